Context: an optimization exercise on an open-source flow, tuned for small area. The choices shown serve that exercise and are no tape-out recipe. Only simulation tests tie the RTL to the original design; equivalence was not proved. The runs stand in the order in which they began. Some may have run side by side, so a run need not build on the results above it, and the first need not be the original design. Not every run is shown, and edits may drop behaviour that the tests do not exercise. No activity file was given, so power comes from the tool's default toggle rates. No driver is modelled on the clock port, so clocking that relies on it looks cheaper here than on a real chip.

--- flow/design.v ---
module char_buf_arbiter #(
  parameter int         COLS       = 10,
  parameter int         ROWS       = 16,
  parameter logic [7:0] CLEAR_CHAR = 8'h20
) (
  input  logic       clk,
  input  logic       rst,
  input  logic [7:0] rd_xy,
  output logic [7:0] rd_code,
  input  logic       a_req,
  input  logic [7:0] a_xy,
  input  logic [7:0] a_code,
  output logic       a_gnt,
  input  logic       b_req,
  input  logic [7:0] b_xy,
  input  logic [7:0] b_code,
  output logic       b_gnt,
  input  logic       clr_req,
  output logic       busy
);
  localparam int NENT = COLS * 16;
  logic       clearing_q;    
  logic [7:0] clr_addr_q;    
  logic       rr_last_b_q;   
  logic [7:0] rd_code_q;
  logic [7:0] mem [NENT];
  logic       idle;
  logic       we;
  logic [7:0] wr_addr;
  logic [7:0] wr_data;
  function automatic logic on_screen(input logic [7:0] xy);
    on_screen = (xy < 8'(NENT));
  endfunction
  assign idle  = !rst && !clearing_q;
  assign busy  = !idle;
  assign a_gnt = idle && !clr_req && a_req && (!b_req || rr_last_b_q);
  assign b_gnt = idle && !clr_req && b_req && !(a_req && rr_last_b_q);
  always_comb begin
    if (clearing_q) begin
      wr_addr = clr_addr_q;
      wr_data = CLEAR_CHAR;
    end else if (a_gnt) begin
      wr_addr = a_xy;
      wr_data = a_code;
    end else begin
      wr_addr = b_xy;
      wr_data = b_code;
    end
  end
  assign we = !rst && (clearing_q || a_gnt || b_gnt) && on_screen(wr_addr);
  always_ff @(posedge clk) begin
    if (rst) begin
      clearing_q  <= 1'b1;
      clr_addr_q  <= '0;
      rr_last_b_q <= 1'b1;
    end else begin
      if (clearing_q) begin
        clr_addr_q <= clr_addr_q + 8'd1;
        if (clr_addr_q == 8'hFF) clearing_q <= 1'b0;
      end else if (clr_req) begin
        clearing_q <= 1'b1;
      end
      if (a_gnt) rr_last_b_q <= 1'b0;
      else if (b_gnt) rr_last_b_q <= 1'b1;
    end
  end
  always_ff @(posedge clk) begin
    for (int i = 0; i < NENT; i++)
      if (we && wr_addr == 8'(i)) mem[i] <= wr_data;
  end
  always_ff @(posedge clk) begin
    if (rst)                   rd_code_q <= '0;
    else if (on_screen(rd_xy)) rd_code_q <= mem[rd_xy];
    else                       rd_code_q <= CLEAR_CHAR;
  end
  assign rd_code = rd_code_q;
endmodule
--- flow/run.sh ---
#!/bin/bash
# synth_recipe.tcl (not shown) runs the flow's synth.tcl, then flattens the netlist and writes it again
# the make line also repeats each setting of config.mk as NAME=value (left out here)
make -C /OpenROAD-flow-scripts/flow DESIGN_CONFIG=/design/flow/config.mk WORK_HOME=/design/flow/orfs CLKGATE_MAP_FILE= SYNTH_SCRIPT=/design/flow/synth_recipe.tcl finish
--- flow/config.mk ---
export PLATFORM = sky130hd
export DESIGN_NAME = char_buf_arbiter
export DESIGN_NICKNAME = char_buf_arbiter
export VERILOG_FILES = /design/flow/design.v
export SDC_FILE = /design/flow/constraint.sdc
export NUM_CORES = 4
export LEC_CHECK = 0
export CAP_MARGIN = 20
export CORE_MARGIN = 2
export CORE_UTILIZATION = 40
export SLEW_MARGIN = 20
--- flow/constraint.sdc ---
create_clock -name core_clock -period 5.0 [get_ports {clk}]
set_input_delay 1.0000 -clock core_clock [delete_from_list [all_inputs] [get_ports {clk}]]
set_output_delay 1.0000 -clock core_clock [all_outputs]
set_load 0.01 [all_outputs]
==> reports/results.tsv, run 1 <==
stage	metric	value	unit
min_path	worst min path class	reg -> reg	
placement	hpwl dp	200000	microns
setup_path	Startpoint Class	input port	
final_layout	Layout fillers	10400	
floorplan	Ports	56	
yosys	Post-synth EDFFs	1280	
yosys	Seq/Total Area, Yosys	77.7	%
floorplan	total core area	124000	sq um
grt	largest net degree at the start of global routing	120	
timing	Hold Fails Final Rpt	0	
timing	setup violators final	0	
drt	Wirelength per Cell	52.5	microns
drt	routed vias	39000	
setup_path	Worst EP arrival	5.14	ns
yosys	Async SR Flop Fraction	0	%
setup_path	crit-path max FO	32	
yosys	synthesized cell area	49900	sq um
clock_tree	Post-CTS Hold Fix Bufs	0	
grt	met2 usage	61.0	%
final_layout	Area growth syn-to-layout	23.2	%
grt	initial antenna violation count	34	
outcome	status	finished clean	
yosys	synth unique cells	77	
grt	routing usage on met3	19.9	%
clock_tree	Skew-Pair Late Insertion Delay	0.83	ns
yosys	post-synthesis register bit count	1298	
floorplan	chip height	357	microns
clock_tree	CTS tree	built	
timing	Final min period	4.47	ns
setup_path	Critical Path RT	5.67	ns
yosys	Avg Inst Size Synth	16.2	sq um
setup_path	kind of critical path	in -> reg	
drt	DRC	0	
power	maximum VDD drop	348	uV
clock_tree	clock-pin slew on the worst setup and hold paths	0.06	ns
drt	Starting DRT DRC Count	8454	
clock_tree	postcts setup bufs	0	
timing	Max Freq	224	MHz
drt	post-route ant nets	0	
setup_path	max incr delay on CP	0.92	ns
grt	GRT Max-Usage Layer	met2	
grt	grt ovf	0	
floorplan	initial core utilization	40.3	%
setup_path	nature of the critical path endpoint	flop	
final_layout	layout net count	3690	
clock_tree	Post-CTS Resized	0	
timing	minimum hold slack	0.519	ns
clock_tree	worst-case clock buffer depth	3	
floorplan	placement row count	129	
grt	vias in the first global route	35200	
clock_tree	CTS Buf Count	141	
drt	1st-pass router iterations	8	
final_layout	Final Cell Area	61600	sq um
yosys	Post-synth top flop	edfxtp_1	
grt	met1 Use GR	54.8	%
timing	RSZ-0062 raised after global routing	false	
timing	Worst Tran Pin Value	1.32	ns
power	PD cells	379	nW/um^2
setup_path	slowest stage cell, crit path	nor4_1	
placement	port bufs	55	
timing	Fin Setup TNS	0	ns
clock_tree	clk sinks	1298	
timing	final worst slack	0.530	ns
timing	post-route clock period utilization	89.4	%
drt	via/cell ratio	7.21	
placement	Place WS	0.0181	ns
yosys	Mapped Cells	3086	
job	max_cap viols	0	
setup_path	crit path cell chain	clkdlybuf4s50_1 -> buf_12 -> and4bb_4 -> buf_4 -> nand3_1 -> nand4_1 -> nor4_1 -> nand4_1 -> nor4_1 -> buf_4 -> a31oi_1	
floorplan	die area	128000	sq um
final_layout	share of cells above drive strength 1	22.7	%
drt	DRT Wirelength	284000	microns
timing	Clock Skew	0.0506	ns
grt	global-route wire length before repair	361000	microns
yosys	synth warn	2	
placement	GP Congestion	1.11	
clock_tree	CTS H-Tree Depth	4	
timing	Slew HR	11.5	%
grt	GRT Util Overall	44.2	%
placement	placed inst area	57000	sq um
floorplan	die span in x	357	microns
timing	Slew Viols, Final	0	
power	Leakage Power	0.0203	uW
clock_tree	root cell of the clock tree	clkbuf_16	
## power breakdown
group	internal, uW	total, uW	switching, uW
clock	6020	10600	4590
combinational	277	919	642
sequential	11800	11800	15.2
total	18100	23300	5250
## flip-flops by register name, indices dropped and copies added, names as in the netlist
signal       cells
clearing_q       1
clr_addr_q       8
mem           1280
rd_code_q        8
rr_last_b_q      1
## synthesized netlist by cell type (42+ instances only)
| cell | n | area (sq um) |
|---|---|---|
| nor4_1 | 42 | 263 |
| o22ai_1 | 109 | 682 |
| clkbuf_1 | 83 | 312 |
| nand2_1 | 98 | 368 |
| edfxtp_1 | 1280 | 38400 |
| nor2_1 | 270 | 1010 |
| buf_2 | 103 | 515 |
| nand3_1 | 145 | 726 |
| a21oi_1 | 43 | 215 |
| a32oi_1 | 113 | 990 |
| nand4_1 | 70 | 438 |
| a22oi_1 | 276 | 2070 |
## metal layers
metal | vias up | share of wire [%]
met4 | 34 | 9.2
met5 | - | 0.070
met1 | 19800 | 34
li1 | 14000 | -
met3 | 995 | 16
met2 | 4225 | 40
## critical path: cells and delay by family
kind / cells / cell delay, ns
AND/OR/NAND/NOR: 6 / 2.69
buffers and inverters: 4 / 1.31
AO/OA/AOI/OAI: 1 / 0.08
## metrics by stage
step / cells / power, uW / utilization (%)
2_1_floorplan: 3086 / 12300 / -
3_3_place_gp: 5137 / 12900 / 46.0
3_5_place_dp: 5137 / 12900 / 46.0
4_1_cts: 5391 / 23200 / 49.7
5_1_grt: 5392 / 23700 / 49.7
6_report: 5408 / 23300 / 49.7
## path summary, 6_finish.rpt
| kind | startpoint | end | slack [ns] | cells past startpoint |
|---|---|---|---|---|
| worst min register to register | clr_addr_q[7] | clr_addr_q[7] | 0.52 | 2 |
| worst max register to register | clearing_q | mem[72][7] | 1.06 | 9 |
| worst min-delay path | clr_addr_q[7] | clr_addr_q[7] | 0.52 | 2 |
| worst max-delay path | rd_xy[6] | rd_code_q[4] | 0.53 | 11 |
## kinds of logic after synthesis
| kind of cell | Yosys count | synth area share (%) |
|---|---|---|
| flip-flops | 1298 | 77.7 |
| AND/OR/NAND/NOR | 782 | 8.19 |
| AO/OA/AOI/OAI | 756 | 11.6 |
| buffers and inverters | 230 | 2.18 |
| multiplexers | 14 | 0.283 |
| XOR/XNOR | 5 | 0.0877 |
| adder cells (fa/ha/maj) | 1 | 0.0250 |
## final cells by class
class / count / area (sq um) / share of cell area (%)
clock inverter: 76 / 827 / 1.34
antenna: 16 / 40.0 / 0.0650
sequential: 1298 / 38800 / 63.0
clock buffer: 178 / 3720 / 6.04
tap: 1637 / 2050 / 3.33
inverter: 2 / 7.51 / 0.0122
timing repair buffer: 643 / 5760 / 9.35
multi-input combinational: 1558 / 10400 / 16.8
## cells in the final DEF (no fill, tap or decap), types with 13 or more instances in the layout
| master | instances |
|---|---|
| and3_1 | 26 |
| clkinv_1 | 29 |
| buf_12 | 66 |
| buf_4 | 521 |
| a222oi_1 | 34 |
| nor2_1 | 270 |
| clkinv_2 | 14 |
| o22ai_1 | 108 |
| edfxtp_1 | 1280 |
| a22o_1 | 41 |
| a22oi_1 | 276 |
| nor3_1 | 14 |
| o21ai_0 | 22 |
| mux2i_1 | 13 |
| a32o_1 | 13 |
| diode_2 | 16 |
| a21oi_1 | 36 |
| clkbuf_1 | 33 |
| or4_1 | 21 |
| dfxtp_1 | 18 |
| a31oi_1 | 19 |
| clkbuf_16 | 142 |
| a221oi_1 | 34 |
| nand3_1 | 144 |
| nand2_1 | 97 |
| nor4_1 | 40 |
| a32oi_1 | 113 |
| bufinv_16 | 14 |
| nand4_1 | 70 |
| clkdlybuf4s50_1 | 48 |
==> run 2: changes to the inputs <==
--- a/flow/design.v
+++ b/flow/design.v
@@ -1,3 +1,74 @@
+module cb_aoi222 (
+  input  logic a1, a2, b1, b2, c1, c2,
+  output logic y
+);
+  assign y = !((a1 & a2) | (b1 & b2) | (c1 & c2));
+endmodule
+module cb_nand4 (
+  input  logic a, b, c, d,
+  output logic y
+);
+  assign y = !(a & b & c & d);
+endmodule
+module cb_nor2 (
+  input  logic a, b,
+  output logic y
+);
+  assign y = !(a | b);
+endmodule
+module cb_or4 (
+  input  logic a, b, c, d,
+  output logic y
+);
+  assign y = a | b | c | d;
+endmodule
+module cb_nand2 (
+  input  logic a, b,
+  output logic y
+);
+  assign y = !(a & b);
+endmodule
+module cb_rd_bit (
+  input  logic [159:0] sel,
+  input  logic [159:0] d,
+  output logic [3:0]   y
+);
+  logic [53:0] l1;
+  logic [13:0] l2;
+  for (genvar i = 0; i < 53; i++) begin : g_l1
+    cb_aoi222 u (.a1(sel[3*i]), .a2(d[3*i]), .b1(sel[3*i+1]), .b2(d[3*i+1]),
+                 .c1(sel[3*i+2]), .c2(d[3*i+2]), .y(l1[i]));
+  end
+  cb_nand2 u_l1_last (.a(sel[159]), .b(d[159]), .y(l1[53]));
+  for (genvar i = 0; i < 13; i++) begin : g_l2
+    cb_nand4 u (.a(l1[4*i]), .b(l1[4*i+1]), .c(l1[4*i+2]), .d(l1[4*i+3]),
+                .y(l2[i]));
+  end
+  cb_nand2 u_l2_last (.a(l1[52]), .b(l1[53]), .y(l2[13]));
+  cb_or4 u_l3_0 (.a(l2[0]),  .b(l2[1]),  .c(l2[2]),  .d(l2[3]),  .y(y[0]));
+  cb_or4 u_l3_1 (.a(l2[4]),  .b(l2[5]),  .c(l2[6]),  .d(l2[7]),  .y(y[1]));
+  cb_or4 u_l3_2 (.a(l2[8]),  .b(l2[9]),  .c(l2[10]), .d(l2[11]), .y(y[2]));
+  assign y[3] = l2[12] | l2[13];
+endmodule
+module cb_dec #(
+  parameter int COLS = 10
+) (
+  input  logic               en,
+  input  logic [7:0]         xy,
+  output logic [COLS*16-1:0] out
+);
+  logic [COLS-1:0] col_n;
+  logic [15:0]     row_n;
+  always_comb begin
+    for (int c = 0; c < COLS; c++) col_n[c] = !(en && xy[7:4] == 4'(c));
+    for (int r = 0; r < 16; r++)   row_n[r] = !(xy[3:0] == 4'(r));
+  end
+  for (genvar c = 0; c < COLS; c++) begin : g_c
+    for (genvar r = 0; r < 16; r++) begin : g_r
+      cb_nor2 u (.a(col_n[c]), .b(row_n[r]), .y(out[c*16+r]));
+    end
+  end
+endmodule
 module char_buf_arbiter #(
   parameter int         COLS       = 10,
   parameter int         ROWS       = 16,
@@ -24,13 +95,13 @@
   logic       rr_last_b_q;   
   logic [7:0] rd_code_q;
   logic [7:0] mem [NENT];
-  logic       idle;
-  logic       we;
-  logic [7:0] wr_addr;
-  logic [7:0] wr_data;
-  function automatic logic on_screen(input logic [7:0] xy);
-    on_screen = (xy < 8'(NENT));
-  endfunction
+  logic            idle;
+  logic            wr_en;
+  logic [7:0]      wr_addr;
+  logic [7:0]      wr_data;
+  logic [NENT-1:0] wr_sel;
+  logic [NENT-1:0] rd_sel;
+  logic [7:0]      rd_data;
   assign idle  = !rst && !clearing_q;
   assign busy  = !idle;
   assign a_gnt = idle && !clr_req && a_req && (!b_req || rr_last_b_q);
@@ -47,7 +118,7 @@
       wr_data = b_code;
     end
   end
-  assign we = !rst && (clearing_q || a_gnt || b_gnt) && on_screen(wr_addr);
+  assign wr_en = !rst && (clearing_q || a_gnt || b_gnt);
   always_ff @(posedge clk) begin
     if (rst) begin
       clearing_q  <= 1'b1;
@@ -64,14 +135,25 @@
       else if (b_gnt) rr_last_b_q <= 1'b1;
     end
   end
+  cb_dec #(.COLS(COLS)) u_wr_dec (.en(wr_en), .xy(wr_addr), .out(wr_sel));
+  cb_dec #(.COLS(COLS)) u_rd_dec (.en(1'b1),  .xy(rd_xy),   .out(rd_sel));
   always_ff @(posedge clk) begin
     for (int i = 0; i < NENT; i++)
-      if (we && wr_addr == 8'(i)) mem[i] <= wr_data;
+      if (wr_sel[i]) mem[i] <= wr_data;
+  end
+  for (genvar b = 0; b < 8; b++) begin : g_rd
+    logic [NENT-1:0] col_bits;
+    for (genvar i = 0; i < NENT; i++) begin : g_e
+      assign col_bits[i] = mem[i][b];
+    end
+    logic [3:0] part;
+    cb_rd_bit u_bit (.sel(rd_sel), .d(col_bits), .y(part));
+    assign rd_data[b] = |part;
   end
   always_ff @(posedge clk) begin
-    if (rst)                   rd_code_q <= '0;
-    else if (on_screen(rd_xy)) rd_code_q <= mem[rd_xy];
-    else                       rd_code_q <= CLEAR_CHAR;
+    if (rst)                    rd_code_q <= '0;
+    else if (rd_xy < 8'(NENT))  rd_code_q <= rd_data;
+    else                        rd_code_q <= CLEAR_CHAR;
   end
   assign rd_code = rd_code_q;
 endmodule
--- a/flow/config.mk
+++ b/flow/config.mk
@@ -7,5 +7,8 @@
 export LEC_CHECK = 0
 export CAP_MARGIN = 20
 export CORE_MARGIN = 2
-export CORE_UTILIZATION = 40
+export CORE_UTILIZATION = 60
+export CTS_BUF_LIST = sky130_fd_sc_hd__clkbuf_4 sky130_fd_sc_hd__clkbuf_8
 export SLEW_MARGIN = 20
+export SYNTH_HIERARCHICAL = 1
+export SYNTH_MINIMUM_KEEP_SIZE = 0
==> reports/results.tsv, run 2 <==
stage	metric	value	unit	change
outcome	status	finished clean		unchanged
setup_path	Critical Path RT	5.68	ns	was 5.67 ns
setup_path	Worst Path Buf+Inv	1		was 4
power	Clk pwr share	40.6	%	was 45.5%
final_layout	Top reg by flops	mem		unchanged
floorplan	Ports	56		unchanged
setup_path	Startpoint Class	input port		unchanged
timing	Max Freq	232	MHz	was 224 MHz
grt	grt ovf	0		unchanged
yosys	Post-synth EDFFs	1280		unchanged
setup_path	Top delay family on crit path	simple AND/OR/NAND/NOR gates		unchanged
final_layout	max FFs per register	1280		unchanged
power	Comb power frac	1.4	%	was 3.9%
setup_path	kind of critical path	in -> reg		unchanged
drt	Starting DRT DRC Count	5648		was 8454
floorplan	die area	79400	sq um	was 128000 sq um
yosys	Synth top area share	83.0	%	was 77.0%
power	maximum VDD drop	256	uV	was 348 uV
yosys	Post-synth top flop	edfxtp_1		unchanged
power	P_sw	4170	uW	was 5250 uW
yosys	Mapped Cells	2391		was 3086
yosys	synth cell count leaders	edfxtp_1 (1280), a222oi_1 (424), nor2_1 (340)		was edfxtp_1 (1280), a22oi_1 (276), nor2_1 (270)
setup_path	cell mode on critical path	nor2_1		
yosys	ranking of synthesized cells by area	edfxtp_1 (83%), a222oi_1 (9.2%), nor2_1 (2.8%)		was edfxtp_1 (77%), a22oi_1 (4.1%), nor2_1 (2.0%)
floorplan	die span in x	282	microns	was 357 microns
final_layout	Largest regs	mem x1280, clr_addr_q x8, rd_code_q x8		unchanged
setup_path	slowest stage cell, crit path	a222oi_1		was nor4_1
placement	placed inst area	50400	sq um	was 57000 sq um
final_layout	share of cells above drive strength 1	19.0	%	was 22.7%
clock_tree	root cell of the clock tree	clkbuf_8		was clkbuf_16
final_layout	final core occ	71.1	%	was 49.7%
final_layout	Layout fillers	4814		was 10400
power	switching share of power	20.5	%	was 22.5%
yosys	post-synthesis register bit count	1298		unchanged
yosys	Seq/Total Area, Yosys	83.8	%	was 77.7%
final_layout	layout net count	2941		was 3690
placement	port bufs	55		unchanged
placement	GP Congestion	0.941		was 1.11
power	PD cells	375	nW/um^2	was 379 nW/um^2
grt	vias in the first global route	27000		was 35200
drt	routed vias	28400		was 39000
timing	RSZ-0062 raised after global routing	false		unchanged
setup_path	crit path cell chain	clkdlybuf4s50_1 -> nor2b_2 -> nand3_1 -> nor2_1 -> a222oi_1 -> nand4_1 -> or4_1 -> nor4_1 -> nor2_1		was clkdlybuf4s50_1 -> buf_12 -> and4bb_4 -> buf_4 -> nand3_1 -> nand4_1 -> nor4_1 -> nand4_1 -> nor4_1 -> buf_4 -> a31oi_1
clock_tree	Post-CTS Hold Fix Bufs	0		unchanged
timing	post-route clock period utilization	86.1	%	was 89.4%
placement	Placed Cells	3729		was 5137
yosys	leading area contributor after synthesis	edfxtp_1		unchanged
timing	Final min period	4.30	ns	was 4.47 ns
min_path	worst min path class	reg -> reg		unchanged
floorplan	initial core utilization	60.8	%	was 40.3%
clock_tree	worst-case clock buffer depth	3		unchanged
clock_tree	clk sinks	1298		unchanged
timing	Worst Tran Pin Value	1.20	ns	was 1.32 ns
timing	final worst slack	0.696	ns	was 0.530 ns
timing	setup violators final	0		unchanged
yosys	synth unique cells	40		was 77
setup_path	nature of the critical path endpoint	flop		unchanged
drt	post-route ant nets	0		unchanged
placement	hpwl dp	84700	microns	was 200000 microns
yosys	Avg Inst Size Synth	19.4	sq um	was 16.2 sq um
power	Leakage Power	0.0178	uW	was 0.0203 uW
yosys	synth warn	9		was 2
final_layout	commonest non-fill, non-tap cell in the layout	edfxtp_1		unchanged
final_layout	Area growth syn-to-layout	17.0	%	was 23.2%
floorplan	total core area	76200	sq um	was 124000 sq um
yosys	Async SR Flop Fraction	0	%	unchanged
grt	initial antenna violation count	6		was 34
clock_tree	Skew-Pair Late Insertion Delay	0.85	ns	was 0.83 ns
clock_tree	CTS H-Tree Depth	4		unchanged
floorplan	placement row count	101		was 129
setup_path	Worst EP arrival	4.99	ns	was 5.14 ns
drt	DRT Wirelength	132000	microns	was 284000 microns
drt	via/cell ratio	6.93		was 7.21
grt	largest net degree at the start of global routing	130		was 120
timing	Clock Skew	0.0386	ns	was 0.0506 ns
clock_tree	CTS Buf Count	194		was 141
drt	DRC	0		unchanged
drt	1st-pass router iterations	9		was 8
yosys	most frequent cell after synthesis	edfxtp_1		unchanged
yosys	synthesized cell area	46300	sq um	was 49900 sq um
final_layout	most frequent cells in the layout	edfxtp_1 (1280), a222oi_1 (424), nor2_1 (340)		was edfxtp_1 (1280), buf_4 (521), a22oi_1 (276)
floorplan	chip height	282	microns	was 357 microns
timing	Slew Viols, Final	0		unchanged
clock_tree	postcts setup bufs	0		unchanged
clock_tree	clock-pin slew on the worst setup and hold paths	0.06	ns	about the same
timing	Slew HR	19.4	%	was 11.5%
drt	Wirelength per Cell	32.3	microns	was 52.5 microns
setup_path	max incr delay on CP	0.69	ns	was 0.92 ns
clock_tree	Post-CTS Resized	0		unchanged
grt	global-route wire length before repair	185000	microns	was 361000 microns
clock_tree	CTS tree	built		unchanged
grt	GRT Util Overall	33.4	%	was 44.2%
final_layout	Final Cell Area	54200	sq um	was 61600 sq um
setup_path	R2R Setup Slk	1.14	ns	was 1.06 ns
setup_path	crit-path max FO	14		was 32
power	internal power	16200	uW	was 18100 uW
placement	Place WS	-0.0398	ns	was 0.0181 ns
job	max_cap viols	0		unchanged
final_layout	fin cells	4089		was 5408
power	Flop pwr share	58.0	%	was 50.6%
timing	Hold Fails Final Rpt	0		unchanged
run 2: cell types whose count changed after synthesis, sizes merged, moves of 29 or more:
cell | previous run | this run
a32oi | 113 | 0
a22oi | 276 | 0
a21oi | 43 | 14
a221oi | 35 | 0
nand3 | 145 | 25
nor2 | 272 | 340
a222oi | 34 | 424
nand2 | 98 | 46
o22ai | 109 | 0
nor4 | 44 | 8
nand4 | 70 | 114
a22o | 41 | 0
buf | 145 | 4
clkbuf | 83 | 6
run 2: metal layers:
metal	vias to the layer above	global-route usage [%]	part of all wire (%)
met3	260	10.3	14
met1	14300	47.5	38
met5	-	0.549	0.039
met2	2036	49.2	45
met4	2	12.4	3.7
li1	11800	-	-
run 2: cell type report:
type	instances	area (sq um)	share of cell area, %
timing repair buffer	312	2770	5.11
inverter	1	3.75	0.00693
tap	1030	1290	2.38
multi-input combinational	1088	7580	14.0
antenna	2	5.00	0.00924
clock buffer	260	3200	5.90
clock inverter	98	552	1.02
sequential	1298	38800	71.6
run 2: path summary, 6_finish.rpt:
| path | startpoint | end | depth (start not counted) |
|---|---|---|---|
| setup reg to reg | clearing_q | mem[58][5] | 8 |
| hold reg to reg | clr_addr_q[7] | clr_addr_q[7] | 2 |
| setup / recovery | rd_xy[4] | rd_code_q[6] | 9 |
| hold / removal | clr_addr_q[7] | clr_addr_q[7] | 2 |
run 2: modules after synthesis (local to each module, per instance), excerpt:
module / cells / cell area, sq um / copies in the design
char_buf_arbiter: 1421 / 39500 / 1
cb_aoi222: 1 / 10.0 / 424
cb_nand2: 1 / 3.75 / 16
cb_or4: 1 / 7.51 / 24
cb_rd_bit: 1 / 6.26 / 8
cb_nand4: 1 / 6.26 / 104
cb_nor2: 1 / 3.75 / 320
run 2: cells by family after synthesis:
group | synth area share, %
multiplexers | 0.0216
buffers and inverters | 0.127
adder cells (fa/ha/maj) | 0.0270
AO/OA/AOI/OAI | 9.85
flip-flops | 83.8
AND/OR/NAND/NOR | 6.14
XOR/XNOR | 0.0756
other | 0.00810
run 2: worst min-delay path: stages, from the launching register on:
cell     delay, ns
dfxtp_1       0.33
o21ai_0       0.09
a21oi_1       0.06
run 2: per-stage QoR:
step	hold WS, ns	total power, uW	TNS, ns
6_report	0.535	20300	0
5_1_grt	0.584	20900	0
4_1_cts	0.530	20400	0
3_5_place_dp	0.523	12300	-0.0398
3_3_place_gp	0.489	12300	-0.178
2_1_floorplan	0.472	12100	0
run 2: power groups by stage:
stage	clock [uW]	sequential, uW	combinational (uW)
4_1_cts	8340	11800	274
5_1_grt	8800	11800	288
6_report	8250	11800	284
2_1_floorplan	0	12000	84.4
3_3_place_gp	0	12000	272
3_5_place_dp	0	12000	273
==> run 3: changes to the inputs <==
--- a/flow/design.v
+++ b/flow/design.v
@@ -21,6 +21,12 @@
   output logic y
 );
   assign y = a | b | c | d;
+endmodule
+module cb_inv (
+  input  logic a,
+  output logic y
+);
+  assign y = !a;
 endmodule
 module cb_nand2 (
   input  logic a, b,
@@ -137,9 +143,17 @@
   end
   cb_dec #(.COLS(COLS)) u_wr_dec (.en(wr_en), .xy(wr_addr), .out(wr_sel));
   cb_dec #(.COLS(COLS)) u_rd_dec (.en(1'b1),  .xy(rd_xy),   .out(rd_sel));
+  logic [7:0] wr_data_n;
+  logic [7:0] wr_data_col [COLS];
+  assign wr_data_n = ~wr_data;
+  for (genvar c = 0; c < COLS; c++) begin : g_wd
+    for (genvar b = 0; b < 8; b++) begin : g_b
+      cb_inv u (.a(wr_data_n[b]), .y(wr_data_col[c][b]));
+    end
+  end
   always_ff @(posedge clk) begin
     for (int i = 0; i < NENT; i++)
-      if (wr_sel[i]) mem[i] <= wr_data;
+      if (wr_sel[i]) mem[i] <= wr_data_col[i/16];
   end
   for (genvar b = 0; b < 8; b++) begin : g_rd
     logic [NENT-1:0] col_bits;
--- a/flow/config.mk
+++ b/flow/config.mk
@@ -7,8 +7,12 @@
 export LEC_CHECK = 0
 export CAP_MARGIN = 20
 export CORE_MARGIN = 2
-export CORE_UTILIZATION = 60
-export CTS_BUF_LIST = sky130_fd_sc_hd__clkbuf_4 sky130_fd_sc_hd__clkbuf_8
+export CORE_UTILIZATION = 75
+export CTS_BUF_LIST = sky130_fd_sc_hd__clkbuf_16
+export CTS_CLUSTER_DIAMETER = 100
+export CTS_CLUSTER_SIZE = 30
+export GPL_TIMING_DRIVEN = 0
+export PLACE_DENSITY = 0.8
 export SLEW_MARGIN = 20
 export SYNTH_HIERARCHICAL = 1
 export SYNTH_MINIMUM_KEEP_SIZE = 0
==> reports/results.tsv, run 3 <==
stage	metric	value	unit	change
outcome	status	complete, but fails checks		was finished clean
outcome	Failing Checks	setup timing		
timing	post-route clock period utilization	106	%	was 86.1%
job	max_cap viols	0		unchanged
yosys	most frequent cell after synthesis	edfxtp_1		unchanged
power	Comb power frac	1.7	%	was 1.4%
grt	vias in the first global route	26000		was 27000
floorplan	die area	64200	sq um	was 79400 sq um
setup_path	Worst EP arrival	5.59	ns	was 4.99 ns
power	Clk pwr share	28.6	%	was 40.6%
setup_path	kind of critical path	in -> reg		unchanged
timing	Hold Fails Final Rpt	0		unchanged
power	P_sw	3220	uW	was 4170 uW
floorplan	Ports	56		unchanged
floorplan	placement row count	91		was 101
clock_tree	CTS tree	built		unchanged
clock_tree	clock-pin slew on the worst setup and hold paths	0.10	ns	was 0.06 ns
final_layout	Area growth syn-to-layout	7.67	%	was 17.0%
power	switching share of power	19.0	%	was 20.5%
final_layout	layout net count	2637		was 2941
setup_path	crit-path max FO	11		was 14
yosys	synth cell count leaders	edfxtp_1 (1280), a222oi_1 (424), nor2_1 (340)		unchanged
timing	RSZ-0062 raised after global routing	true		was false
timing	Worst Tran Pin Value	1.39	ns	was 1.20 ns
drt	routed vias	27800		was 28400
final_layout	storage element area	38800	sq um	unchanged
placement	port bufs	55		unchanged
grt	grt ovf	0		unchanged
drt	via/cell ratio	8.01		was 6.93
yosys	post-synthesis register bit count	1298		unchanged
power	internal power	13700	uW	was 16200 uW
clock_tree	Post-CTS Hold Fix Bufs	0		unchanged
yosys	synth unique cells	44		was 40
yosys	Post-synth top flop	edfxtp_1		unchanged
final_layout	multi-input logic area	7800	sq um	was 7580 sq um
clock_tree	clk sinks	1298		unchanged
drt	DRT Wirelength	127000	microns	was 132000 microns
timing	Final min period	5.31	ns	was 4.30 ns
timing	Clock Skew	0.0230	ns	was 0.0386 ns
grt	largest net degree at the start of global routing	32		was 130
yosys	Synth top area share	82.5	%	was 83.0%
yosys	Seq/Total Area, Yosys	83.2	%	was 83.8%
timing	Slew HR	7.42	%	was 19.4%
final_layout	share of cells above drive strength 1	6.47	%	was 19.0%
drt	DRC	0		unchanged
final_layout	max FFs per register	1280		unchanged
timing	Slew Viols, Final	0		unchanged
floorplan	chip height	253	microns	was 282 microns
setup_path	Startpoint Class	input port		unchanged
min_path	worst min path class	reg -> reg		unchanged
yosys	synthesized cell area	46600	sq um	was 46300 sq um
final_layout	fin cells	3471		was 4089
yosys	leading area contributor after synthesis	edfxtp_1		unchanged
timing	setup violators final	572		was 0
placement	Placed Cells	3369		was 3729
final_layout	final core occ	81.5	%	was 71.1%
final_layout	commonest non-fill, non-tap cell in the layout	edfxtp_1		unchanged
final_layout	most frequent cells in the layout	edfxtp_1 (1280), a222oi_1 (424), nor2_1 (293)		was edfxtp_1 (1280), a222oi_1 (424), nor2_1 (340)
yosys	Post-synth EDFFs	1280		unchanged
timing	Fin Setup TNS	-49.49	ns	was 0 ns
yosys	synth warn	11		was 9
drt	1st-pass router iterations	12		was 9
setup_path	nature of the critical path endpoint	flop		unchanged
floorplan	die span in x	253	microns	was 282 microns
yosys	ranking of synthesized cells by area	edfxtp_1 (82%), a222oi_1 (9.1%), nor2_1 (2.7%)		was edfxtp_1 (83%), a222oi_1 (9.2%), nor2_1 (2.8%)
power	Leakage Power	0.0158	uW	was 0.0178 uW
clock_tree	Skew-Pair Late Insertion Delay	0.64	ns	was 0.85 ns
final_layout	Largest regs	mem x1280, clr_addr_q x8, rd_code_q x8		unchanged
power	Flop pwr share	69.7	%	was 58.0%
power	maximum VDD drop	314	uV	was 256 uV
yosys	Mapped Cells	2462		was 2391
final_layout	Top reg by flops	mem		unchanged
floorplan	initial core utilization	75.7	%	was 60.8%
yosys	Async SR Flop Fraction	0	%	unchanged
timing	final worst slack	-0.312	ns	was 0.696 ns
grt	GRT Util Overall	39.7	%	was 33.4%
grt	global-route wire length before repair	176000	microns	was 185000 microns
clock_tree	worst-case clock buffer depth	3		unchanged
grt	initial antenna violation count	8		was 6
placement	GP Congestion	0.963		was 0.941
power	PD cells	337	nW/um^2	was 375 nW/um^2
floorplan	total core area	61600	sq um	was 76200 sq um
clock_tree	CTS H-Tree Depth	2		was 4
final_layout	Layout fillers	2977		was 4814
drt	post-route ant nets	0		unchanged
power	total power	16900	uW	was 20300 uW
drt	Wirelength per Cell	36.5	microns	was 32.3 microns
setup_path	Critical Path RT	5.28	ns	was 5.68 ns
clock_tree	CTS Buf Count	49		was 194
clock_tree	root cell of the clock tree	clkbuf_16		was clkbuf_8
timing	Max Freq	188	MHz	was 232 MHz
drt	Starting DRT DRC Count	6873		was 5648
placement	hpwl dp	81200	microns	was 84700 microns
yosys	Avg Inst Size Synth	18.9	sq um	was 19.4 sq um
==> run 3: cell type report <==
type                            count  share of cell area [%]
Tap cell                          837                    2.09
Clock buffer                       49                    2.44
Timing Repair Buffer               72                    1.52
Antenna cell                        5                  0.0249
Sequential cell                  1298                    77.3
Multi-Input combinational cell   1081                    15.6
Inverter                           82                   0.613
Clock inverter                     40                   0.352
Buffer                              7                  0.0898
==> run 3: critical path, cell delays in order <==
cell	delay, ns
clkdlybuf4s50_1	0.55
nand2b_1	0.42
buf_1	0.74
a31oi_1	0.18
a2bb2oi_1	0.51
nor2b_2	0.38
nand2_1	0.83
nor2_1	0.98
==> run 3: path summary, 6_finish.rpt <==
| check | startpoint | to | slack (ns) | depth (start not counted) |
|---|---|---|---|---|
| setup / recovery | b_req | mem[24][6] | -0.31 | 8 |
| hold / removal | clr_addr_q[5] | clr_addr_q[5] | 0.54 | 2 |
| setup reg to reg | rr_last_b_q | mem[24][6] | 0.19 | 7 |
| hold reg to reg | clr_addr_q[5] | clr_addr_q[5] | 0.54 | 2 |
==> run 3: kinds of logic (layout without fill, tap and decap cells) <==
family | Yosys count | in the layout | synth area share [%]
compound gates | 470 | 470 | 9.72
other cells | 1 | 12 | 0.00805
buf+inv | 89 | 250 | 0.754
xor+xnor | 4 | 4 | 0.0752
fa+ha+maj | 1 | 1 | 0.0268
flops | 1298 | 1298 | 83.2
mux | 1 | 1 | 0.0215
simple gates | 598 | 598 | 6.15
==> run 3: per-stage QoR <==
| stage | hold WS [ns] | setup WS, ns | area, sq um |
|---|---|---|---|
| final | 0.544 | -0.312 | 50200 |
| after global routing | 0.572 | -0.246 | 50200 |
| after CTS | 0.542 | -0.0292 | 50000 |
| after global placement | 0.504 | -1.25 | 48200 |
| after detailed placement | 0.528 | -0.848 | 48600 |
| after floorplan | 0.472 | 1.60 | 46600 |
==> run 3: timing repair <==
item,CTS,global route
gates resized for setup,3,50
pin swaps,2,2
gates cloned,0,0
endpoints found under the setup margin,202,937
setup buffers,1,7
==> run 3: Yosys stat by module (local to each module, per instance), a selection <==
module	cells inside	flops+latches	copies in the design	cell area [sq um]
cb_or4	1	0	24	7.51
cb_nand4	1	0	104	6.26
char_buf_arbiter	1412	1298	1	39500
cb_nand2	1	0	16	3.75
cb_aoi222	1	0	424	10.0
cb_nor2	1	0	320	3.75
cb_inv	1	0	80	3.75
cb_rd_bit	1	0	8	6.26
==> run 3: layer usage <==
metal	track usage, %	vias up	part of all wire [%]
met5	0	-	0.024
met4	20.2	4	6.2
met3	11.4	414	18
met2	59.5	2805	45
met1	54.6	13500	31
li1	-	11100	-
==> run 3: power groups by stage <==
stage / logic, uW / clock network (uW) / registers, uW
floorplan: 84.5 / 0 / 12000
global placement: 242 / 0 / 12000
detailed placement: 264 / 0 / 12000
CTS: 267 / 4810 / 11800
global route: 284 / 5130 / 11800
finish: 288 / 4820 / 11800
==> run 4: changes to the inputs <==
==> flow/flow/run.sh (new file) <==
#!/bin/bash
# Own layout flow: the standard flow (standard synthesis, floorplan, power
# grid, taps, placement, routing) with two changes:
#  - port buffers use buf_2 instead of the default delay buffer;
#  - clock tree synthesis with larger sink clusters and no dummy loads.
set -euo pipefail
export BUFFER_PORTS_ARGS="-buffer_cell sky130_fd_sc_hd__buf_2"
export CTS_ARGS="-sink_clustering_enable -repair_clock_nets -sink_clustering_size 30 -sink_clustering_max_diameter 100 -buf_list sky130_fd_sc_hd__clkbuf_16 -dont_use_dummy_load"
bash standard.sh > standard.log 2>&1
==> flow/standard.sh (new file) <==
#!/bin/bash
# synth_recipe.tcl (not shown) runs the flow's synth.tcl, then flattens the netlist and writes it again
# the make line also repeats each setting of config.mk as NAME=value (left out here)
make -C /OpenROAD-flow-scripts/flow DESIGN_CONFIG=/design/flow/config.mk WORK_HOME=/design/flow/orfs CLKGATE_MAP_FILE= SYNTH_SCRIPT=/design/flow/synth_recipe.tcl "${@:-finish}"
removed: flow/run.sh
==> reports/results.tsv, run 4 <==
stage	metric	value	unit	change
timing	Clock Skew	0.0637	ns	was 0.0230 ns
timing	final worst slack	0.296	ns	was -0.312 ns
timing	RSZ-0062 raised after global routing	false		was true
yosys	post-synthesis register bit count	1298		unchanged
clock_tree	CTS H-Tree Depth	2		unchanged
min_path	hold_sp	clr_addr_q[7]		was clr_addr_q[5]
drt	Wirelength per Cell	36.8	microns	was 36.5 microns
setup_path	nature of the critical path endpoint	flop		unchanged
drt	Starting DRT DRC Count	6700		was 6873
timing	Slew Viols, Final	0		unchanged
final_layout	share of cells above drive strength 1	6.39	%	was 6.47%
grt	largest net degree at the start of global routing	31		was 32
drt	1st-pass router iterations	9		was 12
setup_path	crit path cell chain	buf_2 -> nand2b_1 -> buf_1 -> a31oi_1 -> a2bb2oi_1 -> nor2b_2 -> nand2_1 -> nor2_1		was clkdlybuf4s50_1 -> nand2b_1 -> buf_1 -> a31oi_1 -> a2bb2oi_1 -> nor2b_2 -> nand2_1 -> nor2_1
yosys	leading area contributor after synthesis	edfxtp_1		unchanged
final_layout	Top reg by flops	mem		unchanged
yosys	synth cell count leaders	edfxtp_1 (1280), a222oi_1 (424), nor2_1 (340)		unchanged
grt	vias in the first global route	26000		about the same
placement	port bufs	55		unchanged
final_layout	commonest non-fill, non-tap cell in the layout	edfxtp_1		unchanged
final_layout	storage element area	38800	sq um	unchanged
setup_path	R2R Setup Slk	0.32	ns	was 0.19 ns
setup_path	Startpoint Class	input port		unchanged
drt	post-route ant nets	0		unchanged
grt	global-route wire length before repair	176000	microns	about the same
floorplan	initial core utilization	75.7	%	unchanged
placement	hpwl dp	82000	microns	was 81200 microns
power	Leakage Power	0.0156	uW	was 0.0158 uW
yosys	Mapped Cells	2462		unchanged
min_path	worst min path class	reg -> reg		unchanged
floorplan	die span in x	253	microns	unchanged
grt	grt ovf	0		unchanged
final_layout	multi-input logic area	7670	sq um	was 7800 sq um
yosys	ranking of synthesized cells by area	edfxtp_1 (82%), a222oi_1 (9.1%), nor2_1 (2.7%)		unchanged
timing	Hold Fails Final Rpt	0		unchanged
min_path	worst hold endpoint	clr_addr_q[7]		was clr_addr_q[5]
floorplan	placement row count	91		unchanged
outcome	status	finished clean		was complete, but fails checks
setup_path	worst r2r src	rr_last_b_q		unchanged
setup_path	slowest stage cell, crit path	nor2_1		unchanged
yosys	synthesized cell area	46600	sq um	unchanged
setup_path	max incr delay on CP	0.96	ns	was 0.98 ns
final_layout	Largest regs	mem x1280, clr_addr_q x8, rd_code_q x8		unchanged
yosys	most frequent cell after synthesis	edfxtp_1		unchanged
yosys	Post-synth top flop	edfxtp_1		unchanged
drt	DRC	0		unchanged
floorplan	Ports	56		unchanged
placement	Place WS	-0.0796	ns	was -0.848 ns
grt	GRT Util Overall	39.4	%	was 39.7%
power	maximum VDD drop	297	uV	was 314 uV
final_layout	most frequent cells in the layout	edfxtp_1 (1280), a222oi_1 (424), nor2_1 (340)		was edfxtp_1 (1280), a222oi_1 (424), nor2_1 (293)
clock_tree	CTS tree	built		unchanged
job	max_cap viols	0		unchanged
clock_tree	clock-pin slew on the worst setup and hold paths	0.10	ns	about the same
floorplan	die area	64200	sq um	unchanged
final_layout	Area growth syn-to-layout	6.29	%	was 7.67%
clock_tree	clk sinks	1298		unchanged
clock_tree	CTS Buf Count	49		unchanged
final_layout	layout net count	2631		was 2637
timing	minimum hold slack	0.536	ns	was 0.544 ns
yosys	Avg Inst Size Synth	18.9	sq um	unchanged
setup_path	kind of critical path	in -> reg		unchanged
setup_path	Worst EP arrival	4.98	ns	was 5.59 ns
final_layout	Layout fillers	3006		was 2977
yosys	Synth top area share	82.5	%	unchanged
grt	initial antenna violation count	8		unchanged
final_layout	max FFs per register	1280		unchanged
clock_tree	root cell of the clock tree	clkbuf_16		unchanged
yosys	synth unique cells	44		unchanged
timing	Final min period	4.70	ns	was 5.31 ns
timing	Worst Tran Pin Value	1.29	ns	was 1.39 ns
placement	Placed Cells	3371		was 3369
yosys	synth warn	11		unchanged
timing	Slew HR	13.6	%	was 7.42%
clock_tree	Post-CTS Hold Fix Bufs	0		unchanged
floorplan	chip height	253	microns	unchanged
setup_path	Critical Path RT	5.28	ns	about the same
power	PD cells	337	nW/um^2	about the same
clock_tree	Skew-Pair Late Insertion Delay	0.65	ns	was 0.64 ns
clock_tree	postcts setup bufs	0		was 1
timing	setup violators final	0		was 572
drt	DRT Wirelength	126000	microns	was 127000 microns
min_path	hold path depth	2		unchanged
drt	via/cell ratio	8.12		was 8.01
placement	GP Congestion	0.974		was 0.963
yosys	Seq/Total Area, Yosys	83.2	%	unchanged
floorplan	total core area	61600	sq um	unchanged
drt	routed vias	27800		about the same
timing	post-route clock period utilization	94.1	%	was 106%
setup_path	crit-path max FO	10		was 11
yosys	Post-synth EDFFs	1280		unchanged
power	total power	16700	uW	was 16900 uW
setup_path	reg-to-reg endpoint	mem[50][1]		was mem[24][6]
clock_tree	Post-CTS Resized	0		was 3
timing	Max Freq	213	MHz	was 188 MHz
final_layout	fin cells	3427		was 3471
yosys	Async SR Flop Fraction	0	%	unchanged
setup_path	worst r2r path cells	7		unchanged
clock_tree	worst-case clock buffer depth	3		unchanged
==> run 4: cell counts after synthesis <==
Identical to the previous run, type by type.
==> run 4: critical path: cells and delay by family <==
kind / cells / cell delay (ns)
and+or+nand+nor: 4 / 2.48
buffers and inverters: 2 / 0.74
AOI/OAI and AO/OA: 2 / 0.73
==> run 4: cell type report <==
| cell class | instances | share of cell area [%] |
|---|---|---|
| plain buffers | 7 | 0.0909 |
| diodes | 7 | 0.0354 |
| flip-flops and latches | 1298 | 78.3 |
| well taps | 837 | 2.11 |
| repair buffers | 66 | 0.866 |
| inverters | 82 | 0.621 |
| clock buffers | 49 | 2.48 |
| multi-input cells | 1081 | 15.5 |
==> run 4: per-stage QoR <==
stage,setup TNS (ns),util (%),area [sq um]
finish,0,80.4,49500
CTS,0,80.4,49500
floorplan,0,-,46600
global route,0,80.4,49500
global placement,-343.74,77.8,48000
detailed placement,-5.66,78.4,48300
==> run 4: worst max-delay path by stage <==
stage | from | endpoint | slack [ns] | depth (start not counted)
after floorplan | rst | mem[112][0] | 1.60 | 6
after global placement | b_req | mem[43][1] | -0.60 | 6
after detailed placement | b_req | mem[54][5] | -0.08 | 8
after CTS | b_req | mem[138][7] | 0.56 | 8
after global routing | b_req | mem[154][6] | 0.27 | 8
final | b_req | mem[50][1] | 0.30 | 8
==> run 4: routing by layer <==
metal / share of wire (%) / up-vias / global-route usage, %
met5: 0.055 / - / 0
met4: 6.6 / 6 / 21.7
met3: 17 / 442 / 12.0
met2: 44 / 2784 / 57.9
met1: 32 / 13600 / 54.1
li1: - / 11000 / -
==> run 4: cell families (layout without fill, tap and decap cells) <==
logic type	Yosys count	count (layout)	synth area share [%]
other cells	1	14	0.00805
fa+ha+maj	1	1	0.0268
flops	1298	1298	83.2
compound gates	470	470	9.72
simple gates	598	598	6.15
buf+inv	89	204	0.754
mux	1	1	0.0215
xor+xnor	4	4	0.0752
==> run 4: modules after synthesis (local to each module, per instance), excerpt <==
module	copies in the design	flops+latches	area [sq um]
cb_aoi222	424	0	10.0
cb_rd_bit	8	0	6.26
cb_nand4	104	0	6.26
cb_or4	24	0	7.51
cb_inv	80	0	3.75
cb_nor2	320	0	3.75
cb_nand2	16	0	3.75
char_buf_arbiter	1	1298	39500
==> run 4: power breakdown <==
group / internal, uW / switching, uW
clock network: 1770 / 2900
registers: 11800 / 8.19
logic: 52.9 / 200
==> run 5: changes to the inputs <==
==> flow/config.mk (replaced) <==
export PLATFORM = sky130hd
export DESIGN_NAME = char_buf_arbiter
export DESIGN_NICKNAME = char_buf_arbiter
export VERILOG_FILES = /design/flow/design.v
export SDC_FILE = /design/flow/constraint.sdc
export NUM_CORES = 4
export LEC_CHECK = 0
export CAP_MARGIN = 10
export CORE_MARGIN = 2
export CORE_UTILIZATION = 80
export GPL_TIMING_DRIVEN = 0
export PLACE_DENSITY = 0.85
export SLEW_MARGIN = 10
export SYNTH_HIERARCHICAL = 1
export SYNTH_MINIMUM_KEEP_SIZE = 0
==> reports/results.tsv, run 5 <==
stage	metric	value	unit	change
yosys	Avg Inst Size Synth	18.9	sq um	unchanged
final_layout	Area growth syn-to-layout	5.88	%	was 6.29%
timing	Final min period	5.28	ns	was 4.70 ns
power	PD cells	338	nW/um^2	was 337 nW/um^2
clock_tree	root cell of the clock tree	clkbuf_16		unchanged
yosys	Mapped Cells	2462		unchanged
yosys	Synth top area share	82.5	%	unchanged
outcome	status	complete, but fails checks		was finished clean
yosys	most frequent cell after synthesis	edfxtp_1		unchanged
clock_tree	CTS tree	built		unchanged
setup_path	max incr delay on CP	1.37	ns	was 0.96 ns
drt	Starting DRT DRC Count	7766		was 6700
clock_tree	clk sinks	1298		unchanged
final_layout	multi-input logic area	7580	sq um	was 7670 sq um
grt	largest net degree at the start of global routing	31		unchanged
floorplan	initial core utilization	80.8	%	was 75.7%
setup_path	kind of critical path	in -> reg		unchanged
timing	minimum hold slack	0.551	ns	was 0.536 ns
setup_path	Worst Path Buf+Inv	2		unchanged
final_layout	most frequent cells in the layout	edfxtp_1 (1280), a222oi_1 (424), nor2_1 (339)		was edfxtp_1 (1280), a222oi_1 (424), nor2_1 (340)
placement	port bufs	55		unchanged
setup_path	worst r2r path cells	6		was 7
setup_path	crit path launch	b_req		unchanged
floorplan	chip height	245	microns	was 253 microns
outcome	Failing Checks	capacitance limit, slew limit, setup timing		
final_layout	commonest non-fill, non-tap cell in the layout	edfxtp_1		unchanged
drt	via/cell ratio	8.47		was 8.12
timing	Max Freq	189	MHz	was 213 MHz
drt	post-route ant nets	0		unchanged
timing	setup violators final	198		was 0
final_layout	storage element area	38800	sq um	unchanged
final_layout	Top reg by flops	mem		unchanged
drt	Wirelength per Cell	38.4	microns	was 36.8 microns
final_layout	Layout fillers	2356		was 3006
drt	DRT Wirelength	129000	microns	was 126000 microns
setup_path	nature of the critical path endpoint	flop		unchanged
final_layout	Largest regs	mem x1280, clr_addr_q x8, rd_code_q x8		unchanged
setup_path	Critical Path RT	5.29	ns	was 5.28 ns
yosys	synth warn	11		unchanged
setup_path	worst r2r src	rr_last_b_q		unchanged
job	max_cap viols	4		was 0
drt	DRC	0		unchanged
yosys	post-synthesis register bit count	1298		unchanged
timing	Worst Tran Pin Value	1.52	ns	was 1.29 ns
min_path	hold path depth	2		unchanged
clock_tree	Skew-Pair Late Insertion Delay	0.66	ns	was 0.65 ns
setup_path	Top delay family on crit path	simple AND/OR/NAND/NOR gates		unchanged
final_layout	final core occ	85.5	%	was 80.4%
min_path	worst min path class	reg -> reg		unchanged
timing	Slew HR	-1.44	%	was 13.6%
timing	RSZ-0062 raised after global routing	true		was false
setup_path	R2R Setup Slk	-0.22	ns	was 0.32 ns
grt	GRT Util Overall	43.3	%	was 39.4%
placement	Place WS	-0.472	ns	was -0.0796 ns
power	maximum VDD drop	371	uV	was 297 uV
yosys	Async SR Flop Fraction	0	%	unchanged
final_layout	max FFs per register	1280		unchanged
drt	1st-pass router iterations	11		was 9
yosys	ranking of synthesized cells by area	edfxtp_1 (82%), a222oi_1 (9.1%), nor2_1 (2.7%)		unchanged
yosys	synthesized cell area	46600	sq um	unchanged
setup_path	Startpoint Class	input port		unchanged
floorplan	placement row count	88		was 91
power	Leakage Power	0.0155	uW	was 0.0156 uW
placement	placed inst area	48100	sq um	was 48300 sq um
clock_tree	worst-case clock buffer depth	3		unchanged
timing	Clock Skew	0.0758	ns	was 0.0637 ns
final_layout	layout net count	2629		was 2631
timing	Fin Setup TNS	-23.27	ns	was 0 ns
timing	Hold Fails Final Rpt	0		unchanged
clock_tree	CTS Buf Count	49		unchanged
setup_path	reg-to-reg endpoint	mem[92][0]		was mem[50][1]
yosys	Post-synth EDFFs	1280		unchanged
drt	routed vias	28400		was 27800
setup_path	slowest stage cell, crit path	nand3_1		was nor2_1
floorplan	die span in x	245	microns	was 253 microns
setup_path	crit path cell chain	buf_2 -> nand2b_1 -> buf_1 -> a31oi_1 -> a2bb2oi_1 -> nand3_1 -> nor2_1		was buf_2 -> nand2b_1 -> buf_1 -> a31oi_1 -> a2bb2oi_1 -> nor2b_2 -> nand2_1 -> nor2_1
grt	initial antenna violation count	8		unchanged
yosys	Post-synth top flop	edfxtp_1		unchanged
yosys	leading area contributor after synthesis	edfxtp_1		unchanged
floorplan	die area	60200	sq um	was 64200 sq um
floorplan	Ports	56		unchanged
grt	grt ovf	0		unchanged
final_layout	Final Cell Area	49300	sq um	was 49500 sq um
timing	final worst slack	-0.277	ns	was 0.296 ns
clock_tree	CTS H-Tree Depth	2		unchanged
clock_tree	clock-pin slew on the worst setup and hold paths	0.11	ns	was 0.10 ns
placement	hpwl dp	82500	microns	was 82000 microns
yosys	synth unique cells	44		unchanged
yosys	Seq/Total Area, Yosys	83.2	%	unchanged
timing	Slew Viols, Final	11		was 0
placement	GP Congestion	0.988		was 0.974
setup_path	Levels on crit path	7		was 8
final_layout	share of cells above drive strength 1	5.81	%	was 6.39%
grt	global-route wire length before repair	182000	microns	was 176000 microns
setup_path	crit-path max FO	10		unchanged
floorplan	total core area	57700	sq um	was 61600 sq um
timing	post-route clock period utilization	106	%	was 94.1%
grt	vias in the first global route	26900		was 26000
yosys	synth cell count leaders	edfxtp_1 (1280), a222oi_1 (424), nor2_1 (340)		unchanged
setup_path	end point of the critical path	mem[92][0]		was mem[50][1]
setup_path	Worst EP arrival	5.56	ns	was 4.98 ns
-- run 5: worst min path at each step --
stage                             start       endpoint  slack [ns]
after CTS                 clr_addr_q[6]  clr_addr_q[6]        0.55
after global placement    clr_addr_q[5]  clr_addr_q[5]        0.50
final                     clr_addr_q[6]  clr_addr_q[6]        0.55
after detailed placement  clr_addr_q[6]  clr_addr_q[6]        0.53
after floorplan           clr_addr_q[7]  clr_addr_q[7]        0.47
after global routing      clr_addr_q[6]  clr_addr_q[6]        0.59
-- run 5: per-module statistics from Yosys (local to each module, per instance), a selection --
module / cells / times used / flip-flops and latches / area [sq um]
cb_nand4: 1 / 104 / 0 / 6.26
cb_inv: 1 / 80 / 0 / 3.75
cb_aoi222: 1 / 424 / 0 / 10.0
char_buf_arbiter: 1412 / 1 / 1298 / 39500
cb_or4: 1 / 24 / 0 / 7.51
cb_rd_bit: 1 / 8 / 0 / 6.26
cb_nor2: 1 / 320 / 0 / 3.75
cb_nand2: 1 / 16 / 0 / 3.75
-- run 5: per-stage QoR --
| step | total power (uW) | cells |
|---|---|---|
| floorplan | 12100 | 2468 |
| global placement | 12200 | 3288 |
| detailed placement | 12200 | 3297 |
| CTS | 16600 | 3346 |
| global route | 17000 | 3347 |
| finish | 16700 | 3358 |
-- run 5: timing repair --
action                     in CTS  in global routing
setup endpoints to repair       0                 18
resized for setup               0                  1
hold buffers                    0                  0
setup buffers                   0                  0
-- run 5: layer usage --
metal,share of wire [%],GRT usage [%],up-vias
li1,-,-,11000
met1,29,56.7,13700
met2,45,63.9,3113
met3,18,14.9,644
met4,7.9,27.1,14
met5,0.10,0,-
-- run 5: worst min-delay path, stage by stage, from the launching register on --
cell	delay (ns)
dfxtp_1	0.36
o21ai_0	0.09
a21oi_1	0.06
-- run 5: area by class of cell --
type | count | area share (%)
repair buffers | 64 | 0.819
multi-input cells | 1081 | 15.4
flip-flops and latches | 1298 | 78.6
well taps | 765 | 1.94
inverters | 82 | 0.624
clock buffers | 49 | 2.48
diodes | 12 | 0.0609
plain buffers | 7 | 0.0887
-- run 5: power breakdown --
| group | internal [uW] | leakage (uW) | switching (uW) | total [uW] |
|---|---|---|---|---|
| logic | 51.6 | 0.00307 | 201 | 252 |
| registers | 11800 | 0.0119 | 10.5 | 11800 |
| clock network | 1770 | 0.000604 | 2900 | 4670 |
| total | 13600 | 0.0155 | 3110 | 16700 |
-- run 5: logic make-up (layout without fill, tap and decap cells) --
logic type | count (synthesis) | after routing | share of synthesized area, %
buffers and inverters | 89 | 202 | 0.754
AO/OA/AOI/OAI | 470 | 470 | 9.72
flip-flops | 1298 | 1298 | 83.2
multiplexers | 1 | 1 | 0.0215
AND/OR/NAND/NOR | 598 | 598 | 6.15
XOR/XNOR | 4 | 4 | 0.0752
adder cells (fa/ha/maj) | 1 | 1 | 0.0268
other | 1 | 19 | 0.00805
==> run 6: changes to the inputs <==
==> flow/flow/run.sh (replaced) <==
#!/bin/bash
# Own layout flow: the standard flow (standard synthesis, floorplan, power
# grid, taps, placement, routing) with two changes:
#  - port buffers use buf_2 instead of the default delay buffer;
#  - clock tree synthesis with larger sink clusters and no dummy loads.
set -euo pipefail
export BUFFER_PORTS_ARGS="-buffer_cell sky130_fd_sc_hd__buf_2"
export CTS_ARGS="-sink_clustering_enable -repair_clock_nets -sink_clustering_size 32 -sink_clustering_max_diameter 100 -buf_list sky130_fd_sc_hd__clkbuf_16 -dont_use_dummy_load"
bash standard.sh > standard.log 2>&1
==> flow/config.mk (replaced) <==
export PLATFORM = sky130hd
export DESIGN_NAME = char_buf_arbiter
export DESIGN_NICKNAME = char_buf_arbiter
export VERILOG_FILES = /design/flow/design.v
export SDC_FILE = /design/flow/constraint.sdc
export NUM_CORES = 4
export LEC_CHECK = 0
export CAP_MARGIN = 20
export CORE_MARGIN = 2
export CORE_UTILIZATION = 75
export CTS_BUF_LIST = sky130_fd_sc_hd__clkbuf_16
export CTS_CLUSTER_DIAMETER = 100
export CTS_CLUSTER_SIZE = 30
export GPL_TIMING_DRIVEN = 0
export PLACE_DENSITY = 0.8
export SLEW_MARGIN = 20
export SYNTH_HIERARCHICAL = 1
export SYNTH_MINIMUM_KEEP_SIZE = 0
==> reports/results.tsv, run 6 <==
stage	metric	value	unit	change
timing	Worst Tran Pin Value	1.35	ns	was 1.52 ns
setup_path	kind of critical path	in -> reg		unchanged
yosys	ranking of synthesized cells by area	edfxtp_1 (82%), a222oi_1 (9.1%), nor2_1 (2.7%)		unchanged
final_layout	most frequent cells in the layout	edfxtp_1 (1280), a222oi_1 (424), nor2_1 (340)		was edfxtp_1 (1280), a222oi_1 (424), nor2_1 (339)
yosys	Mapped Cells	2462		unchanged
final_layout	multi-input logic area	7660	sq um	was 7580 sq um
yosys	synth unique cells	44		unchanged
clock_tree	clk sinks	1298		unchanged
timing	setup violators final	0		was 198
clock_tree	Post-CTS Resized	0		unchanged
placement	hpwl dp	82000	microns	was 82500 microns
power	switching share of power	18.7	%	was 18.6%
yosys	post-synthesis register bit count	1298		unchanged
job	max_cap viols	0		was 4
floorplan	Ports	56		unchanged
drt	Starting DRT DRC Count	6725		was 7766
drt	DRT Wirelength	126000	microns	was 129000 microns
yosys	Avg Inst Size Synth	18.9	sq um	unchanged
power	internal power	13500	uW	was 13600 uW
yosys	Seq/Total Area, Yosys	83.2	%	unchanged
setup_path	worst r2r path cells	7		was 6
power	Comb power frac	1.5	%	about the same
timing	Clock Skew	0.0403	ns	was 0.0758 ns
power	PD cells	336	nW/um^2	was 338 nW/um^2
power	Flop pwr share	71.0	%	was 70.5%
setup_path	Critical Path RT	5.26	ns	was 5.29 ns
power	maximum VDD drop	307	uV	was 371 uV
setup_path	end point of the critical path	mem[138][3]		was mem[92][0]
drt	DRC	0		unchanged
setup_path	Worst EP arrival	5.07	ns	was 5.56 ns
timing	post-route clock period utilization	96.2	%	was 106%
final_layout	Layout fillers	3021		was 2356
grt	grt ovf	0		unchanged
yosys	Post-synth EDFFs	1280		unchanged
final_layout	final core occ	80.3	%	was 85.5%
final_layout	Largest regs	mem x1280, clr_addr_q x8, rd_code_q x8		unchanged
setup_path	crit-path max FO	10		unchanged
setup_path	crit path launch	b_req		unchanged
yosys	most frequent cell after synthesis	edfxtp_1		unchanged
timing	Final min period	4.81	ns	was 5.28 ns
final_layout	layout net count	2628		was 2629
yosys	synthesized cell area	46600	sq um	unchanged
timing	Slew Viols, Final	0		was 11
grt	largest net degree at the start of global routing	33		was 31
setup_path	slowest stage cell, crit path	nor2_1		was nand3_1
setup_path	Startpoint Class	input port		unchanged
yosys	Post-synth top flop	edfxtp_1		unchanged
drt	1st-pass router iterations	11		unchanged
setup_path	reg-to-reg endpoint	mem[138][3]		was mem[92][0]
grt	initial antenna violation count	8		unchanged
drt	post-route ant nets	0		unchanged
floorplan	initial core utilization	75.7	%	was 80.8%
placement	Place WS	-0.0796	ns	was -0.472 ns
placement	GP Congestion	0.974		was 0.988
clock_tree	root cell of the clock tree	clkbuf_16		unchanged
timing	Slew HR	9.46	%	was -1.44%
yosys	Synth top area share	82.5	%	unchanged
clock_tree	postcts setup bufs	0		unchanged
setup_path	crit path cell chain	buf_2 -> nand2b_1 -> buf_1 -> a31oi_1 -> a2bb2oi_1 -> nor2b_2 -> nand2_1 -> nor2_1		was buf_2 -> nand2b_1 -> buf_1 -> a31oi_1 -> a2bb2oi_1 -> nand3_1 -> nor2_1
power	Clk pwr share	27.5	%	was 28.0%
clock_tree	clock-pin slew on the worst setup and hold paths	0.11	ns	about the same
power	P_sw	3110	uW	about the same
timing	final worst slack	0.191	ns	was -0.277 ns
floorplan	total core area	61600	sq um	was 57700 sq um
clock_tree	worst-case clock buffer depth	3		unchanged
setup_path	max incr delay on CP	0.94	ns	was 1.37 ns
yosys	synth warn	11		unchanged
min_path	worst min path class	reg -> reg		unchanged
drt	Wirelength per Cell	36.8	microns	was 38.4 microns
timing	Max Freq	208	MHz	was 189 MHz
yosys	synth cell count leaders	edfxtp_1 (1280), a222oi_1 (424), nor2_1 (340)		unchanged
clock_tree	CTS Buf Count	46		was 49
clock_tree	CTS H-Tree Depth	2		unchanged
timing	Hold Fails Final Rpt	0		unchanged
placement	port bufs	55		unchanged
final_layout	storage element area	38800	sq um	unchanged
floorplan	die span in x	253	microns	was 245 microns
yosys	leading area contributor after synthesis	edfxtp_1		unchanged
grt	vias in the first global route	26000		was 26900
grt	GRT Util Overall	39.4	%	was 43.3%
floorplan	placement row count	91		was 88
min_path	hold path depth	2		unchanged
drt	via/cell ratio	8.12		was 8.47
timing	RSZ-0062 raised after global routing	false		was true
floorplan	chip height	253	microns	was 245 microns
setup_path	worst r2r src	rr_last_b_q		unchanged
clock_tree	CTS tree	built		unchanged
clock_tree	Skew-Pair Late Insertion Delay	0.66	ns	about the same
final_layout	commonest non-fill, non-tap cell in the layout	edfxtp_1		unchanged
power	Leakage Power	0.0155	uW	about the same
setup_path	R2R Setup Slk	0.22	ns	was -0.22 ns
final_layout	Top reg by flops	mem		unchanged
yosys	Async SR Flop Fraction	0	%	unchanged
final_layout	max FFs per register	1280		unchanged
final_layout	share of cells above drive strength 1	6.24	%	was 5.81%
floorplan	die area	64200	sq um	was 60200 sq um
setup_path	nature of the critical path endpoint	flop		unchanged
drt	routed vias	27800		was 28400
grt	global-route wire length before repair	175000	microns	was 182000 microns
final_layout	Area growth syn-to-layout	6.10	%	was 5.88%
outcome	status	finished clean		was complete, but fails checks
clock_tree	Post-CTS Hold Fix Bufs	0		unchanged
## run 6: changes by cell type in the layout (fill, tap and decap cells not counted), sizes merged
| cell | delta |
|---|---|
| buf | +2 |
| clkbuf | -3 |
| diode | -9 |
## run 6: area by class of cell
cell class              count  share of cell area [%]
diodes                      3                  0.0152
inverters                  82                   0.622
repair buffers             66                   0.868
clock buffers              46                    2.33
well taps                 837                    2.12
flip-flops and latches   1298                    78.5
plain buffers               7                  0.0911
multi-input cells        1081                    15.5
## run 6: power by group through the flow
stage          Combinational [uW]  Clock (uW)  Sequential [uW]
2_1_floorplan                84.5           0            12000
5_1_grt                       247        4890            11800
4_1_cts                       232        4540            11800
3_3_place_gp                  218           0            12000
3_5_place_dp                  231           0            12000
6_report                      252        4570            11800
## run 6: worst max-delay path: cells and delay by family
| family | cells | cell delay, ns |
|---|---|---|
| simple gates | 4 | 2.47 |
| compound gates | 2 | 0.79 |
| buf+inv | 2 | 0.78 |
## run 6: worst min path at each step
| stage | start | endpoint | slack [ns] |
|---|---|---|---|
| 2_1_floorplan | clr_addr_q[7] | clr_addr_q[7] | 0.47 |
| 5_1_grt | clr_addr_q[7] | clr_addr_q[7] | 0.54 |
| 3_3_place_gp | clr_addr_q[7] | clr_addr_q[7] | 0.50 |
| 3_5_place_dp | clr_addr_q[7] | clr_addr_q[7] | 0.51 |
| 6_report | clr_addr_q[7] | clr_addr_q[7] | 0.53 |
| 4_1_cts | clr_addr_q[7] | clr_addr_q[7] | 0.53 |
## run 6: stage by stage
stage          hold slack, ns  cells  cell area [sq um]  total power (uW)  TNS, ns
2_1_floorplan           0.472   2468              46600             12100        0
3_3_place_gp            0.498   3360              48000             12200  -343.74
3_5_place_dp            0.511   3371              48300             12300    -5.66
4_1_cts                 0.528   3417              49400             16500        0
5_1_grt                 0.539   3417              49400             16900        0
6_report                0.534   3420              49400             16600        0
## run 6: cells by family (layout without fill, tap and decap cells)
logic type / Yosys count / count (layout) / share of synthesized area, %
other: 1 / 10 / 0.00805
AOI/OAI and AO/OA: 470 / 470 / 9.72
buffers and inverters: 89 / 201 / 0.754
xor gates and xnor gates: 4 / 4 / 0.0752
DFF: 1298 / 1298 / 83.2
adders and majority gates: 1 / 1 / 0.0268
and+or+nand+nor: 598 / 598 / 6.15
muxes: 1 / 1 / 0.0215
## run 6: metal layers
metal,up-vias,wire length (microns),GRT usage [%],part of all wire [%]
li1,11000,-,-,-
met1,13500,40000,54.5,32
met2,2777,55300,57.5,44
met3,471,21600,10.8,17
met4,8,8790,23.4,7.0
met5,-,50,0,0.040
## run 6: modules after synthesis (local to each module, per instance), excerpt
| module | cells inside | flip-flops and latches | cell area, sq um |
|---|---|---|---|
| char_buf_arbiter | 1412 | 1298 | 39500 |
| cb_aoi222 | 1 | 0 | 10.0 |
| cb_or4 | 1 | 0 | 7.51 |
| cb_nand4 | 1 | 0 | 6.26 |
| cb_rd_bit | 1 | 0 | 6.26 |
| cb_inv | 1 | 0 | 3.75 |
| cb_nand2 | 1 | 0 | 3.75 |
| cb_nor2 | 1 | 0 | 3.75 |
==> run 7: changes to the inputs <==
==> flow/flow/run.sh (replaced) <==
#!/bin/bash
# Own layout flow: the standard flow (standard synthesis, floorplan, power
# grid, taps, placement, routing) with two changes:
#  - port buffers use buf_2 instead of the default delay buffer;
#  - clock tree synthesis with larger sink clusters and no dummy loads.
set -euo pipefail
export BUFFER_PORTS_ARGS="-buffer_cell sky130_fd_sc_hd__buf_2"
export CTS_ARGS="-sink_clustering_enable -repair_clock_nets -sink_clustering_size 34 -sink_clustering_max_diameter 100 -buf_list sky130_fd_sc_hd__clkbuf_16 -dont_use_dummy_load"
bash standard.sh > standard.log 2>&1
==> reports/results.tsv, run 7 <==
stage	metric	value	unit	change
min_path	hold_sp	clr_addr_q[7]		unchanged
floorplan	die span in x	253	microns	unchanged
setup_path	Worst Path Buf+Inv	2		unchanged
grt	grt ovf	0		unchanged
final_layout	commonest non-fill, non-tap cell in the layout	edfxtp_1		unchanged
placement	port bufs	55		unchanged
floorplan	die area	64200	sq um	unchanged
setup_path	Startpoint Class	input port		unchanged
final_layout	Top reg by flops	mem		unchanged
timing	post-route clock period utilization	96.4	%	was 96.2%
yosys	Synth top area share	82.5	%	unchanged
clock_tree	CTS H-Tree Depth	2		unchanged
drt	routed vias	27800		about the same
setup_path	crit path cell chain	buf_2 -> nand2b_1 -> buf_1 -> a31oi_1 -> a2bb2oi_1 -> nor2b_2 -> nand2_1 -> nor2_1		unchanged
clock_tree	clock-pin slew on the worst setup and hold paths	0.12	ns	was 0.11 ns
job	max_cap viols	0		unchanged
power	maximum VDD drop	374	uV	was 307 uV
timing	RSZ-0062 raised after global routing	false		unchanged
clock_tree	CTS tree	built		unchanged
final_layout	most frequent cells in the layout	edfxtp_1 (1280), a222oi_1 (424), nor2_1 (340)		unchanged
timing	Slew Viols, Final	0		unchanged
floorplan	total core area	61600	sq um	unchanged
final_layout	layout net count	2627		was 2628
clock_tree	root cell of the clock tree	clkbuf_16		unchanged
final_layout	max FFs per register	1280		unchanged
min_path	worst min path class	reg -> reg		unchanged
clock_tree	Post-CTS Hold Fix Bufs	0		unchanged
setup_path	crit path launch	b_req		unchanged
timing	Max Freq	208	MHz	about the same
final_layout	Layout fillers	3024		was 3021
yosys	Post-synth top flop	edfxtp_1		unchanged
yosys	Mapped Cells	2462		unchanged
timing	Final min period	4.82	ns	was 4.81 ns
final_layout	final core occ	80.2	%	was 80.3%
placement	GP Congestion	0.974		unchanged
clock_tree	CTS Buf Count	44		was 46
yosys	leading area contributor after synthesis	edfxtp_1		unchanged
setup_path	Top delay family on crit path	simple AND/OR/NAND/NOR gates		unchanged
yosys	Post-synth EDFFs	1280		unchanged
grt	global-route wire length before repair	175000	microns	about the same
clock_tree	Post-CTS Resized	0		unchanged
yosys	ranking of synthesized cells by area	edfxtp_1 (82%), a222oi_1 (9.1%), nor2_1 (2.7%)		unchanged
grt	GRT Util Overall	39.4	%	about the same
grt	largest net degree at the start of global routing	35		was 33
timing	Hold Fails Final Rpt	0		unchanged
drt	DRC	0		unchanged
timing	Clock Skew	0.0806	ns	was 0.0403 ns
drt	post-route ant nets	0		unchanged
timing	Fin Setup TNS	0	ns	unchanged
setup_path	nature of the critical path endpoint	flop		unchanged
timing	minimum hold slack	0.542	ns	was 0.534 ns
yosys	synth warn	11		unchanged
clock_tree	postcts setup bufs	0		unchanged
yosys	synthesized cell area	46600	sq um	unchanged
drt	via/cell ratio	8.12		about the same
setup_path	kind of critical path	in -> reg		unchanged
clock_tree	Skew-Pair Late Insertion Delay	0.65	ns	was 0.66 ns
yosys	synth cell count leaders	edfxtp_1 (1280), a222oi_1 (424), nor2_1 (340)		unchanged
setup_path	max incr delay on CP	0.99	ns	was 0.94 ns
grt	initial antenna violation count	9		was 8
floorplan	initial core utilization	75.7	%	unchanged
yosys	most frequent cell after synthesis	edfxtp_1		unchanged
clock_tree	clk sinks	1298		unchanged
drt	1st-pass router iterations	9		was 11
clock_tree	worst-case clock buffer depth	3		unchanged
floorplan	Ports	56		unchanged
floorplan	placement row count	91		unchanged
final_layout	Area growth syn-to-layout	6.05	%	was 6.10%
yosys	Async SR Flop Fraction	0	%	unchanged
setup_path	Worst EP arrival	5.09	ns	was 5.07 ns
setup_path	Critical Path RT	5.27	ns	was 5.26 ns
power	PD cells	334	nW/um^2	was 336 nW/um^2
yosys	Seq/Total Area, Yosys	83.2	%	unchanged
drt	DRT Wirelength	126000	microns	about the same
yosys	post-synthesis register bit count	1298		unchanged
placement	hpwl dp	82000	microns	unchanged
final_layout	Largest regs	mem x1280, clr_addr_q x8, rd_code_q x8		unchanged
grt	vias in the first global route	26100		was 26000
setup_path	crit-path max FO	10		unchanged
floorplan	chip height	253	microns	unchanged
timing	final worst slack	0.181	ns	was 0.191 ns
timing	Worst Tran Pin Value	1.38	ns	was 1.35 ns
placement	Place WS	-0.0796	ns	unchanged
outcome	status	finished clean		unchanged
timing	setup violators final	0		unchanged
yosys	synth unique cells	44		unchanged
drt	Starting DRT DRC Count	6849		was 6725
power	Leakage Power	0.0155	uW	about the same
yosys	Avg Inst Size Synth	18.9	sq um	unchanged
drt	Wirelength per Cell	36.8	microns	about the same
setup_path	worst r2r src	rr_last_b_q		unchanged
final_layout	share of cells above drive strength 1	6.17	%	was 6.24%
timing	Slew HR	7.70	%	was 9.46%
setup_path	slowest stage cell, crit path	nor2_1		unchanged
## run 7: changes by cell type in the layout (fill, tap and decap cells not counted)
cell       before  now
nand2_2         8    7
clkbuf_16      46   44
diode_2         3    9
nand2_1        38   39
buf_8           8    9
## run 7: worst paths after layout
path / to / slack (ns) / depth (start not counted)
worst max-delay path: mem[54][3] / 0.18 / 8
worst min-delay path: clr_addr_q[7] / 0.54 / 2
worst max register to register: mem[54][3] / 0.21 / 7
worst min register to register: clr_addr_q[7] / 0.54 / 2
## run 7: modules after synthesis, one instance, submodules excluded, excerpt
| module | area [sq um] | copies in the design | cells inside | flip-flops and latches |
|---|---|---|---|---|
| cb_inv | 3.75 | 80 | 1 | 0 |
| cb_or4 | 7.51 | 24 | 1 | 0 |
| char_buf_arbiter | 39500 | 1 | 1412 | 1298 |
| cb_nor2 | 3.75 | 320 | 1 | 0 |
| cb_nand4 | 6.26 | 104 | 1 | 0 |
| cb_nand2 | 3.75 | 16 | 1 | 0 |
## run 7: cell type report
cell class | instances | area (sq um) | share of cell area, %
flip-flops and latches | 1298 | 38800 | 78.5
multi-input cells | 1081 | 7660 | 15.5
clock buffers | 44 | 1100 | 2.23
well taps | 837 | 1050 | 2.12
repair buffers | 67 | 444 | 0.899
inverters | 82 | 308 | 0.623
plain buffers | 7 | 45.0 | 0.0911
diodes | 9 | 22.5 | 0.0456
## run 7: cells by family after synthesis
family	count (synthesis)	share of synthesized area (%)
fa+ha+maj	1	0.0268
other cells	1	0.00805
flops	1298	83.2
simple gates	598	6.15
buf+inv	89	0.754
compound gates	470	9.72
xor+xnor	4	0.0752
mux	1	0.0215
## run 7: per-layer routing
metal	GRT usage, %	vias to the layer above	share of wire, %
met3	10.7	418	17
met1	54.6	13600	32
met4	21.3	6	6.4
met5	0	-	0.029
met2	58.4	2727	45
li1	-	11000	-
## run 7: power by group
part | switching (uW) | internal (uW)
Combinational | 201 | 53.6
Sequential | 8.21 | 11800
Clock | 2870 | 1600
Total | 3080 | 13400
## run 7: through the flow
stage | total power (uW) | instance area, sq um | cells
6_report | 16500 | 49400 | 3425
5_1_grt | 16800 | 49400 | 3416
4_1_cts | 16500 | 49400 | 3415
3_5_place_dp | 12300 | 48300 | 3371
3_3_place_gp | 12200 | 48000 | 3360
2_1_floorplan | 12100 | 46600 | 2468
## run 7: tightest hold or removal path, stage by stage (launching register included)
cell     delay (ns)
dfxtp_1        0.36
o21ai_0        0.08
a21oi_1        0.06

-- what the ideal ports hide --
How much do the figures lean on ideal ports? The routed layouts below were timed once more, with nothing changed but the port constraints. Step 1 (the two cells are an assumption about what drives the block):
set clk [get_ports {clk}]
set_driving_cell -lib_cell sky130_fd_sc_hd__clkbuf_16 $clk
set_driving_cell -lib_cell sky130_fd_sc_hd__buf_2 [delete_from_list [all_inputs] $clk]
Step 2 also shifts input and output timing later by t, the mid clock arrival at the registers, as if the neighbouring blocks saw the same clock. a / b / c = no drivers / after step 1 / after step 2; a / b = the first two.
run | t (ns) | setup slack, ns | worst slew at a driven data input, ns | pins driven straight from the clock port
run 1 | 0.880 | 0.530 / 0.573 / -0.307 | 0.05 | 1
run 2 | 0.897 | 0.696 / 0.727 / -0.170 | 0.07 | 1
run 3 | 0.704 | -0.312 / -0.271 / -0.975 | 0.05 | 1
run 4 | 0.680 | 0.296 / 0.321 / -0.341 | 0.11 | 1
run 5 | 0.686 | -0.277 / -0.236 / -0.922 | 0.12 | 1
run 6 | 0.708 | 0.191 / 0.217 / -0.473 | 0.10 | 1
run 7 | 0.673 | 0.181 / 0.206 / -0.448 | 0.10 | 1
Met with ideal ports but missed after step 2: setup timing in 5 of these runs. The setup slack of run 2, which loses most, moves by +0.031 ns with the drivers and by -0.866 ns with both steps.
